Source: an optimization exercise on an open RTL-to-GDS flow (aim: small area, a short achievable clock period and few clock cycles). Production flows keep margins and buffers that such runs may drop.
Only simulation tests tie the RTL to the original design; equivalence was not proved.
The runs stand in the order in which they began. Some may have run side by side, so a run need not build on the results above it, and the first need not be the original design.
Some runs may be left out. An edit can pass the tests and still lose a function that they never use.
No activity file was given, so power comes from the tool's default toggle rates.

$ cat config.mk
export PLATFORM = sky130hd
export DESIGN_NAME = poll_pulse_width_key_responder_top
export DESIGN_NICKNAME = poll_pulse_width_key_responder_top
export VERILOG_FILES = /design/flow/design.v
export SDC_FILE = /design/flow/constraint.sdc
export NUM_CORES = 4
export LEC_CHECK = 0
export CAP_MARGIN = 20
export CORE_MARGIN = 2
export CORE_UTILIZATION = 40
export SLEW_MARGIN = 20
$ cat constraint.sdc
create_clock -name core_clock -period 13.0 [get_ports {clock}]
set_input_delay 2.6000 -clock core_clock [delete_from_list [all_inputs] [get_ports {clock}]]
set_output_delay 2.6000 -clock core_clock [all_outputs]
set_load 0.01 [all_outputs]
$ cat design.v
`default_nettype none
package pwkr_pkg;
   typedef enum logic [1:0] {
      OP_TICK = 2'd0,
      OP_POLL = 2'd1,
      OP_PUSH = 2'd2,
      OP_NOP  = 2'd3
   } opcode_type;
   typedef enum logic [2:0] {
      CSR_ZERO_LOW  = 3'd0,
      CSR_ZERO_HIGH = 3'd1,
      CSR_ONE_LOW   = 3'd2,
      CSR_ONE_HIGH  = 3'd3,
      CSR_TURN      = 3'd4,
      CSR_WINDOW    = 3'd5,
      CSR_STATUS    = 3'd6
   } csr_index_type;
   localparam int unsigned LEN_W    = 10;
   localparam int unsigned WINDOW_W = 16;
   localparam int unsigned KEY_W    = 8;
   localparam int unsigned CSR_W    = 16;
   localparam int unsigned RSP_W    = 16;
   localparam int unsigned QUEUED_W = 5;
   localparam logic [LEN_W-1:0]    ZERO_LOW_RST  = 10'd20;
   localparam logic [LEN_W-1:0]    ZERO_HIGH_RST = 10'd170;
   localparam logic [LEN_W-1:0]    ONE_LOW_RST   = 10'd95;
   localparam logic [LEN_W-1:0]    ONE_HIGH_RST  = 10'd95;
   localparam logic [LEN_W-1:0]    TURN_RST      = 10'd300;
   localparam logic [WINDOW_W-1:0] WINDOW_RST    = 16'd500;
   localparam logic [KEY_W-1:0]    STATUS_RST    = 8'hFD;
   localparam logic [3:0]          FRAME_BITS = 4'd8;
   localparam logic [WINDOW_W-1:0] SINCE_MAX  = 16'hFFFF;
   typedef struct packed {
      logic [LEN_W-1:0]    zero_low;
      logic [LEN_W-1:0]    zero_high;
      logic [LEN_W-1:0]    one_low;
      logic [LEN_W-1:0]    one_high;
      logic [LEN_W-1:0]    turnaround;
      logic [WINDOW_W-1:0] window;
      logic [KEY_W-1:0]    status;
   } cfg_type;
   typedef struct packed {
      logic push;
      logic pop;
   } fifo_ctl_type;
   typedef struct packed {
      logic full;
      logic empty;
   } fifo_stat_type;
endpackage
`default_nettype wire
`default_nettype none
module pwkr_csr (
   input  wire logic                        clock,
   input  wire logic                        reset,
   input  wire logic                        csr_valid,
   output logic                             csr_ready,
   input  wire logic [2:0]                  csr_index,
   input  wire logic [pwkr_pkg::CSR_W-1:0]  csr_data,
   output pwkr_pkg::cfg_type                cfg
);
   pwkr_pkg::cfg_type cfg_ff;
   assign csr_ready = 1'b1;
   assign cfg       = cfg_ff;
   always_ff @(posedge clock) begin
      if (reset) begin
         cfg_ff.zero_low  <= pwkr_pkg::ZERO_LOW_RST;
         cfg_ff.zero_high <= pwkr_pkg::ZERO_HIGH_RST;
         cfg_ff.one_low   <= pwkr_pkg::ONE_LOW_RST;
         cfg_ff.one_high  <= pwkr_pkg::ONE_HIGH_RST;
         cfg_ff.turnaround <= pwkr_pkg::TURN_RST;
         cfg_ff.window    <= pwkr_pkg::WINDOW_RST;
         cfg_ff.status    <= pwkr_pkg::STATUS_RST;
      end else if (csr_valid) begin
         unique case (csr_index)
            pwkr_pkg::CSR_ZERO_LOW:  cfg_ff.zero_low   <= csr_data[pwkr_pkg::LEN_W-1:0];
            pwkr_pkg::CSR_ZERO_HIGH: cfg_ff.zero_high  <= csr_data[pwkr_pkg::LEN_W-1:0];
            pwkr_pkg::CSR_ONE_LOW:   cfg_ff.one_low    <= csr_data[pwkr_pkg::LEN_W-1:0];
            pwkr_pkg::CSR_ONE_HIGH:  cfg_ff.one_high   <= csr_data[pwkr_pkg::LEN_W-1:0];
            pwkr_pkg::CSR_TURN:      cfg_ff.turnaround <= csr_data[pwkr_pkg::LEN_W-1:0];
            pwkr_pkg::CSR_WINDOW:    cfg_ff.window     <= csr_data[pwkr_pkg::WINDOW_W-1:0];
            pwkr_pkg::CSR_STATUS:    cfg_ff.status     <= csr_data[pwkr_pkg::KEY_W-1:0];
            default: ;
         endcase
      end
   end
endmodule
`default_nettype wire
`default_nettype none
module pwkr_key_fifo #(
   parameter int unsigned FIFO_DEPTH = 16,
   localparam int unsigned AW = $clog2(FIFO_DEPTH),
   localparam int unsigned CW = $clog2(FIFO_DEPTH + 1)
) (
   input  wire logic                        clock,
   input  wire logic                        reset,
   input  pwkr_pkg::fifo_ctl_type           ctl,
   input  wire logic [pwkr_pkg::KEY_W-1:0]  wr_data,
   output logic [pwkr_pkg::KEY_W-1:0]       rd_data,
   output pwkr_pkg::fifo_stat_type          stat,
   output logic [CW-1:0]                    count_next
);
   localparam logic [AW-1:0] LAST_PTR = AW'(FIFO_DEPTH - 1);
   localparam logic [CW-1:0] FULL_CNT = CW'(FIFO_DEPTH);
   logic [pwkr_pkg::KEY_W-1:0] mem [FIFO_DEPTH];
   logic [pwkr_pkg::KEY_W-1:0] rd_ff;
   logic [AW-1:0]              head_ff, head_in, tail_ff, tail_in;
   logic [CW-1:0]              count_ff, count_in;
   always_comb begin
      head_in  = head_ff;
      tail_in  = tail_ff;
      count_in = count_ff;
      if (ctl.pop) begin
         head_in  = (head_ff == LAST_PTR) ? '0 : head_ff + 1'b1;
         count_in = count_ff - 1'b1;
      end
      if (ctl.push) begin
         tail_in  = (tail_ff == LAST_PTR) ? '0 : tail_ff + 1'b1;
         count_in = count_ff + 1'b1;
      end
   end
   assign stat.full  = (count_ff == FULL_CNT);
   assign stat.empty = (count_ff == '0);
   assign count_next = count_in;
   assign rd_data    = rd_ff;
   always_ff @(posedge clock) begin
      if (reset) begin
         head_ff  <= '0;
         tail_ff  <= '0;
         count_ff <= '0;
      end else begin
         head_ff  <= head_in;
         tail_ff  <= tail_in;
         count_ff <= count_in;
      end
   end
   always_ff @(posedge clock) begin
      if (ctl.push) begin
         mem[tail_ff] <= wr_data;
      end
      if (ctl.push && (tail_ff == head_in)) begin
         rd_ff <= wr_data;
      end else begin
         rd_ff <= mem[head_in];
      end
   end
endmodule
`default_nettype wire
`default_nettype none
module pwkr_core #(
   parameter int unsigned FIFO_DEPTH = 16,
   localparam int unsigned CW = $clog2(FIFO_DEPTH + 1)
) (
   input  wire logic                        clock,
   input  wire logic                        reset,
   input  pwkr_pkg::cfg_type                cfg,
   input  wire logic                        req_tvalid,
   output logic                             req_tready,
   input  wire logic [pwkr_pkg::KEY_W-1:0]  req_tdata,
   input  wire logic [1:0]                  req_tuser,
   output logic                             rsp_tvalid,
   input  wire logic                        rsp_tready,
   output logic [pwkr_pkg::RSP_W-1:0]       rsp_tdata,
   output pwkr_pkg::fifo_ctl_type           fifo_ctl,
   input  pwkr_pkg::fifo_stat_type          fifo_stat,
   input  wire logic [pwkr_pkg::KEY_W-1:0]  fifo_head_key,
   input  wire logic [CW-1:0]               fifo_count_next,
   output logic [pwkr_pkg::KEY_W-1:0]       push_key
);
   typedef enum logic [1:0] {
      PH_IDLE = 2'd0,
      PH_TURN = 2'd1,
      PH_LOW  = 2'd2,
      PH_HIGH = 2'd3
   } phase_type;
   phase_type                        phase_ff, phase_in;
   logic [pwkr_pkg::LEN_W-1:0]       timer_ff, timer_in;
   logic [pwkr_pkg::WINDOW_W-1:0]    since_ff, since_in;
   logic [pwkr_pkg::KEY_W-1:0]       shift_ff, shift_in;
   logic [3:0]                       bits_ff, bits_in;
   logic                             in_valid_ff;
   logic [1:0]                       in_op_ff;
   logic [pwkr_pkg::KEY_W-1:0]       in_key_ff;
   logic                             rsp_valid_ff;
   logic [pwkr_pkg::RSP_W-1:0]       rsp_data_ff, rsp_data_in;
   logic advance, fire, dropped;
   assign advance    = !rsp_valid_ff || rsp_tready;
   assign fire       = in_valid_ff && advance;
   assign req_tready = !in_valid_ff || advance;
   assign rsp_tvalid = rsp_valid_ff;
   assign rsp_tdata  = rsp_data_ff;
   always_comb begin
      logic [pwkr_pkg::LEN_W-1:0] lo_len;
      logic [pwkr_pkg::LEN_W-1:0] hi_len;
      logic                       enter;
      logic                       done;
      phase_in = phase_ff;
      timer_in = timer_ff;
      since_in = since_ff;
      shift_in = shift_ff;
      bits_in  = bits_ff;
      fifo_ctl = '0;
      dropped  = 1'b0;
      lo_len   = '0;
      hi_len   = '0;
      enter    = 1'b0;
      done     = 1'b0;
      if (fire) begin
         unique case (in_op_ff)
            pwkr_pkg::OP_TICK: begin
               if (since_ff != pwkr_pkg::SINCE_MAX) begin
                  since_in = since_ff + 1'b1;
               end
               if (phase_ff != PH_IDLE && timer_ff != '0) begin
                  timer_in = timer_ff - 1'b1;
               end
            end
            pwkr_pkg::OP_POLL: begin
               if (phase_ff == PH_IDLE) begin
                  since_in = '0;
                  if (since_ff < cfg.window) begin
                     shift_in = cfg.status;
                     bits_in  = pwkr_pkg::FRAME_BITS;
                     phase_in = PH_TURN;
                     timer_in = cfg.turnaround;
                  end else if (!fifo_stat.empty) begin
                     fifo_ctl.pop = 1'b1;
                     shift_in = fifo_head_key;
                     bits_in  = pwkr_pkg::FRAME_BITS;
                     phase_in = PH_TURN;
                     timer_in = cfg.turnaround;
                  end
               end
            end
            pwkr_pkg::OP_PUSH: begin
               if (fifo_stat.full) begin
                  dropped = 1'b1;
               end else begin
                  fifo_ctl.push = 1'b1;
               end
            end
            default: ;
         endcase
      end
      if (phase_in != PH_IDLE && timer_in == '0) begin
         unique case (phase_in)
            PH_TURN: enter = 1'b1;
            PH_LOW: begin
               hi_len = shift_in[0] ? cfg.one_high : cfg.zero_high;
               if (hi_len != '0) begin
                  phase_in = PH_HIGH;
                  timer_in = hi_len;
               end else begin
                  shift_in = shift_in >> 1;
                  bits_in  = bits_in - 1'b1;
                  enter    = 1'b1;
               end
            end
            PH_HIGH: begin
               shift_in = shift_in >> 1;
               bits_in  = bits_in - 1'b1;
               enter    = 1'b1;
            end
            default: ;
         endcase
         if (enter) begin
            for (int i = 0; i <= 8; i++) begin
               if (!done) begin
                  lo_len = shift_in[0] ? cfg.one_low : cfg.zero_low;
                  hi_len = shift_in[0] ? cfg.one_high : cfg.zero_high;
                  if (bits_in == '0) begin
                     phase_in = PH_IDLE;
                     timer_in = '0;
                     done     = 1'b1;
                  end else if (lo_len != '0) begin
                     phase_in = PH_LOW;
                     timer_in = lo_len;
                     done     = 1'b1;
                  end else if (hi_len != '0) begin
                     phase_in = PH_HIGH;
                     timer_in = hi_len;
                     done     = 1'b1;
                  end else begin
                     shift_in = shift_in >> 1;
                     bits_in  = bits_in - 1'b1;
                  end
               end
            end
            if (!done) begin
               phase_in = PH_IDLE;
               timer_in = '0;
            end
         end
      end
      rsp_data_in      = '0;
      rsp_data_in[0]   = (phase_in == PH_LOW) || (phase_in == PH_HIGH);
      rsp_data_in[1]   = (phase_in == PH_HIGH);
      rsp_data_in[2]   = (phase_in != PH_IDLE);
      rsp_data_in[7:3] = pwkr_pkg::QUEUED_W'(fifo_count_next);
      rsp_data_in[8]   = dropped;
   end
   always_ff @(posedge clock) begin
      if (reset) begin
         phase_ff     <= PH_IDLE;
         timer_ff     <= '0;
         since_ff     <= '0;
         shift_ff     <= '0;
         bits_ff      <= '0;
         in_valid_ff  <= 1'b0;
         rsp_valid_ff <= 1'b0;
      end else begin
         phase_ff <= phase_in;
         timer_ff <= timer_in;
         since_ff <= since_in;
         shift_ff <= shift_in;
         bits_ff  <= bits_in;
         if (req_tready) begin
            in_valid_ff <= req_tvalid;
         end
         if (fire) begin
            rsp_valid_ff <= 1'b1;
         end else if (rsp_tready) begin
            rsp_valid_ff <= 1'b0;
         end
      end
   end
   always_ff @(posedge clock) begin
      if (req_tready && req_tvalid) begin
         in_op_ff  <= req_tuser;
         in_key_ff <= req_tdata;
      end
      if (fire) begin
         rsp_data_ff <= rsp_data_in;
      end
   end
   assign push_key = in_key_ff;
endmodule
`default_nettype wire
`default_nettype none
module poll_pulse_width_key_responder_top #(
   parameter int unsigned FIFO_DEPTH = 16
) (
   input  wire logic        clock,
   input  wire logic        reset,
   input  wire logic        req_tvalid,
   output logic             req_tready,
   input  wire logic [7:0]  req_tdata,    
   input  wire logic [1:0]  req_tuser,    
   output logic             rsp_tvalid,
   input  wire logic        rsp_tready,
   output logic [15:0]      rsp_tdata,    
   input  wire logic        csr_valid,
   output logic             csr_ready,
   input  wire logic [2:0]  csr_index,
   input  wire logic [15:0] csr_data
);
   localparam int unsigned CW = $clog2(FIFO_DEPTH + 1);
   pwkr_pkg::cfg_type          cfg;
   pwkr_pkg::fifo_ctl_type     fifo_ctl;
   pwkr_pkg::fifo_stat_type    fifo_stat;
   logic [pwkr_pkg::KEY_W-1:0] head_key;
   logic [CW-1:0]              count_next;
   logic [pwkr_pkg::KEY_W-1:0] u_core_key;
   pwkr_csr u_csr (
      .clock     (clock),
      .reset     (reset),
      .csr_valid (csr_valid),
      .csr_ready (csr_ready),
      .csr_index (csr_index),
      .csr_data  (csr_data),
      .cfg       (cfg)
   );
   pwkr_key_fifo #(
      .FIFO_DEPTH (FIFO_DEPTH)
   ) u_fifo (
      .clock      (clock),
      .reset      (reset),
      .ctl        (fifo_ctl),
      .wr_data    (u_core_key),
      .rd_data    (head_key),
      .stat       (fifo_stat),
      .count_next (count_next)
   );
   pwkr_core #(
      .FIFO_DEPTH (FIFO_DEPTH)
   ) u_core (
      .clock           (clock),
      .reset           (reset),
      .cfg             (cfg),
      .req_tvalid      (req_tvalid),
      .req_tready      (req_tready),
      .req_tdata       (req_tdata),
      .req_tuser       (req_tuser),
      .rsp_tvalid      (rsp_tvalid),
      .rsp_tready      (rsp_tready),
      .rsp_tdata       (rsp_tdata),
      .fifo_ctl        (fifo_ctl),
      .fifo_stat       (fifo_stat),
      .fifo_head_key   (head_key),
      .fifo_count_next (count_next),
      .push_key        (u_core_key)
   );
endmodule
`default_nettype wire
$ cat run.sh
#!/bin/bash
# synth_recipe.tcl (not shown) runs the flow's synth.tcl, then flattens the netlist and writes it again
# the make line also repeats each setting of config.mk as NAME=value (left out here)
make -C /OpenROAD-flow-scripts/flow DESIGN_CONFIG=/design/flow/config.mk WORK_HOME=/design/flow/orfs CLKGATE_MAP_FILE= SYNTH_SCRIPT=/design/flow/synth_recipe.tcl finish
==> run notes, run 1 <==
- After synthesis, the share of flip-flops with an asynchronous set or reset is 0.
* Initial core utilization: 0.4068
- Slew at the pin with the worst max-slew slack: 0.9388 ns
* Main combinational cell family by area after synthesis: compound AO/OA/AOI/OAI gates
* Final setup violating endpoints: 0
- The total count of max-transition violations in the final report was 0.
- Clock H-tree levels: 1
* Biggest area contributors in the synthesized netlist: sky130_fd_sc_hd__edfxtp_1, sky130_fd_sc_hd__dfxtp_1, sky130_fd_sc_hd__nand2_1
- The compound-gate portion of the synthesized area came to 0.2537.
- Horizontal extent of the die: 224.8 microns
* Global-route wire length before repair: 108000 microns
- Across the run, the number of max-cap violations was 0.
- Outcome: no timing/DRC/antenna violations
- Total core area: 0.04795 sq mm
* Share of cells above drive strength 1: 0.1773
* Static leakage: 7.974 nW
* Maximum clock skew at final layout: 0.008439 ns
- Insertion delay to the later sink of the worst-skew pair: 0.55 ns
- Largest fanout of any net on the critical path: 8
- CP max-delay cell: sky130_fd_sc_hd__a2111oi_4
- Startpoint Class: input port
* Largest net degree at the start of global routing: 77
* Most frequent cells after synthesis: sky130_fd_sc_hd__nand2_1, sky130_fd_sc_hd__nor2_1, sky130_fd_sc_hd__a21oi_1
- At the end of the flow the core is filled with cells to 0.4766.
- Before antenna repair, the detailed router went through 7 iterations.
- Clk root buf: sky130_fd_sc_hd__clkbuf_16
- Arrival time worst endpoint: 12.98 ns
- The initialized floorplan defines 80 standard-cell rows.
- In this run the power density over the cells is 166.5 mW/mm^2.
* Routed wirelength normalized by instance count: 24.14 microns
* Area delta synth->final: 17.15%
- Measured along the y axis, the die boundary spans 224.8 microns.
* CTS Buffer Depth: 3
- Worst-case vdd ir drop: 0.1268 mV
* CTS tree: built
- Cell type with the highest occurrence count on the critical path: sky130_fd_sc_hd__ha_4
- The finished cells cover 0.02285 sq mm.
- Final net count: 2392
- In the post-synthesis netlist, the cell with the most instances is sky130_fd_sc_hd__nand2_1.
- Input and output buffers added on the ports amount to 44.
- XOR/XNOR Fraction of Synth Area: 0.01302
* WL final: 71490 microns
- Derived from the worst setup path, the maximum achievable clock frequency is 79.87 MHz.
- Cell type with the largest total area after synthesis: sky130_fd_sc_hd__edfxtp_1
- Of the synthesized area, sequential elements account for 0.3628.
- In this run the tightest slew margin relative to its limit is 0.3742.
- Antenna violation net count after detailed routing: 0
- Dividing the final minimum period by the clock period gives 0.9632.
* Total via count in the routed design: 19009
- After clock tree synthesis, the clock-pin slew on the worst setup and hold paths is 0.06 ns.
- Mux share of post-synthesis cell area: 0.09257
* Largest stage delay on the critical path: 0.49 ns
- The clock net in this run drives a total of 280 sinks.
* Hold violation count in the final report: 0
- Of the total synthesized cell area, the portion taken by AND, OR, NAND and NOR gates is 0.2130.
- For this block, the initial DRC count from the detailed router was 2299.
- Initial antenna violation count: 2
* Post-Synthesis Cells: 2234
* Mean Syn Cell Area: 8.730 sq um
- Of the total synthesized cell area, the portion taken by full adders, half adders and majority gates is 0.02181.
- For the worst setup path, the data required time is 13.46 ns.
* Class of the worst hold path: reg -> reg
* Top-area cell type share of the netlist area: 0.2263
- CP Class: in -> reg
- Number of flip-flops and latches in the synthesized netlist: 280
* Number of unique standard cell types used by synthesis: 113
- Total GRT Usage: 0.2761
* Diodes inserted: 0
- Sum of net half-perimeters after detailed placement: 53370 microns
- The worst setup path is captured at a register.
* Gr ovfl total: 0
* DP Area: 0.02161 sq mm
* Count of flip-flops with a built-in enable after synthesis: 147
* Number of ports placed on the die boundary: 53
* TritonCTS Buffers: 28
- Subtracting the final worst setup slack from the clock period gives 12.52 ns.
* Unrepaired setup endpoints after global routing: yes
- CTS Hold Buffers Added: 0
- At the end of routability-driven placement, the weighted congestion stood at 1.021.
- Via count normalized by instance count: 6.420
- Floorplan die area: 0.05054 sq mm
- Main flop type after synthesis: sky130_fd_sc_hd__edfxtp_1
- Via count of the first global-routing pass: 17624
* Yosys synthesis warning count: 3
- After layout, the design draws a total of 3.804 mW.
* Cell area after synthesis: 0.01950 sq mm
- After detailed routing, the number of remaining DRC violations is 0.
power breakdown:
group	internal, mW	switching, mW	leakage [nW]
logic	0.708	1.20	5.07
clock network	0.520	0.339	0.487
registers	0.969	0.0656	2.41
total	2.20	1.61	7.97
state kept, by name (all words and copies together), names as in the netlist, named ones only:
name and cells:
u_core.timer_ff 10, u_core.rsp_data_ff 9, u_core.shift_ff 8, u_core.rsp_valid_ff 1, u_fifo.tail_ff 4, u_core.in_op_ff 2, u_core.bits_ff 4, u_fifo.count_ff 5
u_csr.cfg_ff 74, u_core.in_valid_ff 1, u_core.since_ff 16, u_core.phase_ff 2, u_fifo.head_ff 4, u_core.in_key_ff 8, u_fifo.mem 128
critical path, delay by kind of cell:
family	cells	cell delay (ns)
multiplexers	3	1.02
AND/OR/NAND/NOR	22	3.00
adder cells (fa/ha/maj)	7	1.36
AO/OA/AOI/OAI	15	3.73
buffers and inverters	6	1.24
final cells by class:
class,count,area [sq um]
inverter,51,195.2
multi-input combinational,1758,12160
fill,4539,25100
timing repair buffer,205,1657
sequential,280,7078
clock inverter,8,121.4
clock buffer,44,873.3
tap,615,769.5
final timing paths:
kind              slack (ns)  cells after the start                            end                          start
hold reg to reg         0.46                      2  u_csr.cfg_ff[17]$_SDFFE_PP0P_  u_csr.cfg_ff[17]$_SDFFE_PP0P_
setup / recovery        0.48                     53  u_core.timer_ff[8]$_SDFF_PP0_                     rsp_tready
hold / removal          0.46                      2  u_csr.cfg_ff[17]$_SDFFE_PP0P_  u_csr.cfg_ff[17]$_SDFFE_PP0P_
setup reg to reg        1.83                     54  u_core.timer_ff[8]$_SDFF_PP0_  u_csr.cfg_ff[21]$_SDFFE_PP0P_
kinds of logic (layout without fill, tap and decap cells):
| kind of cell | count (synthesis) | after routing |
|---|---|---|
| AND/OR/NAND/NOR | 867 | 867 |
| AO/OA/AOI/OAI | 692 | 692 |
| flip-flops | 280 | 280 |
| buffers and inverters | 202 | 308 |
| multiplexers | 128 | 128 |
| adder cells (fa/ha/maj) | 34 | 34 |
| XOR/XNOR | 29 | 29 |
| other | 2 | 8 |
layer usage:
layer  vias to the layer above  routed length [microns]  track usage
li1                       8600                        -            -
met1                      9110                    30560       0.3842
met2                      1049                    30630       0.4192
met3                       250                     6568      0.04990
met4                         0                     3736       0.1213
met5                         -                        0            0
placed cells by master, fill, tap and decap left out, drive strengths merged, types with 27 or more instances in the layout:
cell type / count
nand2: 341
nor2: 200
a21oi: 189
buf: 162
edfxtp: 147
dfxtp: 133
o21ai: 114
nand3: 65
mux2i: 64
nor3: 59
inv: 51
clkbuf: 44
clkdlybuf4s50: 43
a31oi: 43
a211oi: 43
mux4: 37
ha: 34
nand3b: 28
or3: 28
mux2: 27
repair_timing:
action	4_1_cts	5_1_grt
gates resized for setup	0	30
endpoints found under the setup margin	0	21
setup buffers	0	8
stage by stage:
step | hold WS (ns) | cells | setup TNS [ns] | setup WS (ns)
floorplan | 0.4360 | 2240 | -14.13 | -0.7748
global placement | 0.4451 | 2899 | 0 | 0.2193
detailed placement | 0.4507 | 2900 | -0.3071 | -0.06477
CTS | 0.4595 | 2952 | 0 | 0.4474
global route | 0.4791 | 2961 | -0.6561 | -0.09914
finish | 0.4576 | 2961 | 0 | 0.4790
Testbench counts, summed over its fixed seeds: cycles 72,096.
==> run 2: changes to the inputs <==
==> design.v (replaced) <==
`default_nettype none
package pwkr_pkg;
   typedef enum logic [1:0] {
      OP_TICK = 2'd0,
      OP_POLL = 2'd1,
      OP_PUSH = 2'd2,
      OP_NOP  = 2'd3
   } opcode_type;
   typedef enum logic [2:0] {
      CSR_ZERO_LOW  = 3'd0,
      CSR_ZERO_HIGH = 3'd1,
      CSR_ONE_LOW   = 3'd2,
      CSR_ONE_HIGH  = 3'd3,
      CSR_TURN      = 3'd4,
      CSR_WINDOW    = 3'd5,
      CSR_STATUS    = 3'd6
   } csr_index_type;
   localparam int unsigned LEN_W    = 10;
   localparam int unsigned WINDOW_W = 16;
   localparam int unsigned KEY_W    = 8;
   localparam int unsigned CSR_W    = 16;
   localparam int unsigned RSP_W    = 16;
   localparam int unsigned QUEUED_W = 5;
   localparam logic [LEN_W-1:0]    ZERO_LOW_RST  = 10'd20;
   localparam logic [LEN_W-1:0]    ZERO_HIGH_RST = 10'd170;
   localparam logic [LEN_W-1:0]    ONE_LOW_RST   = 10'd95;
   localparam logic [LEN_W-1:0]    ONE_HIGH_RST  = 10'd95;
   localparam logic [LEN_W-1:0]    TURN_RST      = 10'd300;
   localparam logic [WINDOW_W-1:0] WINDOW_RST    = 16'd500;
   localparam logic [KEY_W-1:0]    STATUS_RST    = 8'hFD;
   localparam logic [3:0]          FRAME_BITS = 4'd8;
   localparam logic [WINDOW_W-1:0] SINCE_MAX  = 16'hFFFF;
   typedef struct packed {
      logic [LEN_W-1:0]    zero_low;
      logic [LEN_W-1:0]    zero_high;
      logic [LEN_W-1:0]    one_low;
      logic [LEN_W-1:0]    one_high;
      logic [LEN_W-1:0]    turnaround;
      logic [WINDOW_W-1:0] window;
      logic [KEY_W-1:0]    status;
   } cfg_type;
   typedef struct packed {
      logic push;
      logic pop;
   } fifo_ctl_type;
   typedef struct packed {
      logic full;
      logic empty;
   } fifo_stat_type;
endpackage
`default_nettype wire
`default_nettype none
module pwkr_csr (
   input  wire logic                        clock,
   input  wire logic                        reset,
   input  wire logic                        csr_valid,
   output logic                             csr_ready,
   input  wire logic [2:0]                  csr_index,
   input  wire logic [pwkr_pkg::CSR_W-1:0]  csr_data,
   output pwkr_pkg::cfg_type                cfg
);
   pwkr_pkg::cfg_type cfg_ff;
   logic [6:0]        we;
   assign csr_ready = 1'b1;
   assign cfg       = cfg_ff;
   always_comb begin
      for (int i = 0; i < 7; i++) begin
         we[i] = reset || (csr_valid && (csr_index == 3'(i)));
      end
   end
   always_ff @(posedge clock) begin
      if (we[0]) cfg_ff.zero_low   <= reset ? pwkr_pkg::ZERO_LOW_RST : csr_data[9:0];
      if (we[1]) cfg_ff.zero_high  <= reset ? pwkr_pkg::ZERO_HIGH_RST : csr_data[9:0];
      if (we[2]) cfg_ff.one_low    <= reset ? pwkr_pkg::ONE_LOW_RST : csr_data[9:0];
      if (we[3]) cfg_ff.one_high   <= reset ? pwkr_pkg::ONE_HIGH_RST : csr_data[9:0];
      if (we[4]) cfg_ff.turnaround <= reset ? pwkr_pkg::TURN_RST : csr_data[9:0];
      if (we[5]) cfg_ff.window     <= reset ? pwkr_pkg::WINDOW_RST : csr_data;
      if (we[6]) cfg_ff.status     <= reset ? pwkr_pkg::STATUS_RST : csr_data[7:0];
   end
endmodule
`default_nettype wire
`default_nettype none
module pwkr_key_fifo #(
   parameter int unsigned FIFO_DEPTH = 16,
   localparam int unsigned CW = $clog2(FIFO_DEPTH + 1)
) (
   input  wire logic                        clock,
   input  wire logic                        reset,
   input  wire logic                        push,
   input  wire logic                        pop,
   input  wire logic [pwkr_pkg::KEY_W-1:0]  wr_data,
   output logic [pwkr_pkg::KEY_W-1:0]       rd_data,
   output logic                             full,
   output logic                             empty,
   output logic [CW-1:0]                    count,
   output logic [CW-1:0]                    count_next
);
   logic [pwkr_pkg::KEY_W-1:0] mem [FIFO_DEPTH];
   logic [CW-1:0]              count_ff;
   assign count      = count_ff;
   assign full       = (count_ff == CW'(FIFO_DEPTH));
   assign empty      = (count_ff == '0);
   assign rd_data    = mem[0];
   assign count_next = push ? count_ff + 1'b1 : pop ? count_ff - 1'b1 : count_ff;
   always_ff @(posedge clock) begin
      if (reset) begin
         count_ff <= '0;
      end else begin
         count_ff <= count_next;
      end
   end
   always_ff @(posedge clock) begin
      for (int i = 0; i < FIFO_DEPTH; i++) begin
         if (pop) begin
            if (i < FIFO_DEPTH - 1) mem[i] <= mem[i+1];
         end else if (push && count_ff[CW-2:0] == (CW-1)'(i)) begin
            mem[i] <= wr_data;
         end
      end
   end
endmodule
`default_nettype wire
`default_nettype none
module pwkr_core #(
   parameter int unsigned FIFO_DEPTH = 16,
   localparam int unsigned CW = $clog2(FIFO_DEPTH + 1)
) (
   input  wire logic                        clock,
   input  wire logic                        reset,
   input  pwkr_pkg::cfg_type                cfg,
   input  wire logic                        req_tvalid,
   output logic                             req_tready,
   input  wire logic [pwkr_pkg::KEY_W-1:0]  req_tdata,
   input  wire logic [1:0]                  req_tuser,
   output logic                             rsp_tvalid,
   input  wire logic                        rsp_tready,
   output logic [pwkr_pkg::RSP_W-1:0]       rsp_tdata,
   output logic                             fifo_push,
   output logic                             fifo_pop,
   input  wire logic                        fifo_full,
   input  wire logic                        fifo_empty,
   input  wire logic [pwkr_pkg::KEY_W-1:0]  fifo_head_key,
   input  wire logic [CW-1:0]               fifo_count_next,
   output logic [pwkr_pkg::KEY_W-1:0]       push_key
);
   localparam logic [1:0] PH_IDLE = 2'd0;
   localparam logic [1:0] PH_TURN = 2'd1;
   localparam logic [1:0] PH_LOW  = 2'd2;
   localparam logic [1:0] PH_HIGH = 2'd3;
   logic                       in_v;
   logic [1:0]                 in_op;
   logic [pwkr_pkg::KEY_W-1:0] in_key;
   logic                       a_v, b_v;
   logic [8:0]                 a_d, b_d, rsp_new;
   logic                       fire, a_free;
   assign fire       = in_v && !b_v;
   assign a_free     = !a_v || rsp_tready;
   assign req_tready = !(in_v && b_v);
   assign rsp_tvalid = a_v;
   assign rsp_tdata  = {7'd0, a_d};
   assign push_key   = in_key;
   always_ff @(posedge clock) begin
      if (reset) begin
         in_v <= 1'b0;
         a_v  <= 1'b0;
         b_v  <= 1'b0;
      end else begin
         in_v <= (in_v && b_v) || req_tvalid;
         a_v  <= a_free ? (b_v || fire) : 1'b1;
         b_v  <= a_free ? 1'b0 : (b_v || fire);
      end
   end
   always_ff @(posedge clock) begin
      if (!(in_v && b_v)) begin
         in_op  <= req_tuser;
         in_key <= req_tdata;
      end
      if (a_free) a_d <= b_v ? b_d : rsp_new;
      if (!b_v)   b_d <= rsp_new;
   end
   logic [1:0]                    ph, ph_n;
   logic [pwkr_pkg::LEN_W-1:0]    tmr, tmr_n;
   logic [7:0]                    fr, fr_n, rem, rem_n;
   logic                          cb, cb_n;
   logic [pwkr_pkg::WINDOW_W-1:0] since, since_n;
   logic                          lt, lt_n;
   logic nzl0, nzh0, nzl1, nzh1, nzt, ab, cd, mixed, wnz;
   assign nzl0  = |cfg.zero_low;
   assign nzh0  = |cfg.zero_high;
   assign nzl1  = |cfg.one_low;
   assign nzh1  = |cfg.one_high;
   assign nzt   = |cfg.turnaround;
   assign ab    = nzl0 || nzh0;
   assign cd    = nzl1 || nzh1;
   assign mixed = ab && cd;
   assign wnz   = |cfg.window;
   function automatic logic [9:0] search(input logic [7:0] f, input logic [7:0] r,
                                         input logic ab_i, input logic cd_i,
                                         input logic mixed_i);
      logic [7:0] cand, lo, pre;
      logic       any, fb;
      cand   = r & ((f & {8{cd_i}}) | (~f & {8{ab_i}}));
      any    = |cand;
      lo     = r & ~{r[6:0], 1'b0};
      fb     = mixed_i ? |(lo & f) : cd_i;
      pre[0] = 1'b0;
      for (int j = 1; j < 8; j++) pre[j] = pre[j-1] | cand[j-1];
      search = {any, fb, r & pre};
   endfunction
   logic                       op_tick, op_poll, op_push, expire, dropped, start;
   logic [7:0]                 frame;
   logic [9:0]                 s_res, p_res;
   assign op_tick = fire && (in_op == 2'd0);
   assign op_poll = fire && (in_op == 2'd1) && (ph == PH_IDLE);
   assign op_push = fire && (in_op == 2'd2);
   assign expire  = (tmr == 10'd1);
   assign start   = lt || !fifo_empty;
   assign frame   = lt ? cfg.status : fifo_head_key;
   assign s_res   = search(fr, rem, ab, cd, mixed);
   assign p_res   = search(frame, 8'hFF, ab, cd, mixed);
   assign fifo_push = op_push && !fifo_full;
   assign fifo_pop  = op_poll && !lt && !fifo_empty;
   assign dropped   = op_push && fifo_full;
   always_comb begin
      logic fb, nzl;
      ph_n  = ph;
      tmr_n = tmr;
      fr_n  = fr;
      rem_n = rem;
      cb_n  = cb;
      fb    = 1'b0;
      nzl   = 1'b0;
      if (op_tick && ph != PH_IDLE) begin
         if (!expire) begin
            tmr_n = tmr - 1'b1;
         end else if (ph == PH_LOW && (cb ? nzh1 : nzh0)) begin
            ph_n  = PH_HIGH;
            tmr_n = cb ? cfg.one_high : cfg.zero_high;
         end else if (s_res[9]) begin
            fb    = s_res[8];
            nzl   = fb ? nzl1 : nzl0;
            ph_n  = nzl ? PH_LOW : PH_HIGH;
            tmr_n = fb ? (nzl ? cfg.one_low : cfg.one_high)
                       : (nzl ? cfg.zero_low : cfg.zero_high);
            rem_n = s_res[7:0];
            cb_n  = fb;
         end else begin
            ph_n  = PH_IDLE;
         end
      end
      if (op_poll && start) begin
         fr_n = frame;
         if (nzt) begin
            ph_n  = PH_TURN;
            tmr_n = cfg.turnaround;
            rem_n = 8'hFF;
         end else if (p_res[9]) begin
            fb    = p_res[8];
            nzl   = fb ? nzl1 : nzl0;
            ph_n  = nzl ? PH_LOW : PH_HIGH;
            tmr_n = fb ? (nzl ? cfg.one_low : cfg.one_high)
                       : (nzl ? cfg.zero_low : cfg.zero_high);
            rem_n = p_res[7:0];
            cb_n  = fb;
         end
      end
      since_n = since;
      lt_n    = since < cfg.window;
      if (op_tick) begin
         if (since != pwkr_pkg::SINCE_MAX) since_n = since + 1'b1;
         lt_n = lt && (since + 1'b1 != cfg.window);
      end else if (op_poll) begin
         since_n = '0;
         lt_n    = wnz;
      end
      rsp_new    = '0;
      rsp_new[0] = ph_n[1];
      rsp_new[1] = (ph_n == PH_HIGH);
      rsp_new[2] = (ph_n != PH_IDLE);
      rsp_new[7:3] = pwkr_pkg::QUEUED_W'(fifo_count_next);
      rsp_new[8] = dropped;
   end
   always_ff @(posedge clock) begin
      if (reset) begin
         ph    <= PH_IDLE;
         since <= '0;
         lt    <= 1'b1;
      end else begin
         ph    <= ph_n;
         since <= since_n;
         lt    <= lt_n;
      end
   end
   always_ff @(posedge clock) begin
      tmr <= tmr_n;
      fr  <= fr_n;
      rem <= rem_n;
      cb  <= cb_n;
   end
endmodule
`default_nettype wire
`default_nettype none
module poll_pulse_width_key_responder_top #(
   parameter int unsigned FIFO_DEPTH = 16
) (
   input  wire logic        clock,
   input  wire logic        reset,
   input  wire logic        req_tvalid,
   output logic             req_tready,
   input  wire logic [7:0]  req_tdata,    
   input  wire logic [1:0]  req_tuser,    
   output logic             rsp_tvalid,
   input  wire logic        rsp_tready,
   output logic [15:0]      rsp_tdata,    
   input  wire logic        csr_valid,
   output logic             csr_ready,
   input  wire logic [2:0]  csr_index,
   input  wire logic [15:0] csr_data
);
   localparam int unsigned CW = $clog2(FIFO_DEPTH + 1);
   pwkr_pkg::cfg_type          cfg;
   logic                       push, pop, full, empty;
   logic [pwkr_pkg::KEY_W-1:0] head_key, push_key;
   logic [CW-1:0]              count, count_next;
   pwkr_csr u_csr (
      .clock     (clock),
      .reset     (reset),
      .csr_valid (csr_valid),
      .csr_ready (csr_ready),
      .csr_index (csr_index),
      .csr_data  (csr_data),
      .cfg       (cfg)
   );
   pwkr_key_fifo #(
      .FIFO_DEPTH (FIFO_DEPTH)
   ) u_fifo (
      .clock      (clock),
      .reset      (reset),
      .push       (push),
      .pop        (pop),
      .wr_data    (push_key),
      .rd_data    (head_key),
      .full       (full),
      .empty      (empty),
      .count      (count),
      .count_next (count_next)
   );
   pwkr_core #(
      .FIFO_DEPTH (FIFO_DEPTH)
   ) u_core (
      .clock           (clock),
      .reset           (reset),
      .cfg             (cfg),
      .req_tvalid      (req_tvalid),
      .req_tready      (req_tready),
      .req_tdata       (req_tdata),
      .req_tuser       (req_tuser),
      .rsp_tvalid      (rsp_tvalid),
      .rsp_tready      (rsp_tready),
      .rsp_tdata       (rsp_tdata),
      .fifo_push       (push),
      .fifo_pop        (pop),
      .fifo_full       (full),
      .fifo_empty      (empty),
      .fifo_head_key   (head_key),
      .fifo_count_next (count_next),
      .push_key        (push_key)
   );
endmodule
`default_nettype wire
==> run 2 against run 1 <==
Compared with the run above: worst setup slack better by 7.6 ns; sequential share of layout area grew 21 points; fmax grew to 2.5 times the previous value.
==> run notes, run 2 <==
* Outcome: no timing/DRC/antenna violations
* Min Tclk post-route: 4.948 ns
- Slew at the pin with the worst max-slew slack: 1.140 ns
- Largest Register: u_fifo.mem
- Maxcap violations: 0
- The cell family contributing the most delay on the critical path is flip-flops.
- The register with the most flip-flops in the layout has 128 of them.
- Clk root buf: sky130_fd_sc_hd__clkbuf_16
- XOR/XNOR Fraction of Synth Area: 0.01931
- Cell type with the largest total area after synthesis: sky130_fd_sc_hd__edfxtp_1
- Antenna violation net count after detailed routing: 0
- STA classifies the critical path startpoint as a register.
- Total stage count of the critical path: 2
* Endpoint of the worst register-to-register path: u_core.tmr[1]$_DFF_P_
- Fill cells in the final layout number 3171.
* Final net count: 1398
- Top library cells by usage in the layout, fill and taps aside: sky130_fd_sc_hd__nand2_1, sky130_fd_sc_hd__edfxtp_1, sky130_fd_sc_hd__nor2_1, sky130_fd_sc_hd__a21oi_1, sky130_fd_sc_hd__o21ai_0
* Reg2Reg Depth: 10
* Horizontal extent of the die: 188.4 microns
- Buffers added to address setup during post-CTS repair amount to 0.
- In the synthesized netlist the async set-or-reset flop fraction comes to 0.
- DP Area: 0.01436 sq mm
- Main flop type after synthesis: sky130_fd_sc_hd__edfxtp_1
- Synthesis handed over a netlist of 1326 instances.
- Class of the worst hold path: reg -> reg
- Worst-case vdd ir drop: 0.09593 mV
- Largest fanout of any net on the critical path: 23
- Summing all non-filler instances in the final layout gives an area of 0.01540 sq mm.
- Setup violations remaining at the end of the flow were counted as 0.
* Sum of net half-perimeters after detailed placement: 22780 microns
- Highest attainable clock frequency: 202.1 MHz
- In the final layout, flip-flops and latches occupy 0.007978 sq mm.
- The synthesized netlist occupies a cell area of 0.01361 sq mm.
- In this run, synthesis produced a sequential element count of 284.
* Site row count: 67
- Die boundary height: 188.4 microns
- The via count of the first global-routing pass came to 9356.
- On the worst path, the slowest cell contributes a delay of 0.74 ns.
- After layout, the worst setup slack is 8.052 ns.
* Static leakage: 5.519 nW
- Data required time at the worst endpoint: 10.40 ns
* CP endpoint kind: primary output
- CTS Hold Buffers Added: 0
- Finished Core Util: 0.4592
- The total count of hold-check failures in the final report was 0.
* Pwr per Cell Area: 142.0 mW/mm^2
* Number of unique standard cell types used by synthesis: 69
* Fraction of the cycle the final worst path needs: 0.3806
- Relative to the synthesized area, the layout overhead comes to 13.17%.
* Unrepaired setup endpoints after global routing: no
- By area, the combinational part of the netlist is dominated by simple AND/OR/NAND/NOR gates.
- Number of ports placed on the die boundary: 53
- In the routed design, unresolved DRC markers number 0.
- Entering global routing, the biggest net connects 90 pins.
* Relative max-transition margin: 0.2344
- Between clock sinks in the finished design, the worst skew comes to 0.03007 ns.
* Routed wirelength normalized by instance count: 17.91 microns
- Measured against the total synthesized area, the mux share comes to 0.02161.
* Final weighted congestion in routability-driven placement: 0.9177
- Total GRT Usage: 0.1826
* Mean Syn Cell Area: 10.26 sq um
- In this run the critical register-to-register path is launched from u_fifo.count_ff[0]$_SDFF_PP0_.
- sky130_fd_sc_hd__nand2_1 is the most common cell in the netlist.
- Biggest regs: u_fifo.mem: 128 flops, u_csr.cfg_ff: 74 flops, u_core.since: 16 flops
- For the worst setup path, the data arrival time is 2.35 ns.
* Critical Path Sink: req_tready
* Adder-cell share of the synthesized area: 0.02207
- Diodes inserted: 0
- Yosys synthesis warning count: 4
- Via count normalized by instance count: 5.456
- Clock-pin slew was measured on the worst setup and hold paths at 0.06 ns.
* Worst setup slack before clock tree synthesis: 8.586 ns
- Number of DRC markers in iteration 0: 937
- In this run, CTS created clock tree buffers numbering 30.
- Total core area: 0.03353 sq mm
- DR pass1 iterations: 5
- In this run the deepest clock path goes through 3 buffers.
- Top-area cell type share of the netlist area: 0.5054
- The total count of max-transition violations in the final report is 0.
- Gr ovfl total: 0
* Biggest area contributors in the synthesized netlist: sky130_fd_sc_hd__edfxtp_1, sky130_fd_sc_hd__nand2_1, sky130_fd_sc_hd__dfxtp_1
- TritonCTS built the clock tree.
- In this run the number of H-tree levels came out at 1.
- Of the synthesized area, sequential elements account for 0.5863.
- Most common cell after layout, fill and taps aside: sky130_fd_sc_hd__nand2_1
- The most critical setup path has its startpoint at u_core.b_v$_SDFF_PP0_.
- Post-CTS sizing: 0
- Summing all multi-input logic gate instances after layout gives 0.005219 sq mm.
- Of the cells placed in the final design, the portion with a size suffix greater than 1 is 0.07185.
* Count of flip-flops with a built-in enable after synthesis: 229
- Setup TNS: 0 ns
- Final hold analysis gives a worst-case slack of 0.4612 ns.
- Global-route wire length before repair: 52210 microns
- Complex-gate fraction of the synthesized area: 0.1056
- The clock net in this run drives a total of 284 sinks.
- During placement, the flow inserted port buffers numbering 44.
- The critical path is of the reg -> out type.
- Total via count in the routed design: 9887
* Buffers & Inverters on Critical Path: 1
* Simple-gate portion of the synthesized area: 0.2120
- CP max-delay cell: sky130_fd_sc_hd__dfxtp_1
- The initial utilization of the core area, before any placement, comes to 0.4058.
* Insertion delay to the later sink of the worst-skew pair: 0.56 ns
- Flop-to-flop setup slack: 9.29 ns
- The initial antenna violation count came to 0.
- Wires add up to 32440 microns.
- The signal on the critical path passes through nand2_1 -> clkdlybuf4s50_1.
- The commonest cells after synthesis are sky130_fd_sc_hd__nand2_1, sky130_fd_sc_hd__edfxtp_1, sky130_fd_sc_hd__nor2_1.
- The die covers 0.03551 sq mm.
run 2: through the flow:
step | cells | power (mW)
2_1_floorplan | 1332 | 1.236
4_1_cts | 1812 | 2.201
5_1_grt | 1812 | 2.276
3_3_place_gp | 1756 | 1.315
3_5_place_dp | 1756 | 1.318
6_report | 1812 | 2.187
run 2: kinds of logic after synthesis:
kind of cell,Yosys count
and+or+nand+nor,623
DFF,284
AOI/OAI and AO/OA,227
buffers and inverters,108
xor gates and xnor gates,30
muxes,28
adders and majority gates,24
other,2
run 2: how the worst min path moves through the flow:
stage               slack [ns]  depth (start not counted)                           to                        from
floorplan                 0.42                          2        u_core.b_d[1]$_DFF_P_       u_core.b_d[1]$_DFF_P_
global placement          0.44                          0  u_fifo.mem[15][4]$_DFFE_PP_  u_core.in_key[4]$_DFFE_PN_
detailed placement        0.44                          0  u_fifo.mem[15][0]$_DFFE_PP_  u_core.in_key[0]$_DFFE_PN_
CTS                       0.46                          0  u_fifo.mem[15][0]$_DFFE_PP_  u_core.in_key[0]$_DFFE_PN_
global route              0.47                          0  u_fifo.mem[15][2]$_DFFE_PP_  u_core.in_key[2]$_DFFE_PN_
finish                    0.46                          0  u_fifo.mem[15][5]$_DFFE_PP_  u_core.in_key[5]$_DFFE_PN_
run 2: layer usage:
metal	global-route usage	wire length (microns)	up-vias
li1	-	-	4794
met1	0.2632	15160	4753
met2	0.2890	14810	296
met3	0.02719	1840	44
met4	0.04808	631	0
met5	0	0	-
run 2: report_power, final:
part / total [mW] / leakage [nW] / switching (mW) / internal [mW]
sequential: 1.09 / 2.61 / 0.0539 / 1.03
combinational: 0.219 / 2.41 / 0.128 / 0.0908
clock: 0.882 / 0.499 / 0.348 / 0.534
run 2: area by class of cell:
| cell class | instances | share of cell area |
|---|---|---|
| Timing Repair Buffer | 51 | 0.03169 |
| Clock buffer | 35 | 0.05135 |
| Tap cell | 448 | 0.03640 |
| Clock inverter | 21 | 0.01552 |
| Sequential cell | 284 | 0.5181 |
| Inverter | 33 | 0.008044 |
| Multi-Input combinational cell | 940 | 0.3389 |
run 2: worst register-to-register path, stage by stage, from the launching register on:
cell,delay [ns]
sky130_fd_sc_hd__dfxtp_1,0.36
sky130_fd_sc_hd__inv_1,0.16
sky130_fd_sc_hd__ha_1,0.32
sky130_fd_sc_hd__or4b_1,0.49
sky130_fd_sc_hd__nor2_1,0.09
sky130_fd_sc_hd__or2_2,0.21
sky130_fd_sc_hd__inv_2,0.21
sky130_fd_sc_hd__and2_1,0.41
sky130_fd_sc_hd__nor3_1,1.00
sky130_fd_sc_hd__o311a_1,0.32
sky130_fd_sc_hd__a221o_1,0.10
Testbench counts for the RTL of run 2, summed over its fixed seeds: cycles 72,096.
==> run 3: changes to the inputs <==
--- a/design.v
+++ b/design.v
@@ -59,3 +59,4 @@
    input  wire logic [pwkr_pkg::CSR_W-1:0]  csr_data,
-   output pwkr_pkg::cfg_type                cfg
+   output pwkr_pkg::cfg_type                cfg,
+   output logic [5:0]                       cfg_nz    
 );
@@ -63,4 +64,6 @@
    logic [6:0]        we;
+   logic [5:0]        nz_ff;
    assign csr_ready = 1'b1;
    assign cfg       = cfg_ff;
+   assign cfg_nz    = nz_ff;
    always_comb begin
@@ -78,2 +81,8 @@
       if (we[6]) cfg_ff.status     <= reset ? pwkr_pkg::STATUS_RST : csr_data[7:0];
+      if (we[0]) nz_ff[0] <= reset || (|csr_data[9:0]);
+      if (we[1]) nz_ff[1] <= reset || (|csr_data[9:0]);
+      if (we[2]) nz_ff[2] <= reset || (|csr_data[9:0]);
+      if (we[3]) nz_ff[3] <= reset || (|csr_data[9:0]);
+      if (we[4]) nz_ff[4] <= reset || (|csr_data[9:0]);
+      if (we[5]) nz_ff[5] <= reset || (|csr_data[15:0]);
    end
@@ -99,5 +108,6 @@
    logic [CW-1:0]              count_ff;
+   logic                       empty_ff;
    assign count      = count_ff;
-   assign full       = (count_ff == CW'(FIFO_DEPTH));
-   assign empty      = (count_ff == '0);
+   assign full       = count_ff[CW-1];
+   assign empty      = empty_ff;
    assign rd_data    = mem[0];
@@ -107,4 +117,7 @@
          count_ff <= '0;
+         empty_ff <= 1'b1;
       end else begin
          count_ff <= count_next;
+         if (push) empty_ff <= 1'b0;
+         else if (pop) empty_ff <= (count_ff == CW'(1));
       end
@@ -130,2 +143,3 @@
    input  pwkr_pkg::cfg_type                cfg,
+   input  wire logic [5:0]                  cfg_nz,
    input  wire logic                        req_tvalid,
@@ -149,23 +163,31 @@
    localparam logic [1:0] PH_HIGH = 2'd3;
-   logic                       in_v;
-   logic [1:0]                 in_op;
+   logic                       in_v, in_tick, in_poll, in_push;
    logic [pwkr_pkg::KEY_W-1:0] in_key;
-   logic                       a_v, b_v;
+   logic                       a_v, b_v, ready_q, valid_q;
    logic [8:0]                 a_d, b_d, rsp_new;
-   logic                       fire, a_free;
+   logic                       fire, a_free, hold_in;
+   logic                       in_v_n, a_v_n, b_v_n;
    assign fire       = in_v && !b_v;
+   assign hold_in    = in_v && b_v;
    assign a_free     = !a_v || rsp_tready;
-   assign req_tready = !(in_v && b_v);
-   assign rsp_tvalid = a_v;
+   assign req_tready = ready_q;
+   assign rsp_tvalid = valid_q;
    assign rsp_tdata  = {7'd0, a_d};
    assign push_key   = in_key;
+   assign in_v_n = hold_in || req_tvalid;
+   assign a_v_n  = a_free ? (b_v || fire) : 1'b1;
+   assign b_v_n  = a_free ? 1'b0 : (b_v || fire);
    always_ff @(posedge clock) begin
       if (reset) begin
-         in_v <= 1'b0;
-         a_v  <= 1'b0;
-         b_v  <= 1'b0;
+         in_v    <= 1'b0;
+         a_v     <= 1'b0;
+         b_v     <= 1'b0;
+         ready_q <= 1'b1;
+         valid_q <= 1'b0;
       end else begin
-         in_v <= (in_v && b_v) || req_tvalid;
-         a_v  <= a_free ? (b_v || fire) : 1'b1;
-         b_v  <= a_free ? 1'b0 : (b_v || fire);
+         in_v    <= in_v_n;
+         a_v     <= a_v_n;
+         b_v     <= b_v_n;
+         ready_q <= !(in_v_n && b_v_n);
+         valid_q <= a_v_n;
       end
@@ -173,5 +195,7 @@
    always_ff @(posedge clock) begin
-      if (!(in_v && b_v)) begin
-         in_op  <= req_tuser;
-         in_key <= req_tdata;
+      if (!hold_in) begin
+         in_tick <= (req_tuser == 2'd0);
+         in_poll <= (req_tuser == 2'd1);
+         in_push <= (req_tuser == 2'd2);
+         in_key  <= req_tdata;
       end
@@ -187,7 +211,7 @@
    logic nzl0, nzh0, nzl1, nzh1, nzt, ab, cd, mixed, wnz;
-   assign nzl0  = |cfg.zero_low;
-   assign nzh0  = |cfg.zero_high;
-   assign nzl1  = |cfg.one_low;
-   assign nzh1  = |cfg.one_high;
-   assign nzt   = |cfg.turnaround;
+   assign nzl0  = cfg_nz[0];
+   assign nzh0  = cfg_nz[1];
+   assign nzl1  = cfg_nz[2];
+   assign nzh1  = cfg_nz[3];
+   assign nzt   = cfg_nz[4];
    assign ab    = nzl0 || nzh0;
@@ -195,3 +219,3 @@
    assign mixed = ab && cd;
-   assign wnz   = |cfg.window;
+   assign wnz   = cfg_nz[5];
    function automatic logic [9:0] search(input logic [7:0] f, input logic [7:0] r,
@@ -212,5 +236,5 @@
    logic [9:0]                 s_res, p_res;
-   assign op_tick = fire && (in_op == 2'd0);
-   assign op_poll = fire && (in_op == 2'd1) && (ph == PH_IDLE);
-   assign op_push = fire && (in_op == 2'd2);
+   assign op_tick = fire && in_tick;
+   assign op_poll = fire && in_poll && (ph == PH_IDLE);
+   assign op_push = fire && in_push;
    assign expire  = (tmr == 10'd1);
@@ -321,2 +345,3 @@
    pwkr_pkg::cfg_type          cfg;
+   logic [5:0]                 cfg_nz;
    logic                       push, pop, full, empty;
@@ -331,3 +356,4 @@
       .csr_data  (csr_data),
-      .cfg       (cfg)
+      .cfg       (cfg),
+      .cfg_nz    (cfg_nz)
    );
@@ -353,2 +379,3 @@
       .cfg             (cfg),
+      .cfg_nz          (cfg_nz),
       .req_tvalid      (req_tvalid),
==> flow/run.sh (new file) <==
#!/bin/bash
# Layout flow: the standard ORFS flow (standard.sh, unchanged synthesis,
# floorplan, placement, CTS and routing at the design's clock period and
# constraints), with repair_timing asked to leave a larger setup margin so
# that it sizes the critical paths well below the 13 ns period.
# make's output goes to standard.log; ORFS keeps each tool's own log under
# orfs/logs/.
set -euo pipefail
MARGIN=${MARGIN:-9.3}
bash standard.sh SETUP_SLACK_MARGIN=$MARGIN finish > standard.log 2>&1
==> standard.sh (new file) <==
#!/bin/bash
# synth_recipe.tcl (not shown) runs the flow's synth.tcl, then flattens the netlist and writes it again
# the make line also repeats each setting of config.mk as NAME=value (left out here)
make -C /OpenROAD-flow-scripts/flow DESIGN_CONFIG=/design/flow/config.mk WORK_HOME=/design/flow/orfs CLKGATE_MAP_FILE= SYNTH_SCRIPT=/design/flow/synth_recipe.tcl "${@:-finish}"
removed: run.sh
==> run 3 against run 2 <==
Compared with the run above: wire length decreased by 3.7%; via count shrank 3.1%; sequential share of layout area grew 0.70 points.
==> run notes, run 3 <==
- For the final database, setup skew stands at 0.01761 ns.
- Clk root buf: sky130_fd_sc_hd__clkbuf_16
- Mean Syn Cell Area: 10.65 sq um
- Horizontal extent of the die: 190.5 microns
- Setup violations remaining at the end of the flow were counted as 0.
- Setup TNS: 0 ns
- Static leakage: 5.855 nW
* Count of flip-flops with a built-in enable after synthesis: 236
* Min Tclk post-route: 3.745 ns
* Final net count: 1382
* Biggest area contributors in the synthesized netlist: sky130_fd_sc_hd__edfxtp_1, sky130_fd_sc_hd__nand2_1, sky130_fd_sc_hd__dfxtp_1
- The worst setup path is captured at a primary output.
- Total via count in the routed design: 9580
- Relative max-transition margin: 0.3622
* CTS tree: built
- u_fifo.mem holds more flip-flops than any other register.
* Data required time at the worst endpoint: 10.40 ns
* Final weighted congestion in routability-driven placement: 0.8859
- Num Clock Sinks: 293
* Clock H-tree levels: 1
* Class of the worst hold path: reg -> reg
* Post-layout instance area: 0.01568 sq mm
* Die boundary height: 190.5 microns
- Number of ports placed on the die boundary: 53
- Most common cell after layout, fill and taps aside: sky130_fd_sc_hd__nand2_1
* Routed wirelength normalized by instance count: 17.32 microns
- DR pass1 iterations: 7
- Unrepaired setup endpoints after global routing: yes
- In the synthesized netlist the dominant register cell turns out to be sky130_fd_sc_hd__edfxtp_1.
* Yosys synthesis warning count: 4
- Fraction of the cycle the final worst path needs: 0.2881
- Initial core utilization: 0.4048
- Hold violation count in the final report: 0
- Number of DRC markers in iteration 0: 824
* Insertion delay to the later sink of the worst-skew pair: 0.56 ns
- Count of pins over their slew limit: 0
- The via count of the first global-routing pass is 9110.
* Most used standard cell by instance count after synthesis: sky130_fd_sc_hd__nand2_1
- Total core area: 0.03437 sq mm
- Origin of the critical flop-to-flop path: u_csr.nz_ff[2]$_DFFE_PP_
- For the pin with the worst max-slew slack, the measured transition is 0.9531 ns.
- For this run, the register share of the synthesized area comes to 0.5914.
- Ranked by instance count, the synthesized netlist is headed by sky130_fd_sc_hd__nand2_1, sky130_fd_sc_hd__edfxtp_1, sky130_fd_sc_hd__nor2_1.
- The largest individual stage delay along the critical path comes from the cell sky130_fd_sc_hd__edfxtp_1.
- TritonCTS Buffers: 30
- Counting flops with an async set or reset pin after synthesis yields a share of 0.
* Cells along the critical path: buf_6
* Endpoint of the worst register-to-register path: u_core.a_d[2]$_DFFE_PN_
- Highest attainable clock frequency: 267.0 MHz
* Biggest regs: u_fifo.mem: 128 flops, u_csr.cfg_ff: 74 flops, u_core.since: 16 flops
- On the worst path, the slowest cell contributes a delay of 0.44 ns.
- Floorplan die area: 0.03629 sq mm
- CTS Buffer Depth: 3
* Largest net degree at the start of global routing: 92
- The number of buffers and inverters on the critical path is 1.
- CP Class: reg -> out
- Across the run, the number of max-cap violations was 0.
* Antenna violation net count after detailed routing: 0
* Flop-to-flop setup slack: 9.38 ns
* WL final: 31230 microns
* Largest fanout of any net on the critical path: 1
- After detailed routing, the number of remaining DRC violations is 0.
- Counting instances, the worst hold path has a depth of 0.
* Clock transition at the registers of the reported paths: 0.06 ns
* Startpoint Class: register
* Number of flip-flops and latches in the synthesized netlist: 293
- Row generation in the floorplan step produced 68 rows.
- Worst-case vdd ir drop: 0.09288 mV
- Initial antenna violation count: 0
* Arrival time worst endpoint: 1.14 ns
- The register with the most flip-flops in the layout has 128 of them.
- Cell area after synthesis: 0.01391 sq mm
- Area delta synth->final: 12.66%
- Of all cell types, the one taking the most synthesized area is sky130_fd_sc_hd__edfxtp_1.
- The number of cells on the worst reg-to-reg path is 8.
- Global-route wire length before repair: 49610 microns
- DP Area: 0.01467 sq mm
* Via count normalized by instance count: 5.313
- Power spread over the standard cell area amounts to 139.2 mW/mm^2.
- Worst hold endpoint: u_fifo.mem[15][7]$_DFFE_PP_
- Top library cells by usage in the layout, fill and taps aside: sky130_fd_sc_hd__nand2_1, sky130_fd_sc_hd__edfxtp_1, sky130_fd_sc_hd__nor2_1, sky130_fd_sc_hd__o21ai_0, sky130_fd_sc_hd__dfxtp_1
- The worst hold path begins at u_core.in_key[7]$_DFFE_PN_.
- The flow ran to the end and the layout has no timing, DRC or antenna violations.
- CP top delay family: flip-flops
- In the global route stage, overall resource usage came out at 0.1702.
- The number of antenna diodes in the final layout is 0.
- Quantity of I/O buffers inserted on ports: 44
- In this run, distinct cell masters in the synthesized netlist total 77.
* Share of cells above drive strength 1: 0.1024
* Post-Synthesis Cells: 1306
- Of the post-synthesis cell area, the dominant cell type holds 0.5094.
- Detailed placement finished with a half-perimeter wire length of 21320 microns.
- Summed over all layers, the global routing overflow is 0.
- In this run the number of cells on the critical path is 1.
run 3: cell types whose count changed after synthesis, moves of 7 or more:
cell and change:
sky130_fd_sc_hd__mux2i_1 +29, sky130_fd_sc_hd__nand3_1 -16, sky130_fd_sc_hd__nor2_1 -14, sky130_fd_sc_hd__a21oi_1 -13, sky130_fd_sc_hd__clkbuf_1 -11, sky130_fd_sc_hd__nor4_1 -10
sky130_fd_sc_hd__edfxtp_1 +7, sky130_fd_sc_hd__nand2b_1 +7, sky130_fd_sc_hd__nand4_1 -7, sky130_fd_sc_hd__nor2b_1 +7
run 3: routing by layer:
layer | track usage | vias up | part of all wire
li1 | - | 4653 | -
met1 | 0.2451 | 4626 | 0.48
met2 | 0.2684 | 262 | 0.45
met3 | 0.02724 | 39 | 0.055
met4 | 0.04264 | 0 | 0.017
met5 | 0 | - | 0
run 3: area by class of cell:
| cell class | count | area (sq um) |
|---|---|---|
| Sequential cell | 293 | 8230 |
| Clock inverter | 15 | 102.6 |
| Tap cell | 455 | 569.3 |
| Timing Repair Buffer | 55 | 499.2 |
| Multi-Input combinational cell | 911 | 5296 |
| Fill cell | 3245 | 18700 |
| Clock buffer | 41 | 853.3 |
| Inverter | 33 | 123.9 |
run 3: what timing repair did:
action	CTS	global route
setup buffers	2	0
setup endpoints to repair	24	51
pin swaps	2	3
hold buffers	0	0
cloned	0	1
gates resized for setup	55	10
run 3: worst reg2reg max path: stages (launching register included):
cell and delay, ns:
sky130_fd_sc_hd__edfxtp_1 0.72, sky130_fd_sc_hd__nor2_2 0.66, sky130_fd_sc_hd__and4_1 0.30, sky130_fd_sc_hd__a21oi_2 0.07, sky130_fd_sc_hd__o31ai_4 0.27, sky130_fd_sc_hd__buf_4 0.31
sky130_fd_sc_hd__and2_1 0.51, sky130_fd_sc_hd__o21ai_1 0.22, sky130_fd_sc_hd__mux2_2 0.32
run 3: stage by stage:
stage	worst slack [ns]	util	power, mW	hold slack [ns]	cells
detailed placement	8.369	0.4267	1.367	0.4342	1744
CTS	9.201	0.4541	2.195	0.4508	1802
global placement	8.381	0.4267	1.365	0.4352	1744
finish	9.255	0.4560	2.183	0.4485	1803
floorplan	9.053	-	1.290	0.4225	1312
global route	9.215	0.4560	2.264	0.4657	1803
run 3: worst max path at each step:
stage,end,slack (ns),startpoint
6_report,rsp_tdata[0],9.26,u_core.a_d[0]$_DFFE_PN_
5_1_grt,u_core.a_d[2]$_DFFE_PN_,9.21,u_csr.nz_ff[2]$_DFFE_PP_
4_1_cts,rsp_tdata[0],9.20,u_core.a_d[0]$_DFFE_PN_
3_5_place_dp,u_csr.nz_ff[5]$_DFFE_PP_,8.37,reset
3_3_place_gp,u_csr.nz_ff[5]$_DFFE_PP_,8.38,reset
2_1_floorplan,u_csr.nz_ff[5]$_DFFE_PP_,9.05,reset
run 3: logic make-up after synthesis:
logic type	after synthesis	synth area share
AND/OR/NAND/NOR	577	0.1871
adder cells (fa/ha/maj)	24	0.02158
flip-flops	293	0.5914
other	2	0.0005398
buffers and inverters	108	0.03426
AO/OA/AOI/OAI	210	0.09937
XOR/XNOR	33	0.02077
multiplexers	59	0.04496
run 3: power by group:
| part | internal, mW | total, mW | switching (mW) |
|---|---|---|---|
| Clock | 0.463 | 0.828 | 0.365 |
| Combinational | 0.101 | 0.233 | 0.132 |
| Sequential | 1.07 | 1.12 | 0.0549 |
| Total | 1.63 | 2.18 | 0.551 |
Testbench counts for the RTL of run 3, summed over its fixed seeds: cycles 72,096.
==> run 4: changes to the inputs <==
--- a/design.v
+++ b/design.v
@@ -112,3 +112,7 @@
    assign empty      = empty_ff;
-   assign rd_data    = mem[0];
+   logic [pwkr_pkg::KEY_W-1:0] memr [FIFO_DEPTH];
+   always_comb begin
+      for (int j = 0; j < FIFO_DEPTH; j++) memr[j] = mem[(j + FIFO_DEPTH - 1) % FIFO_DEPTH];
+   end
+   assign rd_data    = memr[count_ff[CW-2:0]];
    assign count_next = push ? count_ff + 1'b1 : pop ? count_ff - 1'b1 : count_ff;
@@ -125,8 +129,5 @@
    always_ff @(posedge clock) begin
-      for (int i = 0; i < FIFO_DEPTH; i++) begin
-         if (pop) begin
-            if (i < FIFO_DEPTH - 1) mem[i] <= mem[i+1];
-         end else if (push && count_ff[CW-2:0] == (CW-1)'(i)) begin
-            mem[i] <= wr_data;
-         end
+      if (push) begin
+         mem[0] <= wr_data;
+         for (int i = 1; i < FIFO_DEPTH; i++) mem[i] <= mem[i-1];
       end
@@ -166,3 +167,3 @@
    logic                       a_v, b_v, ready_q, valid_q;
-   logic [8:0]                 a_d, b_d, rsp_new;
+   logic [8:0]                 a_d, b_d, out_d, rsp_new;
    logic                       fire, a_free, hold_in;
@@ -174,3 +175,3 @@
    assign rsp_tvalid = valid_q;
-   assign rsp_tdata  = {7'd0, a_d};
+   assign rsp_tdata  = {7'd0, out_d};
    assign push_key   = in_key;
@@ -201,3 +202,4 @@
       end
-      if (a_free) a_d <= b_v ? b_d : rsp_new;
+      a_d   <= a_free ? (b_v ? b_d : rsp_new) : out_d;
+      out_d <= a_free ? (b_v ? b_d : rsp_new) : a_d;
       if (!b_v)   b_d <= rsp_new;
@@ -247,54 +249,32 @@
    assign dropped   = op_push && fifo_full;
+   logic tick_act, ld_turn, ld_len, go_idle, l_bit, l_high;
+   logic [pwkr_pkg::LEN_W-1:0] l_len;
+   assign tick_act = op_tick && (ph != PH_IDLE);
+   always_comb begin
+      logic to_h, s_go, p_go;
+      to_h = (ph == PH_LOW) && (cb ? nzh1 : nzh0);
+      s_go = tick_act && expire && !to_h && s_res[9];
+      p_go = op_poll && start && !nzt && p_res[9];
+      ld_turn = op_poll && start && nzt;
+      ld_len  = (tick_act && expire && (to_h || s_res[9])) || p_go;
+      go_idle = (tick_act && expire && !to_h && !s_res[9]);
+      l_bit   = op_poll ? p_res[8] : (to_h ? cb : s_res[8]);
+      l_high  = (tick_act && to_h) || !(l_bit ? nzl1 : nzl0);
+      l_len   = l_bit ? (l_high ? cfg.one_high : cfg.one_low)
+                      : (l_high ? cfg.zero_high : cfg.zero_low);
+      ph_n  = ld_turn ? PH_TURN : ld_len ? {1'b1, l_high} : go_idle ? PH_IDLE : ph;
+      tmr_n = ld_turn ? cfg.turnaround : ld_len ? l_len
+            : (tick_act && !expire) ? tmr - 1'b1 : tmr;
+      fr_n  = (op_poll && start) ? frame : fr;
+      rem_n = ld_turn ? 8'hFF : s_go ? s_res[7:0] : p_go ? p_res[7:0] : rem;
+      cb_n  = (s_go || p_go) ? l_bit : cb;
+   end
    always_comb begin
-      logic fb, nzl;
-      ph_n  = ph;
-      tmr_n = tmr;
-      fr_n  = fr;
-      rem_n = rem;
-      cb_n  = cb;
-      fb    = 1'b0;
-      nzl   = 1'b0;
-      if (op_tick && ph != PH_IDLE) begin
-         if (!expire) begin
-            tmr_n = tmr - 1'b1;
-         end else if (ph == PH_LOW && (cb ? nzh1 : nzh0)) begin
-            ph_n  = PH_HIGH;
-            tmr_n = cb ? cfg.one_high : cfg.zero_high;
-         end else if (s_res[9]) begin
-            fb    = s_res[8];
-            nzl   = fb ? nzl1 : nzl0;
-            ph_n  = nzl ? PH_LOW : PH_HIGH;
-            tmr_n = fb ? (nzl ? cfg.one_low : cfg.one_high)
-                       : (nzl ? cfg.zero_low : cfg.zero_high);
-            rem_n = s_res[7:0];
-            cb_n  = fb;
-         end else begin
-            ph_n  = PH_IDLE;
-         end
-      end
-      if (op_poll && start) begin
-         fr_n = frame;
-         if (nzt) begin
-            ph_n  = PH_TURN;
-            tmr_n = cfg.turnaround;
-            rem_n = 8'hFF;
-         end else if (p_res[9]) begin
-            fb    = p_res[8];
-            nzl   = fb ? nzl1 : nzl0;
-            ph_n  = nzl ? PH_LOW : PH_HIGH;
-            tmr_n = fb ? (nzl ? cfg.one_low : cfg.one_high)
-                       : (nzl ? cfg.zero_low : cfg.zero_high);
-            rem_n = p_res[7:0];
-            cb_n  = fb;
-         end
-      end
       since_n = since;
-      lt_n    = since < cfg.window;
       if (op_tick) begin
          if (since != pwkr_pkg::SINCE_MAX) since_n = since + 1'b1;
-         lt_n = lt && (since + 1'b1 != cfg.window);
       end else if (op_poll) begin
          since_n = '0;
-         lt_n    = wnz;
       end
+      lt_n = since_n < cfg.window;
       rsp_new    = '0;
==> flow/run.sh (replaced) <==
#!/bin/bash
# Layout flow: the standard ORFS flow (standard.sh: unchanged synthesis,
# floorplan, placement, CTS and routing at the design's clock period and
# constraints) with two changes to how the layout is optimised:
#  - repair_timing is asked to leave a larger setup margin, so it sizes the
#    critical paths well below the 13 ns period;
#  - every port still gets its own buffer, but buffer_ports starts from the
#    smallest buffer and lets repair_timing size up the ones that matter.
# make's output goes to standard.log; ORFS keeps each tool's own log under
# orfs/logs/.
set -euo pipefail
MARGIN=${MARGIN:-9.3}
bash standard.sh SETUP_SLACK_MARGIN=$MARGIN \
  "BUFFER_PORTS_ARGS=-buffer_cell sky130_fd_sc_hd__buf_1" finish > standard.log 2>&1
--- a/config.mk
+++ b/config.mk
@@ -10,2 +10,4 @@
 export CORE_UTILIZATION = 40
+export CTS_CLUSTER_DIAMETER = 100
+export CTS_CLUSTER_SIZE = 25
 export SLEW_MARGIN = 20
==> run 4 against run 3 <==
Compared with the run above: core utilization down 1.1 points; synthesized cell count is 22% lower; final cell count fell by 17%; synthesized area shrank 5.0%; global-route usage fell by 0.80 points; wire length fell by 9.3%; via count shrank 15%; non-clock buffer count is 15 higher; combinational power shrank 38%; flip-flop and latch count increased by 8; register-to-register slack gained 0.06 ns; critical endpoint is now rsp_tdata[7]; largest cell class unchanged.
==> run notes, run 4 <==
* Number of ports placed on the die boundary: 53
- Diodes inserted: 0
* Setup TNS: 0 ns
- The share of the Yosys chip area taken by registers is 0.6355.
- Highest attainable clock frequency: 275.2 MHz
- Relative max-transition margin: 0.3476
- Initial antenna violation count: 0
- Of the total synthesized cell area, the portion taken by full adders, half adders and majority gates is 0.02178.
- The library cells used most frequently in the layout, excluding fill and tap cells, are sky130_fd_sc_hd__edfxtp_1, sky130_fd_sc_hd__nand2_1, sky130_fd_sc_hd__dfxtp_1, sky130_fd_sc_hd__mux2i_1, sky130_fd_sc_hd__nor2_1.
- Fraction of the cycle the final worst path needs: 0.2795
- The synthesized design contains 237 enable-type register cells.
- Site row count: 66
- Clock transition at the registers of the reported paths: 0.09 ns
- Outcome: no timing/DRC/antenna violations
- Maxcap violations: 0
* Pwr per Cell Area: 124.6 mW/mm^2
- Simple-gate portion of the synthesized area: 0.1316
- The HPWL after detailed placement is 19080 microns.
* Buffers & Inverters on Critical Path: 1
- The die is 185.8 microns tall.
- Flop-to-flop setup slack: 9.44 ns
- TritonCTS Buffers: 16
- Top-area cell type share of the netlist area: 0.5386
* Most used standard cell by instance count after synthesis: sky130_fd_sc_hd__edfxtp_1
* Total stage count of the critical path: 1
- Largest Register: u_fifo.mem
- Floorplan die area: 0.03450 sq mm
* Ys async rst share: 0
- In this design, the stage delay of the slowest critical-path cell is 0.36 ns.
- For the worst flop-to-flop path, the logic depth is 14.
* Number of unique standard cell types used by synthesis: 90
* Area delta synth->final: 9.649%
- Min Tclk post-route: 3.634 ns
- Tracing the worst setup path back leads to its startpoint at u_core.out_d[7]$_DFF_P_.
- Largest net degree at the start of global routing: 79
* Total GRT Usage: 0.1622
- The routed design has 28330 microns of wire.
- Cell area after synthesis: 0.01321 sq mm
* Gr ovfl total: 0
* Global-route wire length before repair: 43680 microns
- VDD sags by at most 0.1171 mV.
* Maximum clock skew at final layout: 0.02993 ns
- For this configuration, the core starts out at a cell density of 0.4061.
* Total via count in the routed design: 8171
- Remaining DRCs: 0
- Excluding fillers, the count of instances in the completed layout stands at 1505.
- For the pin with the worst max-slew slack, the measured transition is 0.9773 ns.
- Setup repair after global routing could not meet its margin everywhere.
- In this run the worst path has a maximum fanout of 2.
- Sorting the synthesized cells by area gives the leading types as sky130_fd_sc_hd__edfxtp_1, sky130_fd_sc_hd__dfxtp_1, sky130_fd_sc_hd__mux2i_1.
- The final layout contains 1110 nets.
- After synthesis the netlist holds a flip-flop and latch count of 301.
- The filler cells instantiated in the layout total 3015.
- Share of cells above drive strength 1: 0.1204
- Class of the worst hold path: reg -> reg
* Antenna violation net count after detailed routing: 0
- The via count of the first global-routing pass came to 7668.
- The first detailed-routing pass ran for 6 iterations.
* Cell type with the largest total area after synthesis: sky130_fd_sc_hd__edfxtp_1
* Clock H-tree levels: 1
- Post-layout instance area: 0.01449 sq mm
- Each instance of the synthesized netlist takes up on average 13.03 sq um.
- The total count of hold-check failures in the final report came to 0.
- Endpoint of the worst register-to-register path: u_core.tmr[0]$_DFFE_PP_
- TritonCTS built the clock tree.
- Final weighted congestion in routability-driven placement: 0.8528
* CTS Buffer Depth: 3
* Startpoint Class: register
- DP Area: 0.01370 sq mm
- Leaving out fill and tap cells, the most frequent cell in the layout is sky130_fd_sc_hd__edfxtp_1.
- Dividing the detail-routed wire length by the instance count gives 18.82 microns.
- Cells along the critical path: buf_1
* Main flop type after synthesis: sky130_fd_sc_hd__edfxtp_1
- Main combinational cell family by area after synthesis: simple AND/OR/NAND/NOR gates
- Using the TritonRoute via totals, the vias-per-cell ratio works out to 5.429.
- CP Class: reg -> out
* Data required time at the worst endpoint: 10.40 ns
- Of the total synthesized cell area, the portion taken by XOR and XNOR cells is 0.006628.
- Most frequent cells after synthesis: sky130_fd_sc_hd__edfxtp_1, sky130_fd_sc_hd__nand2_1, sky130_fd_sc_hd__dfxtp_1
- Number of DRC markers in iteration 0: 742
- The compound-gate portion of the synthesized area was 0.1268.
- The cell family contributing the most delay on the critical path is flip-flops.
- Final setup violating endpoints: 0
- CTS placed an instance of sky130_fd_sc_hd__clkbuf_16 at the clock tree root.
* CP endpoint kind: primary output
* Total core area: 0.03254 sq mm
- After synthesis, the share of cell area in mux cells is 0.04280.
* CP max-delay cell: sky130_fd_sc_hd__dfxtp_1
* Quantity of I/O buffers inserted on ports: 44
* Origin of the critical flop-to-flop path: u_fifo.count_ff[0]$_SDFF_PP0_
* Arrival time worst endpoint: 1.03 ns
- Measured along the x axis, the die boundary spans 185.8 microns.
- Following the worst setup path forward leads to its endpoint at rsp_tdata[7].
* Yosys synthesis warning count: 5
- Counting every instance in the synthesized netlist gives 1014.
- At the later pin of the worst-skew pair, clock insertion delay measures 0.51 ns.
* Count of pins over their slew limit: 0
* DP Cell Count: 1458
- Static leakage: 5.095 nW
* Biggest regs: u_fifo.mem: 128 flops, u_csr.cfg_ff: 74 flops, u_core.since: 16 flops
- Largest register FFs: 128
- After layout, the design draws a total of 1.805 mW.
- The clock net in this run drives a total of 301 sinks.
run 4: cell count changes after synthesis, moves of 8 or more:
cell	change
sky130_fd_sc_hd__a21oi_1	-19
sky130_fd_sc_hd__a222oi_1	+8
sky130_fd_sc_hd__a22oi_1	+19
sky130_fd_sc_hd__a31oi_1	-10
sky130_fd_sc_hd__clkbuf_1	-25
sky130_fd_sc_hd__nand2_1	-266
sky130_fd_sc_hd__nor2_1	-15
sky130_fd_sc_hd__nor2b_1	+16
sky130_fd_sc_hd__o211ai_1	+10
sky130_fd_sc_hd__o21a_1	+11
sky130_fd_sc_hd__o21ai_0	-23
sky130_fd_sc_hd__or3_1	-10
sky130_fd_sc_hd__xnor2_1	-15
sky130_fd_sc_hd__xor2_1	-8
run 4: cell families after synthesis:
kind of cell,Yosys count
adders and majority gates,23
xor gates and xnor gates,10
buffers and inverters,86
AOI/OAI and AO/OA,219
other,2
DFF,301
and+or+nand+nor,317
muxes,56
run 4: final cells by class:
| class | instances | area [sq um] | area share |
|---|---|---|---|
| clock inverter | 1 | 30.03 | 0.002073 |
| clock buffer | 27 | 462.9 | 0.03195 |
| timing repair buffer | 70 | 377.9 | 0.02608 |
| inverter | 30 | 112.6 | 0.007772 |
| sequential | 301 | 8404 | 0.5801 |
| tap | 442 | 553.0 | 0.03817 |
| multi-input combinational | 634 | 4548 | 0.3139 |
run 4: where the power goes:
group	internal [mW]	switching (mW)	total (mW)
clock network	0.251	0.303	0.554
logic	0.0559	0.0879	0.144
registers	1.08	0.0241	1.11
run 4: routing by layer:
layer	routed length (microns)	vias up	global-route usage
li1	-	3888	-
met1	13380	4036	0.2414
met2	13050	226	0.2549
met3	1493	21	0.01937
met4	411	0	0.03559
met5	0	-	0
run 4: how the worst min path moves through the flow:
stage / from / end / slack (ns) / depth (start not counted)
finish: u_core.in_key[6]$_DFFE_PN_ / u_fifo.mem[0][6]$_DFFE_PP_ / 0.41 / 0
global route: u_core.in_key[6]$_DFFE_PN_ / u_fifo.mem[0][6]$_DFFE_PP_ / 0.40 / 0
CTS: u_core.in_key[6]$_DFFE_PN_ / u_fifo.mem[0][6]$_DFFE_PP_ / 0.40 / 0
detailed placement: u_core.in_key[1]$_DFFE_PN_ / u_fifo.mem[0][1]$_DFFE_PP_ / 0.41 / 0
global placement: u_core.in_key[4]$_DFFE_PN_ / u_fifo.mem[0][4]$_DFFE_PP_ / 0.40 / 0
floorplan: u_core.a_d[2]$_DFF_P_ / u_core.out_d[2]$_DFF_P_ / 0.40 / 2
run 4: repair_timing:
action	in CTS	in global routing
pin swaps	4	14
setup buffers	3	14
gates cloned	1	1
endpoints found under the setup margin	38	40
gates resized for setup	8	26
hold buffers	0	0
run 4: per-stage QoR:
stage | util | hold slack (ns) | setup WS [ns]
after global placement | 0.4209 | 0.4007 | 8.955
after global routing | 0.4453 | 0.4046 | 9.273
after floorplan | - | 0.3991 | 9.290
after detailed placement | 0.4209 | 0.4061 | 8.796
final | 0.4453 | 0.4074 | 9.366
after CTS | 0.4380 | 0.4037 | 9.297
Testbench counts for the RTL of run 4, summed over its fixed seeds: cycles 72,096.
==> run 5: changes to the inputs <==
--- a/design.v
+++ b/design.v
@@ -167,3 +167,4 @@
    logic                       a_v, b_v, ready_q, valid_q;
-   logic [8:0]                 a_d, b_d, out_d, rsp_new;
+   logic [8:0]                 a_d, out_d, rsp_new, a_new;
+   logic                       b_drop;
    logic                       fire, a_free, hold_in;
@@ -177,2 +178,3 @@
    assign push_key   = in_key;
+   assign a_new  = {b_v ? b_drop : rsp_new[8], rsp_new[7:0]};
    assign in_v_n = hold_in || req_tvalid;
@@ -202,5 +204,5 @@
       end
-      a_d   <= a_free ? (b_v ? b_d : rsp_new) : out_d;
-      out_d <= a_free ? (b_v ? b_d : rsp_new) : a_d;
-      if (!b_v)   b_d <= rsp_new;
+      a_d   <= a_free ? a_new : out_d;
+      out_d <= a_free ? a_new : a_d;
+      if (!b_v)   b_drop <= rsp_new[8];
    end
@@ -237,3 +239,3 @@
    logic [7:0]                 frame;
-   logic [9:0]                 s_res, p_res;
+   logic [9:0]                 s_res;
    assign op_tick = fire && in_tick;
@@ -244,4 +246,3 @@
    assign frame   = lt ? cfg.status : fifo_head_key;
-   assign s_res   = search(fr, rem, ab, cd, mixed);
-   assign p_res   = search(frame, 8'hFF, ab, cd, mixed);
+   assign s_res   = search(fr_n, rem, ab, cd, mixed);
    assign fifo_push = op_push && !fifo_full;
@@ -252,2 +253,3 @@
    assign tick_act = op_tick && (ph != PH_IDLE);
+   assign fr_n     = op_poll ? frame : fr;
    always_comb begin
@@ -256,3 +258,3 @@
       s_go = tick_act && expire && !to_h && s_res[9];
-      p_go = op_poll && start && !nzt && p_res[9];
+      p_go = op_poll && start && !nzt && s_res[9];
       ld_turn = op_poll && start && nzt;
@@ -260,3 +262,3 @@
       go_idle = (tick_act && expire && !to_h && !s_res[9]);
-      l_bit   = op_poll ? p_res[8] : (to_h ? cb : s_res[8]);
+      l_bit   = (!op_poll && to_h) ? cb : s_res[8];
       l_high  = (tick_act && to_h) || !(l_bit ? nzl1 : nzl0);
@@ -267,4 +269,3 @@
             : (tick_act && !expire) ? tmr - 1'b1 : tmr;
-      fr_n  = (op_poll && start) ? frame : fr;
-      rem_n = ld_turn ? 8'hFF : s_go ? s_res[7:0] : p_go ? p_res[7:0] : rem;
+      rem_n = (ld_turn || go_idle) ? 8'hFF : (s_go || p_go) ? s_res[7:0] : rem;
       cb_n  = (s_go || p_go) ? l_bit : cb;
@@ -289,2 +290,3 @@
          ph    <= PH_IDLE;
+         rem   <= 8'hFF;
          since <= '0;
@@ -293,2 +295,3 @@
          ph    <= ph_n;
+         rem   <= rem_n;
          since <= since_n;
@@ -300,3 +303,2 @@
       fr  <= fr_n;
-      rem <= rem_n;
       cb  <= cb_n;
==> run 5 against run 4 <==
Compared with the run above: still clean; register-to-register slack got worse by 0.03 ns; first-iteration DRC count increased by 16%; combinational power decreased by 4%.
==> run notes, run 5 <==
- The synthesized design contains 293 register bits.
- Most common cell after layout, fill and taps aside: sky130_fd_sc_hd__edfxtp_1
- The worst path in the final design needs a cycle of 3.639 ns, including I/O delays and setup.
* Main combinational cell family by area after synthesis: simple AND/OR/NAND/NOR gates
- Ys async rst share: 0
- Hold is met by 0.3992 ns.
- Of the total power, the clock network draws 0.317.
- After detailed routing, the number of vias per cell comes to 5.573.
- Data on the critical path arrives at its endpoint at 1.04 ns.
- For this run, the slowest stage of the critical path takes 0.36 ns.
* Startpoint Class: register
- WL final: 28660 microns
- Data on the critical path is required at its endpoint by 10.40 ns.
* Post-Synthesis Cells: 1004
* Biggest regs: u_fifo.mem: 128 flops, u_csr.cfg_ff: 74 flops, u_core.since: 16 flops
* Largest fanout of any net on the critical path: 2
- The multi-input combinational cells in the finished layout cover a total of 0.004507 sq mm.
- Of the total power, registers draw 0.605.
* Switching power summed over all nets: 0.4109 mW
- DR pass1 iterations: 5
- TritonCTS built the clock tree.
- Number of DRC markers in iteration 0: 863
* CTS Buffer Depth: 3
- Highest attainable clock frequency: 274.8 MHz
* Adder-cell share of the synthesized area: 0.02258
- Max-cap violations in this run came to 0.
* Filler cells: 2829
- Buffers & Inverters on Critical Path: 1
- At the end of routability-driven placement, the weighted congestion stood at 0.8495.
* Share of cells above drive strength 1: 0.1281
- The total count of max-transition violations in the final report is 0.
* Quantity of I/O buffers inserted on ports: 44
- Fraction of the yosys area taken by sequential cells: 0.6402
- Met3 Use GR: 0.02275
* Total core area: 0.03147 sq mm
* Total area of sequential cells: 0.008163 sq mm
- For this configuration, the core starts out at a cell density of 0.4048.
* CP Class: reg -> out
- CP top delay family: flip-flops
* Cell type with the largest total area after synthesis: sky130_fd_sc_hd__edfxtp_1
- Num Clock Sinks: 293
- The repair_antennas step left the layout with diodes totalling 0.
* TritonCTS Buffers: 16
* Flop-to-flop setup slack: 9.41 ns
- Routed wirelength normalized by instance count: 19.79 microns
- Largest Register: u_fifo.mem
* Hold path startpoint: u_core.in_key[6]$_DFFE_PN_
- Setup repair after global routing could not meet its margin everywhere.
- XOR/XNOR Fraction of Synth Area: 0.007561
- Worst-case vdd ir drop: 0.08374 mV
- The detail route stage leaves a number of antenna-violating nets equal to 0.
* Die boundary height: 182.5 microns
- Most frequent cells after synthesis: sky130_fd_sc_hd__edfxtp_1, sky130_fd_sc_hd__nand2_1, sky130_fd_sc_hd__dfxtp_1
* Met2 usage: 0.2692
- Clk root buf: sky130_fd_sc_hd__clkbuf_16
- Hold violation count in the final report: 0
* Clock transition at the registers of the reported paths: 0.09 ns
- For this run, the leading register cell type out of synthesis is sky130_fd_sc_hd__edfxtp_1.
* Global-route wire length before repair: 44660 microns
- Switching part of the total power: 0.2329
* Cells along the critical path: buf_1
* Mean Syn Cell Area: 12.69 sq um
- Largest register FFs: 128
* Site row count: 65
- Count of flip-flops with a built-in enable after synthesis: 229
- The slowest stage of the critical path belongs to the cell sky130_fd_sc_hd__dfxtp_1.
* Outcome: no timing/DRC/antenna violations
- Across the routed clock network, the largest skew measured is 0.02307 ns.
- Biggest area contributors in the synthesized netlist: sky130_fd_sc_hd__edfxtp_1, sky130_fd_sc_hd__dfxtp_1, sky130_fd_sc_hd__nand2_1
- Via count of the first global-routing pass: 7816
* Cell-internal power: 1.354 mW
* Top library cells by usage in the layout, fill and taps aside: sky130_fd_sc_hd__edfxtp_1, sky130_fd_sc_hd__nand2_1, sky130_fd_sc_hd__dfxtp_1, sky130_fd_sc_hd__nor2_1, sky130_fd_sc_hd__nor2b_1
- Of the post-synthesis cell area, the dominant cell type holds 0.5397.
- Fraction of the cycle the final worst path needs: 0.2799
- Of the total synthesized cell area, the portion taken by AND, OR, NAND and NOR gates is 0.1332.
- In the routed design, unresolved DRC markers number 0.
- Most used standard cell by instance count after synthesis: sky130_fd_sc_hd__edfxtp_1
- Insertion delay to the later sink of the worst-skew pair: 0.51 ns
* Final net count: 1093
- Most Used Layer, Global Route: met2
* Origin of the critical flop-to-flop path: u_fifo.count_ff[1]$_SDFF_PP0_
* Met1 demand-to-capacity share in global routing: 0.2508
- The compound-gate portion of the synthesized area is 0.1305.
- At the pin with the least slew margin, the transition time is 0.8482 ns.
- The worst pin sits at a relative slew slack of 0.4345.
- The path class of the tightest hold or removal check is reg -> reg.
* Part of the power in combinational logic: 0.078
- Setup violations remaining at the end of the flow were counted as 0.
- The initial antenna violation count came to 0.
- Yosys synthesis warning count: 5
- Counting distinct cell types in the post-synthesis netlist gives 75.
* Static leakage: 4.878 nW
- Total GRT Usage: 0.1708
- During I/O placement, the number of pins put on the boundary was 53.
- Critical Path Start: u_core.out_d[3]$_DFF_P_
- Clock H-tree levels: 1
- Relative to the synthesized area, the layout overhead comes to 11.22%.
- Cell area after synthesis: 0.01274 sq mm
- Sum of net half-perimeters after detailed placement: 19280 microns
* Floorplan die area: 0.03330 sq mm
- The detailed router placed 8069 vias in this run.
- CP endpoint kind: primary output
- For the final routed database, the setup TNS stands at 0 ns.
* Pwr per Cell Area: 124.5 mW/mm^2
- Largest net degree at the start of global routing: 72
* Gr ovfl total: 0
- Of the post-synthesis cell area, the part taken by muxes is 0.03535.
- From left edge to right edge, the die measures 182.5 microns.
## run 5: power groups by stage
stage	combinational [mW]	sequential (mW)	clock (mW)
after floorplan	0.0929	1.08	0
after detailed placement	0.128	1.09	0
after CTS	0.133	1.07	0.575
final	0.138	1.07	0.559
after global routing	0.153	1.07	0.608
after global placement	0.126	1.09	0
## run 5: area by class of cell
class / count / share of cell area
Timing Repair Buffer: 64 / 0.02702
Multi-Input combinational cell: 630 / 0.3180
Sequential cell: 293 / 0.5760
Tap cell: 402 / 0.03549
Clock buffer: 26 / 0.03240
Inverter: 31 / 0.008211
Clock inverter: 2 / 0.002913
## run 5: final timing paths
kind                           endpoint  cells past startpoint
max                        rsp_tdata[3]                      1
min          u_fifo.mem[0][6]$_DFFE_PP_                      0
max reg2reg     u_core.tmr[7]$_DFFE_PP_                     13
min reg2reg  u_fifo.mem[0][6]$_DFFE_PP_                      0
## run 5: what timing repair did
action	4_1_cts	5_1_grt
setup buffers	4	2
setup endpoints to repair	122	41
cloned	0	2
pin swaps	5	9
hold buffers	0	0
resized for setup	32	36
## run 5: cells by family after synthesis
family / Yosys count
other: 2
XOR/XNOR: 11
buffers and inverters: 88
adder cells (fa/ha/maj): 23
flip-flops: 293
multiplexers: 43
AND/OR/NAND/NOR: 320
AO/OA/AOI/OAI: 224
## run 5: layer usage
layer	part of all wire	up-vias	wire (microns)
li1	-	3839	-
met1	0.48	4004	13740
met2	0.46	193	13220
met3	0.043	33	1234
met4	0.016	0	457
met5	0	-	0
## run 5: per-stage QoR
| stage | std cells | area, sq um | setup WS (ns) | total power [mW] | utilization |
|---|---|---|---|---|---|
| final | 1448 | 14170 | 9.361 | 1.764 | 0.4503 |
| after global routing | 1448 | 14170 | 9.281 | 1.832 | 0.4503 |
| after CTS | 1444 | 13970 | 9.301 | 1.774 | 0.4440 |
| after detailed placement | 1412 | 13330 | 8.174 | 1.216 | 0.4234 |
| after global placement | 1412 | 13330 | 8.325 | 1.214 | 0.4234 |
| after floorplan | 1010 | 12830 | 9.339 | 1.174 | - |
Testbench counts for the RTL of run 5, summed over its fixed seeds: cycles 72,096.
==> run 6: changes to the inputs <==
--- a/config.mk
+++ b/config.mk
@@ -12,2 +12,3 @@
 export CTS_CLUSTER_SIZE = 25
+export PLACE_DENSITY = 0.45
 export SLEW_MARGIN = 20
==> run 6 against run 5 <==
Compared with the run above: clock power down 7.3%; hold slack better by 0.027 ns; die area unchanged; critical endpoint is now rsp_tdata[6]; largest cell class unchanged.
==> run notes, run 6 <==
- The run finished with no timing, DRC or antenna violations.
- Total core area: 0.03147 sq mm
* Final weighted congestion in routability-driven placement: 0.7794
- Counting flops with an async set or reset pin after synthesis yields a share of 0.
- The via count of the first global-routing pass came to 7798.
- Hold path startpoint: u_core.in_key[4]$_DFFE_PN_
* Arrival time worst endpoint: 1.02 ns
- Cell count of the worst hold path: 0
* Final setup violating endpoints: 0
- Fraction of the cycle the final worst path needs: 0.2781
* Floorplan die area: 0.03330 sq mm
* Worst-case vdd ir drop: 0.08369 mV
- Post-Synthesis Cells: 1004
- Data required time at the worst endpoint: 10.40 ns
* Flop-to-flop setup slack: 9.46 ns
- At the end of the flow, the number of nets in the layout was 1097.
* Endpoint of the worst register-to-register path: u_core.tmr[5]$_DFFE_PP_
* Reg2Reg Depth: 12
- Insertion delay to the later sink of the worst-skew pair: 0.50 ns
- Initial core utilization: 0.4048
* Clk root buf: sky130_fd_sc_hd__clkbuf_16
- Fraction of the yosys area taken by sequential cells: 0.6402
- The multi-input combinational cells in the finished layout cover a total of 0.004502 sq mm.
* DP Area: 0.01333 sq mm
- The synthesized design contains 293 register bits.
- The pre-antenna-repair detailed-routing pass consisted of 5 iterations.
* Horizontal extent of the die: 182.5 microns
* Die boundary height: 182.5 microns
* Initial antenna violation count: 2
- Min Tclk post-route: 3.615 ns
- Class of the worst hold path: reg -> reg
* Total via count in the routed design: 8018
* Number of ports placed on the die boundary: 53
- The first routing iteration left 619 violations.
- Total stage count of the critical path: 1
- For this run, the leading register cell type out of synthesis is sky130_fd_sc_hd__edfxtp_1.
- In this run the power density over the cells is 121.9 mW/mm^2.
- The tool flagged a number of max-cap violations equal to 0.
- The first global-routing pass estimated 47600 microns of wire.
- Slew at the pin with the worst max-slew slack: 1.035 ns
* Origin of the critical flop-to-flop path: u_fifo.count_ff[1]$_SDFF_PP0_
- Largest Register: u_fifo.mem
- TritonCTS created 15 clock buffers.
- Cell area after synthesis: 0.01274 sq mm
- Maximum clock skew at final layout: 0.01417 ns
- Count of pins over their slew limit: 0
- Setup repair after global routing left no endpoint under its margin.
* Site row count: 65
- CP endpoint kind: primary output
* Area delta synth->final: 10.98%
- Yosys printed 5 warnings.
* Routed wirelength normalized by instance count: 21.33 microns
* Buffers & Inverters on Critical Path: 1
- Highest attainable clock frequency: 276.6 MHz
- Leaving out fill and tap cells, the most frequent cell in the layout is sky130_fd_sc_hd__edfxtp_1.
- In this run the number of H-tree levels came out at 1.
- Final hold slack: 0.4258 ns
- Along the worst path, the maximum fanout reaches 2.
* Total GRT Usage: 0.1842
- In this run the static leakage power is 4.865 nW.
* Hold violation count in the final report: 0
* Top library cells by usage in the layout, fill and taps aside: sky130_fd_sc_hd__edfxtp_1, sky130_fd_sc_hd__nand2_1, sky130_fd_sc_hd__dfxtp_1, sky130_fd_sc_hd__nor2_1, sky130_fd_sc_hd__buf_1
* Antenna violation net count after detailed routing: 0
- Global routing finished with a remaining overflow of 0.
* Via count normalized by instance count: 5.530
- The critical path is of the reg -> out type.
* Biggest area contributors in the synthesized netlist: sky130_fd_sc_hd__edfxtp_1, sky130_fd_sc_hd__dfxtp_1, sky130_fd_sc_hd__nand2_1
- CP max-delay cell: sky130_fd_sc_hd__dfxtp_1
- Among cell families on the critical path, the largest total delay comes from flip-flops.
- Buffers placed on the I/O ports in this run total 44.
- Num Clock Sinks: 293
* Largest net degree at the start of global routing: 84
- CTS Buffer Depth: 3
* Most used standard cell by instance count after synthesis: sky130_fd_sc_hd__edfxtp_1
* CTS tree: built
* Top-area cell type share of the netlist area: 0.5397
- WL final: 30920 microns
* Filler cells: 2894
- Largest register FFs: 128
* Final instance count without filler cells: 1450
- Clock transition at the registers of the reported paths: 0.10 ns
- Each instance of the synthesized netlist takes up on average 12.69 sq um.
* Largest stage delay on the critical path: 0.35 ns
- Total area of sequential cells: 0.008165 sq mm
* Worst hold endpoint: u_fifo.mem[0][4]$_DFFE_PP_
- Detailed placement ended at an HPWL of 20520 microns.
* Count of flip-flops with a built-in enable after synthesis: 229
* Cells along the critical path: buf_1
- Biggest regs: u_fifo.mem: 128 flops, u_csr.cfg_ff: 74 flops, u_core.since: 16 flops
- Cell type with the largest total area after synthesis: sky130_fd_sc_hd__edfxtp_1
- Relative max-transition margin: 0.3098
* Post-layout instance area: 0.01414 sq mm
* Setup TNS: 0 ns
* Remaining DRCs: 0
- Startpoint Class: register
- After detailed placement, the design holds a cell count of 1412.
- In the final layout, the share of cells above drive strength 1 is 0.1326.
- After synthesis, the most frequently instantiated cells are sky130_fd_sc_hd__edfxtp_1, sky130_fd_sc_hd__nand2_1, sky130_fd_sc_hd__dfxtp_1.
- Synthesis instantiated 75 different standard cells from the library.
- Diodes inserted: 0
run 6: cell counts after synthesis:
Identical to the previous run, type by type.
run 6: through the flow:
stage                     setup WS, ns  power [mW]    util
after global routing             9.295       1.788  0.4493
after global placement           7.849       1.216  0.4234
final                            9.385       1.723  0.4493
after CTS                        9.285       1.740  0.4435
after floorplan                  9.339       1.174       -
after detailed placement         8.112       1.217  0.4235
run 6: what timing repair did:
item | CTS | global route
hold buffers | 0 | 0
endpoints found under the setup margin | 68 | 38
setup buffers | 6 | 6
cloned | 0 | 1
resized for setup | 39 | 24
pin swaps | 3 | 8
run 6: where the power goes:
| part | switching, mW | total [mW] | internal, mW |
|---|---|---|---|
| logic | 0.0863 | 0.138 | 0.0521 |
| clock network | 0.297 | 0.518 | 0.221 |
| registers | 0.0171 | 1.07 | 1.05 |
| total | 0.401 | 1.72 | 1.32 |
run 6: cells by family after synthesis:
kind of cell             count (synthesis)  synth area share
AO/OA/AOI/OAI                          224            0.1305
multiplexers                            43           0.03535
AND/OR/NAND/NOR                        320            0.1331
XOR/XNOR                                11          0.007561
flip-flops                             293            0.6402
adder cells (fa/ha/maj)                 23           0.02258
other                                    2         0.0005894
buffers and inverters                   88           0.03005
run 6: how the worst max path moves through the flow:
stage,slack (ns),startpoint,endpoint
after detailed placement,8.11,u_core.b_v$_SDFF_PP0_,u_core.tmr[6]$_DFFE_PP_
after global routing,9.30,u_fifo.count_ff[0]$_SDFF_PP0_,u_core.tmr[9]$_DFFE_PP_
after global placement,7.85,u_fifo.count_ff[1]$_SDFF_PP0_,u_core.tmr[5]$_DFFE_PP_
after CTS,9.29,u_fifo.count_ff[0]$_SDFF_PP0_,u_core.rem[6]$_SDFFE_PP1P_
after floorplan,9.34,reset,u_csr.cfg_ff[10]$_SDFFCE_PP1P_
final,9.38,u_core.out_d[6]$_DFF_P_,rsp_tdata[6]
run 6: layout make-up:
type                            count  share of cell area
Sequential cell                   293              0.5774
Tap cell                          402             0.03557
Multi-Input combinational cell    629              0.3184
Timing Repair Buffer               70             0.03088
Clock inverter                      1           0.0006194
Inverter                           31            0.008229
Clock buffer                       24             0.02893
run 6: per-layer routing:
metal / up-vias / routed length [microns] / track usage
li1: 3847 / - / -
met1: 3964 / 15870 / 0.2906
met2: 176 / 13300 / 0.2763
met3: 27 / 1329 / 0.01936
met4: 4 / 401 / 0.03194
met5: - / 27 / 0
==> run 7: changes to the inputs <==
--- a/flow/run.sh
+++ b/flow/run.sh
@@ -3,5 +3,6 @@
 # floorplan, placement, CTS and routing at the design's clock period and
-# constraints) with two changes to how the layout is optimised:
+# constraints) with changes only to how the layout is optimised:
 #  - repair_timing is asked to leave a larger setup margin, so it sizes the
-#    critical paths well below the 13 ns period;
+#    critical paths well below the 13 ns period, and uses only unbuffering,
+#    sizing, pin swaps and buffering (no gate cloning or load splitting);
 #  - every port still gets its own buffer, but buffer_ports starts from the
@@ -11,4 +12,5 @@
 set -euo pipefail
-MARGIN=${MARGIN:-9.3}
+MARGIN=${MARGIN:-9.2}
 bash standard.sh SETUP_SLACK_MARGIN=$MARGIN \
+  SETUP_MOVE_SEQUENCE=unbuffer,sizeup,swap,buffer \
   "BUFFER_PORTS_ARGS=-buffer_cell sky130_fd_sc_hd__buf_1" finish > standard.log 2>&1
==> run 7 against run 6 <==
Compared with the run above: still clean; sequential share of layout area grew 0.66 points; critical path depth is the same; non-clock buffer count shrank 8; combinational power shrank 3%; highest routed layer is now met4.
==> run notes, run 7 <==
- Largest Register: u_fifo.mem
- Worst-case vdd ir drop: 0.08314 mV
- Sum of net half-perimeters after detailed placement: 20380 microns
- In the post-synthesis netlist, the biggest area contributors are sky130_fd_sc_hd__edfxtp_1, sky130_fd_sc_hd__dfxtp_1, sky130_fd_sc_hd__nand2_1.
- The path class of the tightest hold or removal check is reg -> reg.
- At the pin with the least slew margin, the transition time is 1.049 ns.
* Cell type with the largest total area after synthesis: sky130_fd_sc_hd__edfxtp_1
- CTS built an H-tree with a depth of 1.
* Outcome: no timing/DRC/antenna violations
* Area delta synth->final: 9.662%
* Final net count: 1089
- Global-route wire length before repair: 46880 microns
- Headroom to the max-slew limit came out at 0.3004.
* Most frequent cells after synthesis: sky130_fd_sc_hd__edfxtp_1, sky130_fd_sc_hd__nand2_1, sky130_fd_sc_hd__dfxtp_1
- Across all register-to-register paths, the minimum setup slack is 9.37 ns.
- For this configuration, the core starts out at a cell density of 0.4048.
- The largest registers in the layout are u_fifo.mem: 128 flops, u_csr.cfg_ff: 74 flops, u_core.since: 16 flops.
- Worst hold endpoint: u_fifo.mem[0][6]$_DFFE_PP_
* Clk root buf: sky130_fd_sc_hd__clkbuf_16
- Clock tree synthesis found a total of 293 sinks.
- Final setup violating endpoints: 0
- Post-Synthesis Cells: 1004
- The clock arrives with 0.01892 ns of skew.
- In this run, the number of DRC markers left after iteration 0 of detailed routing was 528.
* Worst setup slack before clock tree synthesis: 7.772 ns
- The average instance in the mapped netlist occupies 12.69 sq um.
* Endpoint of the worst register-to-register path: u_core.tmr[0]$_DFFE_PP_
- Final weighted congestion in routability-driven placement: 0.7780
- CP max-delay cell: sky130_fd_sc_hd__dfxtp_1
- Static leakage: 4.806 nW
- The startpoint identified for the worst hold timing path is u_core.in_key[6]$_DFFE_PN_.
- Number of unique standard cell types used by synthesis: 75
- Largest net degree at the start of global routing: 85
* Crit path setup slack, layout: 9.362 ns
* Most common cell after layout, fill and taps aside: sky130_fd_sc_hd__edfxtp_1
- Final instance count without filler cells: 1442
* CTS tree: built
- Maxcap violations: 0
- Clock-pin slew was measured on the worst setup and hold paths at 0.11 ns.
* Count of pins over their slew limit: 0
- DP Cell Count: 1410
- Fraction of the yosys area taken by sequential cells: 0.6402
- Largest stage delay on the critical path: 0.36 ns
- Post-layout instance area: 0.01397 sq mm
- The critical path is of the reg -> out type.
- Insertion delay to the later sink of the worst-skew pair: 0.51 ns
- Buffers & Inverters on Critical Path: 1
* Number of flip-flops and latches in the synthesized netlist: 293
* Final hold slack: 0.4276 ns
- Arrival time worst endpoint: 1.04 ns
* Total GRT Usage: 0.1820
- Reg2Reg Depth: 11
- Gr ovfl total: 0
* Site row count: 65
* Largest fanout of any net on the critical path: 2
* Total core area: 0.03147 sq mm
- The worst setup path is launched from a register.
- From bottom edge to top edge, the die measures 182.5 microns.
* Main flop type after synthesis: sky130_fd_sc_hd__edfxtp_1
* Routed wirelength normalized by instance count: 20.97 microns
- Dividing total power by cell area gives a power density of 122.9 mW/mm^2.
- Fraction of the cycle the final worst path needs: 0.2798
- Quantity of I/O buffers inserted on ports: 44
- Share of cells above drive strength 1: 0.1212
- Cell count of the worst hold path: 0
* WL final: 30240 microns
- Of all flip-flops after synthesis, the portion carrying an async set or reset was 0.
- Count of flip-flops with a built-in enable after synthesis: 229
* Largest register FFs: 128
* Horizontal extent of the die: 182.5 microns
- The via count of the first global-routing pass is 7634.
- Setup TNS: 0 ns
* Most used standard cell by instance count after synthesis: sky130_fd_sc_hd__edfxtp_1
* Top-area cell type share of the netlist area: 0.5397
* DR pass1 iterations: 5
* Yosys synthesis warning count: 5
- Floorplan die area: 0.03330 sq mm
- Highest attainable clock frequency: 274.9 MHz
* Initial antenna violation count: 0
* Diodes inserted: 0
- 53 I/O pins were placed.
- Clock tree synthesis inserted a total of 15 buffers.
- Data required time at the worst endpoint: 10.40 ns
- Antenna violation net count after detailed routing: 0
* Hold violation count in the final report: 0
* Cells along the critical path: buf_1
- The longest clock path from root to sink contains 3 buffers.
- Cell area after synthesis: 0.01274 sq mm
* Via count normalized by instance count: 5.534
- DP Area: 0.01329 sq mm
- The worst register-to-register path begins at u_fifo.count_ff[1]$_SDFF_PP0_.
- Broken down by cell family, the worst path's largest delay share belongs to flip-flops.
- In the routed design, unresolved DRC markers number 0.
- Min Tclk post-route: 3.638 ns
- The routed layout has 7980 vias.
- Unrepaired setup endpoints after global routing: yes
* Top library cells by usage in the layout, fill and taps aside: sky130_fd_sc_hd__edfxtp_1, sky130_fd_sc_hd__nand2_1, sky130_fd_sc_hd__dfxtp_1, sky130_fd_sc_hd__nor2_1, sky130_fd_sc_hd__buf_1
- CP endpoint kind: primary output
run 7: cell counts after synthesis:
Identical to the previous run, type by type.
run 7: repair_timing:
action | in CTS | in global routing
hold buffers | 0 | 0
pin swaps | 3 | 3
setup endpoints to repair | 38 | 38
resized for setup | 31 | 21
setup buffers | 6 | 1
run 7: final cells by class:
class / count / area [sq um]
well taps: 402 / 503.0
fillers: 2895 / 17500
inverters: 31 / 116.4
multi-input cells: 629 / 4452
repair buffers: 62 / 326.6
flip-flops and latches: 293 / 8160
clock inverters: 2 / 10.01
clock buffers: 23 / 405.4
run 7: per-stage QoR:
stage	util	total power [mW]
2_1_floorplan	-	1.173
3_3_place_gp	0.4223	1.217
3_5_place_dp	0.4223	1.216
4_1_cts	0.4407	1.741
5_1_grt	0.4440	1.797
6_report	0.4440	1.718
run 7: how the worst max path moves through the flow:
stage                     slack [ns]                             end                           from  cells past startpoint
final                           9.36                    rsp_tdata[2]        u_core.out_d[2]$_DFF_P_                      1
after global routing            9.19         u_core.tmr[8]$_DFFE_PP_  u_fifo.count_ff[1]$_SDFF_PP0_                     12
after CTS                       9.22      u_core.rem[0]$_SDFFE_PP1P_  u_fifo.count_ff[3]$_SDFF_PP0_                     10
after detailed placement        7.77         u_core.tmr[8]$_DFFE_PP_          u_core.b_v$_SDFF_PP0_                      9
after global placement          7.88         u_core.tmr[7]$_DFFE_PP_          u_core.b_v$_SDFF_PP0_                      9
after floorplan                 9.21  u_csr.cfg_ff[24]$_SDFFCE_PP0P_                          reset                      4
run 7: layer usage:
metal	up-vias	wire length, microns	track usage
li1	3830	-	-
met1	3980	15610	0.2857
met2	147	13160	0.2732
met3	23	1176	0.02335
met4	0	296	0.02806
met5	-	0	0
run 7: where the power goes:
group | switching (mW) | leakage (nW) | internal, mW
combinational | 0.0846 | 1.92 | 0.0496
sequential | 0.0167 | 2.68 | 1.05
clock | 0.297 | 0.204 | 0.220
total | 0.399 | 4.81 | 1.32
run 7: cells by family after synthesis:
logic type      share of synthesized area
compound gates                     0.1305
xor+xnor                         0.007561
fa+ha+maj                         0.02258
buf+inv                           0.03005
flops                              0.6402
mux                               0.03535
other cells                     0.0005894
simple gates                       0.1331

[port drivers added, routing unchanged]
No port has a modelled driver above. Below, the same layouts with a new extraction and two added sets of constraints.
Step 1 sets driving cells, clkbuf_16 on the clock port and buf_2 on the other inputs (assumed; they add their load-dependent delay and slew).
Step 2 also shifts input and output timing later by t, the mid clock arrival at the registers, as if the neighbouring blocks saw the same clock.
Three values: no drivers, after step 1, after step 2; two values: the first two.
| run | t (ns) | setup WS [ns] | hold WS [ns] | latest minus earliest clock arrival (ns) | slew at the worst register clock pin (ns) |
|---|---|---|---|---|---|
| run 1 | 0.599 | 0.479 / 0.509 / -0.090 | 0.458 / 0.458 / 0.458 | 0.010 / 0.010 | 0.07 / 0.07 |
| run 2 | 0.593 | 8.052 / 8.004 / 8.584 | 0.461 / 0.461 / 0.461 | 0.030 / 0.030 | 0.07 / 0.07 |
| run 3 | 0.599 | 9.255 / 9.204 / 8.772 | 0.448 / 0.448 / 0.448 | 0.020 / 0.021 | 0.07 / 0.07 |
| run 4 | 0.540 | 9.366 / 9.320 / 8.921 | 0.407 / 0.407 / 0.407 | 0.042 / 0.041 | 0.12 / 0.12 |
| run 5 | 0.550 | 9.361 / 9.311 / 8.941 | 0.399 / 0.399 / 0.399 | 0.030 / 0.030 | 0.10 / 0.10 |
| run 6 | 0.541 | 9.385 / 9.338 / 8.922 | 0.426 / 0.426 / 0.426 | 0.016 / 0.016 | 0.11 / 0.11 |
| run 7 | 0.553 | 9.362 / 9.310 / 8.905 | 0.428 / 0.428 / 0.428 | 0.023 / 0.023 | 0.11 / 0.11 |
Met with ideal ports but missed after step 2: setup timing in run 1. For run 1, which loses most, drivers alone change the setup slack by +0.030 ns; drivers and shift together by -0.569 ns.
